Context: an optimization exercise on an open-source flow, tuned for a short achievable clock period and few clock cycles per item. The choices shown serve that exercise and are no tape-out recipe.
RTL that was checked went through simulation tests only; none was proved equivalent to the original.
The runs stand in the order in which they began. Some may have run side by side, so a run need not build on the results above it, and the first need not be the original design.
Some runs may be left out. An edit can pass the tests and still lose a function that they never use.
No functional check of the RTL was part of runs 1 to 4.
In runs 3 to 8 the design's own scripts or RTL, not TritonCTS, make the clock network.
The flow treats the clock pin as an ideal source. Dropping or thinning the clock tree relies on that and would not hold on a real chip.

==> flow/design.v <==
`timescale 1ns/10ps
`default_nettype none
package fwd_pkg;
	typedef logic [32-1:0] data_t;
	typedef logic [4-1:0] addr_t;
	typedef logic [4:0] plen_t;
	typedef enum logic {FILL, HOLD} buf_state_t;
	typedef enum logic [1:0] {IDLE, READ, DRAIN, GAP} fwd_state_t;
endpackage
`default_nettype wire
`timescale 1ns/10ps
`default_nettype none
module fwd_top (
	input wire logic clk,
	input wire logic reset,
	input wire logic left_in_valid,
	input wire fwd_pkg::data_t left_in_data,
	input wire logic left_in_last,
	output wire logic left_in_ready,
	input wire logic right_in_valid,
	input wire fwd_pkg::data_t right_in_data,
	input wire logic right_in_last,
	output wire logic right_in_ready,
	output wire logic out_valid,
	output wire fwd_pkg::data_t out_data,
	output wire logic out_last
);
	localparam int D = 24;
	localparam int T = 2 * D;
	localparam int G = 8;
	localparam int N = 2 * D;
	localparam int NG = (N + G - 1) / G;
	logic [1:0] in_valid, in_last;
	fwd_pkg::data_t in_data [2];
	assign in_valid = {right_in_valid, left_in_valid};
	assign in_last = {right_in_last, left_in_last};
	assign in_data[0] = left_in_data;
	assign in_data[1] = right_in_data;
	logic [1:0] rdy_q;         
	logic [1:0] v_q;           
	logic [1:0] l_q;           
	fwd_pkg::data_t d_q [2];   
	logic [1:0] push_q;        
	logic [3:0] wc [2];        
	logic [3:0] plen_q [2];    
	logic [D-1:0] wp [2];      
	logic [D-1:0] occ [2];     
	fwd_pkg::data_t mem [N];   
	logic [1:0] cons;          
	assign left_in_ready = rdy_q[0];
	assign right_in_ready = rdy_q[1];
	for (genvar L = 0; L < 2; L++) begin : g_lane
		logic inc;
		logic [D-1:0] occ_n;
		assign inc = in_valid[L] && rdy_q[L];
		always_comb begin
			occ_n = occ[L];
			if (inc && !cons[L]) occ_n = {occ[L][D-2:0], 1'b1};
			else if (!inc && cons[L]) occ_n = {1'b0, occ[L][D-1:1]};
		end
		always_ff @(posedge clk) begin
			d_q[L] <= in_data[L];
			l_q[L] <= in_last[L];
			if (reset) begin
				rdy_q[L] <= 1'b1;
				v_q[L] <= 1'b0;
				push_q[L] <= 1'b0;
				wc[L] <= '0;
				wp[L] <= D'(1);
				occ[L] <= '0;
			end else begin
				rdy_q[L] <= !occ_n[D-1];
				v_q[L] <= inc;
				push_q[L] <= v_q[L] && l_q[L];
				occ[L] <= occ_n;
				if (v_q[L]) begin
					wc[L] <= l_q[L] ? 4'd0 : wc[L] + 4'd1;
					wp[L] <= {wp[L][D-2:0], wp[L][D-1]};
				end
			end
			if (v_q[L] && l_q[L]) plen_q[L] <= wc[L];
		end
		for (genvar i = 0; i < D; i++) begin : g_slot
			always_ff @(posedge clk) begin
				if (v_q[L] && wp[L][i]) mem[L*D+i] <= d_q[L];
			end
		end
	end
	logic [4:0] tq [T];
	logic [T-1:0] twp, trp;    
	logic [T-1:0] tcnt;        
	logic [4:0] th;
	logic th_v;
	logic tpop, tload;
	logic [4:0] tq_rd;
	always_comb begin
		tq_rd = '0;
		for (int i = 0; i < T; i++) tq_rd |= tq[i] & {5{trp[i]}};
	end
	for (genvar i = 0; i < T; i++) begin : g_tag
		always_ff @(posedge clk) begin
			if (push_q[0] && twp[i]) tq[i] <= {1'b0, plen_q[0]};
			else if (push_q[1] && (push_q[0] ? twp[(i+T-1)%T] : twp[i])) tq[i] <= {1'b1, plen_q[1]};
		end
	end
	logic ld_q;                
	logic last_q;              
	logic sel_q;               
	logic [3:0] rem_q;         
	logic [D-1:0] rp [2];      
	logic [D-1:0] g [2];       
	logic boundary, nld, nsel;
	assign boundary = !ld_q || last_q;
	assign tpop = boundary && th_v;
	assign tload = (tpop || !th_v) && tcnt[0];
	assign nld = !boundary || th_v;
	assign nsel = boundary ? th[4] : sel_q;
	assign cons[0] = ld_q && !sel_q;
	assign cons[1] = ld_q && sel_q;
	always_ff @(posedge clk) begin
		if (reset) begin
			twp <= T'(1);
			trp <= T'(1);
			tcnt <= '0;
			th_v <= 1'b0;
		end else begin
			case (push_q)
				2'b01, 2'b10: twp <= {twp[T-2:0], twp[T-1]};
				2'b11: twp <= {twp[T-3:0], twp[T-1:T-2]};
				default: ;
			endcase
			if (tload) begin
				trp <= {trp[T-2:0], trp[T-1]};
				th_v <= 1'b1;
			end else if (tpop) begin
				th_v <= 1'b0;
			end
			case ({2'(push_q[0]) + 2'(push_q[1]), tload})
				{2'd1, 1'b0}: tcnt <= {tcnt[T-2:0], 1'b1};
				{2'd2, 1'b0}: tcnt <= {tcnt[T-3:0], 2'b11};
				{2'd2, 1'b1}: tcnt <= {tcnt[T-2:0], 1'b1};
				{2'd0, 1'b1}: tcnt <= {1'b0, tcnt[T-1:1]};
				default: ;
			endcase
		end
		if (tload) th <= tq_rd;
	end
	for (genvar L = 0; L < 2; L++) begin : g_rd
		logic [D-1:0] rp_n;
		assign rp_n = cons[L] ? {rp[L][D-2:0], rp[L][D-1]} : rp[L];
		always_ff @(posedge clk) begin
			if (reset) begin
				rp[L] <= D'(1);
				g[L] <= '0;
			end else begin
				rp[L] <= rp_n;
				g[L] <= (nld && (nsel == L[0])) ? rp_n : '0;
			end
		end
	end
	always_ff @(posedge clk) begin
		if (reset) begin
			ld_q <= 1'b0;
		end else begin
			ld_q <= nld;
		end
		sel_q <= nsel;
		rem_q <= boundary ? th[3:0] : rem_q - 4'd1;
		last_q <= boundary ? (th[3:0] == 4'd0) : (rem_q == 4'd1);
	end
	fwd_pkg::data_t pa [NG];
	logic lda_q, lasta_q;
	logic ov_q, ol_q;
	fwd_pkg::data_t od_q;
	fwd_pkg::data_t pb;
	for (genvar k = 0; k < NG; k++) begin : g_grp
		fwd_pkg::data_t s;
		always_comb begin
			s = '0;
			for (int i = k * G; i < (k + 1) * G && i < N; i++) s |= mem[i] & {32{g[i / D][i % D]}};
		end
		always_ff @(posedge clk) pa[k] <= s;
	end
	always_comb begin
		pb = '0;
		for (int k = 0; k < NG; k++) pb |= pa[k];
	end
	always_ff @(posedge clk) begin
		if (reset) begin
			lda_q <= 1'b0;
			ov_q <= 1'b0;
		end else begin
			lda_q <= ld_q;
			ov_q <= lda_q;
		end
		lasta_q <= last_q;
		ol_q <= lasta_q;
		od_q <= pb;
	end
	assign out_valid = ov_q;
	assign out_data = od_q;
	assign out_last = ol_q;
endmodule
`default_nettype wire
==> flow/run.sh <==
#!/bin/bash
# synth_recipe.tcl (not shown) runs the flow's synth.tcl, then flattens the netlist and writes it again
# the make line also repeats each setting of config.mk as NAME=value (left out here)
make -C /OpenROAD-flow-scripts/flow DESIGN_CONFIG=/design/flow/config.mk WORK_HOME=/design/flow/orfs CLKGATE_MAP_FILE= SYNTH_SCRIPT=/design/flow/synth_recipe.tcl finish
==> flow/config.mk <==
export PLATFORM = sky130hd
export DESIGN_NAME = fwd_top
export DESIGN_NICKNAME = fwd_top
export VERILOG_FILES = /design/flow/design.v
export SDC_FILE = /design/flow/constraint.sdc
export NUM_CORES = 4
export LEC_CHECK = 0
export CAP_MARGIN = 20
export CORE_MARGIN = 5
export CORE_UTILIZATION = 40
export SLEW_MARGIN = 20
==> flow/constraint.sdc <==
create_clock -name core_clock -period 4.0 [get_ports {clk}]
set_input_delay 0.8000 -clock core_clock [delete_from_list [all_inputs] [get_ports {clk}]]
set_output_delay 0.8000 -clock core_clock [all_outputs]
set_load 0.01 [all_outputs]
==> results.json, run 1 <==
{
  "ys.flop_type": "edfxtp_1",
  "clock-sinks": 2441,
  "arrival_ns": 3.62,
  "cts_resized": 0,
  "grt-ovfl-total": 0,
  "slowest_delay_ns": 0.65,
  "setup_violations": 0,
  "final_common_cell": "edfxtp_1",
  "path_delay_family": "buffers and inverters",
  "period_needed_ns": 2.86,
  "htree_levels": 4,
  "r2r-start": "push_q[0]",
  "grt_pass1_wl_um": 344000,
  "drive_gt1_share_pct": 13.2,
  "critical_path_depth": 7,
  "r2r_slack_ns": 1.14,
  "outcome": "no timing/DRC/antenna violations",
  "finalSetupTns_ns": 0,
  "cp_cell_sequence": "buf_4 -> ha_4 -> buf_4 -> nand2b_1 -> o22ai_1 -> a211oi_1 -> o221a_2",
  "globalRouteTotalUtil_pct": 20.6,
  "relSlewSlack_pct": 21.3,
  "die_w_um": 476,
  "wl_um": 238000,
  "cp-start-kind": "flip-flop",
  "antenna_left": 0,
  "placed_cell_area_mm2": 0.0908,
  "r2r_cells": 7,
  "critPathCapture": "tcnt[2]",
  "crit_buf_inv": 2,
  "syn_nets": 5748,
  "worst_r2r_endpoint": "tcnt[2]",
  "start_util_pct": 40.1,
  "finalHoldViolCount": 0,
  "routedWlPerCell_um": 27.0,
  "hold_slack_ns": 0.327,
  "max_cap_viol_count": 0,
  "cts_setup_buffers": 0,
  "cts_buffer_depth": 3,
  "grt_antenna_before_repair": 7,
  "path_max_fanout": 51,
  "synthToLayoutAreaGrowth_pct": 14.5,
  "io-pin-count": 106,
  "cp_common_cell": "buf_4",
  "grt_max_degree": 117,
  "clk_latency_ns": 0.90,
  "netlist_area_mm2": 0.0867,
  "layout_common_cells": "edfxtp_1, a22oi_1, dfxtp_1",
  "synthCells": 5668,
  "num-nets-final": 5809,
  "drt-pass1-iter-count": 6,
  "yosys_warnings": 12,
  "worst_ep_required_time_ns": 4.76,
  "dp_hpwl_um": 139000,
  "crit_slowest_cell": "ha_4",
  "synth.avg_cell_area_um2": 15.3,
  "critPathKind": "reg2reg",
  "place.gp.congestion": 0.909,
  "first_iter_violations": 5399,
  "cts_tree": "done",
  "worst_pin_slew_ns": 1.18,
  "clk_pin_slew_ns": 0.06,
  "setup_ws_ns": 1.14,
  "seq_area_frac_synth_pct": 76.4,
  "hp-class": "reg2reg",
  "die_area_mm2": 0.226,
  "dp_slack_ns": 0.869,
  "timing.fmax_ghz": 0.349,
  "rows": 171,
  "synth-async-reset-ratio_pct": 0,
  "ys_seq_elements": 2441,
  "ys_types": 48,
  "finalClockSkew_ns": 0.0935,
  "cts_buffers": 240,
  "vias_per_cell": 5.81,
  "cts.root.buffer_cell": "clkbuf_16",
  "synth-edff-count": 1741,
  "rsz0062_at_grt": "false",
  "grt_pass1_vias": 49505,
  "cp-end-kind": "flip-flop",
  "crit_path_start": "push_q[0]",
  "final_area_mm2": 0.0993,
  "die_h_um": 476,
  "vias": 51190,
  "cts.hold.buffers_added": 0,
  "portBuffers": 105,
  "core_area_mm2": 0.217,
  "drv_slew": 0,
  "layout_worst_path_cycle_share_pct": 71.5,
  "drc": 0
}
cells in the mapped netlist (2+ instances only):
cell	instances	share of area, %
a211o_1	2	0.020
a21oi_1	292	1.7
a221oi_1	94	0.95
a22o_1	99	1.0
a22oi_1	788	6.8
and2_1	52	0.38
buf_1	17	0.074
buf_2	15	0.087
buf_6	7	0.091
clkbuf_1	358	1.5
clkinv_1	2	0.0087
dfxtp_1	700	16
edfxtp_1	1741	60
ha_1	10	0.14
inv_1	56	0.24
inv_2	2	0.0087
mux2_2	193	2.5
mux2i_1	97	1.1
nand2_1	239	1.0
nand2b_1	3	0.022
nand3_1	12	0.069
nand3b_1	46	0.40
nand4_1	204	1.5
nor2_1	421	1.8
nor2b_1	4	0.029
nor3_1	9	0.052
nor4_1	34	0.25
nor4b_1	2	0.020
o21a_1	48	0.42
o21ai_0	6	0.035
o221a_1	40	0.52
o221a_2	7	0.091
o22a_1	44	0.44
o22ai_1	2	0.014
or3b_2	2	0.020
or4_1	5	0.043
xnor2_1	3	0.030
xor2_1	2	0.020
metal layers:
| metal | wire [µm] | track usage [%] | part of all wire, % | vias to the layer above |
|---|---|---|---|---|
| li1 | - | - | - | 22348 |
| met1 | 101000 | 28.7 | 42 | 26245 |
| met2 | 110000 | 32.3 | 46 | 2138 |
| met3 | 18700 | 3.79 | 7.9 | 457 |
| met4 | 8240 | 7.34 | 3.5 | 2 |
| met5 | 16 | 0 | 0.0067 | - |
worst min-delay path by stage:
stage                                 start         end  slack, ns  depth (start not counted)
after floorplan                     lasta_q        ol_q       0.31                          0
after global placement              lasta_q        ol_q       0.31                          0
after detailed placement            lasta_q        ol_q       0.31                          0
after CTS                 right_in_data[27]  d_q[1][27]       0.27                          1
after global routing      right_in_data[27]  d_q[1][27]       0.31                          1
final                               lasta_q        ol_q       0.33                          0
registers in the layout, indices dropped and copies added (netlist names), 4 cells and up:
register and count:
wp 48, tq 240, twp 48, pa 192, g 48, mem 1536, occ 48, d_q 64
tcnt 48, trp 48, wc 8, rp 48, plen_q 8, rem_q 4, th 5, od_q 32
final cells by class:
type | count | area [µm²]
diodes | 11 | 27.5
clock buffers | 330 | 6700
clock inverters | 131 | 1700
fillers | 18656 | 117000
inverters | 60 | 225
multi-input cells | 2769 | 18800
flip-flops and latches | 2441 | 66300
well taps | 2854 | 3570
repair buffers | 217 | 1960
per-stage QoR:
stage | cells | utilization, %
global placement | 8339 | 41.9
CTS | 8801 | 45.8
detailed placement | 8340 | 42.0
floorplan | 5668 | -
global route | 8811 | 45.9
finish | 8813 | 45.9
logic make-up after synthesis:
logic type               count (synthesis)  synth area share [%]
AND/OR/NAND/NOR                       1037                  5.65
buffers and inverters                  458                  2.07
adder cells (fa/ha/maj)                 10                 0.144
flip-flops                            2441                  76.4
AO/OA/AOI/OAI                         1427                  12.0
XOR/XNOR                                 5                0.0505
multiplexers                           290                  3.62
Power of run 1 is not shown: the default activity estimate is doubtful for this run.
==> run 2: changes to the inputs <==
--- a/flow/config.mk
+++ b/flow/config.mk
@@ -5,7 +5,9 @@
 export SDC_FILE = /design/flow/constraint.sdc
 export NUM_CORES = 4
 export LEC_CHECK = 0
+export ABC_CLOCK_PERIOD_IN_PS = 1500
 export CAP_MARGIN = 20
 export CORE_MARGIN = 5
 export CORE_UTILIZATION = 40
+export SETUP_SLACK_MARGIN = 2.5
 export SLEW_MARGIN = 20
==> run 2 against run 1 <==
Critical path type is now reg2out. Largest cell class unchanged. Global-route usage increased by 2.6 points. Worst setup slack improved by 0.66 ns. Non-clock buffer count increased by 308. Via count increased by 8.2%. Wire length increased by 16%. Synthesized cell count unchanged.
==> results.json, run 2 <==
{
  "clock-sinks": 2441,
  "drt-pass1-iter-count": 6,
  "finalClockSkew_ns": 0.0774,
  "portBuffers": 105,
  "cts_buffer_depth": 4,
  "antenna_left": 0,
  "cts.root.buffer_cell": "clkbuf_16",
  "vias": 55403,
  "synthCells": 5668,
  "cp_cell_sequence": "buf_6",
  "clk_pin_slew_ns": 0.06,
  "finalHoldViolCount": 0,
  "slowest_delay_ns": 0.40,
  "regMostFlops": "mem",
  "hp-class": "in2reg",
  "yosysTopAreaCellShare_pct": 60.3,
  "first_iter_violations": 6415,
  "synth.avg_cell_area_um2": 15.3,
  "synth.area.top_cells": "edfxtp_1, dfxtp_1, a22oi_1, mux2_2, nor2_1",
  "wl_um": 276000,
  "ys_types": 48,
  "grt-ovfl-total": 0,
  "cts_tree": "done",
  "grt_antenna_before_repair": 9,
  "synth_commonest_cells": "edfxtp_1, a22oi_1, dfxtp_1",
  "drv_slew": 0,
  "ys.flop_type": "edfxtp_1",
  "syn_nets": 5748,
  "worst_pin_slew_ns": 1.10,
  "reg_top3": "mem (1536), tq (240), pa (192)",
  "num-nets-final": 6211,
  "die_h_um": 476,
  "critPathKind": "reg2out",
  "cp-start-kind": "flip-flop",
  "synth-edff-count": 1741,
  "arrival_ns": 1.40,
  "crit_slowest_cell": "dfxtp_4",
  "cp-end-kind": "output port",
  "core_area_mm2": 0.217,
  "yosys.area.top_type": "edfxtp_1",
  "worst_ep_required_time_ns": 3.20,
  "rsz0062_at_grt": "true",
  "dp_hpwl_um": 131000,
  "globalRouteTotalUtil_pct": 23.2,
  "vias_per_cell": 6.02,
  "drive_gt1_share_pct": 26.7,
  "cts_buffers": 274,
  "grt_pass1_vias": 52277,
  "yosysMostFrequentCell": "edfxtp_1",
  "routedWlPerCell_um": 30.0,
  "relSlewSlack_pct": 26.9,
  "drc": 0,
  "layout_worst_path_cycle_share_pct": 55.0,
  "outcome": "no timing/DRC/antenna violations",
  "netlist_area_mm2": 0.0867,
  "largest_register_ffs": 1536,
  "rows": 171,
  "max_cap_viol_count": 0,
  "ys_seq_elements": 2441,
  "synthToLayoutAreaGrowth_pct": 26.8,
  "finalSetupTns_ns": 0,
  "die_area_mm2": 0.226,
  "layout_common_cells": "edfxtp_1, a22oi_1, dfxtp_1",
  "htree_levels": 5,
  "yosys_warnings": 12,
  "start_util_pct": 40.1,
  "clk_latency_ns": 0.92,
  "crit_buf_inv": 1,
  "path_delay_family": "flip-flops",
  "seq_area_frac_synth_pct": 76.4,
  "die_w_um": 476,
  "io-pin-count": 106,
  "grt_max_degree": 166,
  "path_max_fanout": 1,
  "setup_violations": 0,
  "final_common_cell": "edfxtp_1",
  "synth-async-reset-ratio_pct": 0,
  "place.gp.congestion": 0.882,
  "period_needed_ns": 2.20,
  "grt_pass1_wl_um": 383000,
  "timing.fmax_ghz": 0.455
}
[run 2: cell counts after synthesis]
No cell type changed its count.
[run 2: layout make-up]
class	instances	area (µm²)
inverters	60	288
repair inverters	7	73.8
diodes	13	32.5
multi-input cells	2822	23300
repair buffers	525	7660
well taps	2854	3570
fillers	17432	106000
flip-flops and latches	2441	66600
clock inverters	96	800
clock buffers	381	7730
[run 2: logic make-up (layout without fill, tap and decap cells)]
logic type / after synthesis / after routing / share of synthesized area (%)
AOI/OAI and AO/OA: 1427 / 1428 / 12.0
xor gates and xnor gates: 5 / 5 / 0.0505
adders and majority gates: 10 / 10 / 0.144
buffers and inverters: 458 / 1069 / 2.07
DFF: 2441 / 2441 / 76.4
muxes: 290 / 290 / 3.62
other: 0 / 13 / 0
and+or+nand+nor: 1037 / 1089 / 5.65
[run 2: layer usage]
metal	wire length (µm)	GRT usage, %	part of all wire (%)	vias up
met4	14100	10.5	5.1	0
met1	109000	31.8	40	28283
met5	0	0	0	-
met2	126000	35.7	46	3127
met3	27000	4.82	9.8	696
li1	-	-	-	23297
[run 2: final timing paths]
kind / startpoint / slack (ns) / end / cells past startpoint
worst min-delay path: right_in_data[27] / 0.32 / d_q[1][27] / 1
worst max-delay path: od_q[3] / 1.80 / out_data[3] / 1
worst min register to register: pa[0][7] / 0.40 / od_q[7] / 2
worst max register to register: trp[2] / 1.96 / th[2] / 4
[run 2: stage by stage]
step | utilization (%) | setup slack, ns | instances | hold slack [ns] | area (µm²)
finish | 50.8 | 1.80 | 9199 | 0.318 | 110000
global route | 50.8 | 1.74 | 9193 | 0.279 | 110000
global placement | 42.1 | 1.51 | 8281 | 0.379 | 91100
detailed placement | 42.1 | 1.44 | 8283 | 0.389 | 91100
CTS | 49.0 | 1.73 | 9052 | 0.265 | 106000
floorplan | - | 2.13 | 5668 | 0.310 | 87900
[run 2: repair_timing]
item	in CTS	in global routing
gates resized for setup	767	453
hold buffers	0	0
pin swaps	147	100
hold endpoints to repair	0	0
cloned	91	28
setup buffers	201	106
endpoints found under the setup margin	2383	961
Power of run 2 is not shown: the default activity estimate is doubtful for this run.
==> run 3: changes to the inputs <==
==> flow/design.v (replaced) <==
`timescale 1ns/10ps
`default_nettype none
package fwd_pkg;
	typedef logic [32-1:0] data_t;
	typedef logic [4-1:0] addr_t;
	typedef logic [4:0] plen_t;
	typedef enum logic {FILL, HOLD} buf_state_t;
	typedef enum logic [1:0] {IDLE, READ, DRAIN, GAP} fwd_state_t;
endpackage
`default_nettype wire
`timescale 1ns/10ps
`default_nettype none
module fwd_top (
	input wire logic clk,
	input wire logic reset,
	input wire logic left_in_valid,
	input wire fwd_pkg::data_t left_in_data,
	input wire logic left_in_last,
	output wire logic left_in_ready,
	input wire logic right_in_valid,
	input wire fwd_pkg::data_t right_in_data,
	input wire logic right_in_last,
	output wire logic right_in_ready,
	output wire logic out_valid,
	output wire fwd_pkg::data_t out_data,
	output wire logic out_last
);
	localparam int D = 16;
	localparam int K = 4;
	localparam int T = 2 * K;
	logic [1:0] in_valid, in_last;
	fwd_pkg::data_t in_data [2];
	assign in_valid = {right_in_valid, left_in_valid};
	assign in_last = {right_in_last, left_in_last};
	assign in_data[0] = left_in_data;
	assign in_data[1] = right_in_data;
	logic [1:0] rdy_q;         
	logic [1:0] v_q;           
	logic [1:0] l_q;           
	fwd_pkg::data_t d_q [2];   
	logic [3:0] wc [2];        
	logic [D-1:0] wp [2];      
	logic [D-1:0] occ [2];     
	logic [K-1:0] pk [2];      
	fwd_pkg::data_t mem [2][D];
	logic [1:0] cons;          
	logic [1:0] tdone;         
	assign left_in_ready = rdy_q[0];
	assign right_in_ready = rdy_q[1];
	for (genvar L = 0; L < 2; L++) begin : g_lane
		logic inc, inc_pk;
		logic [D-1:0] occ_n;
		logic [K-1:0] pk_n;
		assign inc = in_valid[L] && rdy_q[L];
		assign inc_pk = inc && in_last[L];
		always_comb begin
			occ_n = occ[L];
			if (inc && !cons[L]) occ_n = {occ[L][D-2:0], 1'b1};
			else if (!inc && cons[L]) occ_n = {1'b0, occ[L][D-1:1]};
			pk_n = pk[L];
			if (inc_pk && !tdone[L]) pk_n = {pk[L][K-2:0], 1'b1};
			else if (!inc_pk && tdone[L]) pk_n = {1'b0, pk[L][K-1:1]};
		end
		always_ff @(posedge clk) begin
			d_q[L] <= in_data[L];
			l_q[L] <= in_last[L];
			if (reset) begin
				rdy_q[L] <= 1'b1;
				v_q[L] <= 1'b0;
				wc[L] <= '0;
				wp[L] <= D'(1);
				occ[L] <= '0;
				pk[L] <= '0;
			end else begin
				rdy_q[L] <= !occ_n[D-1] && !pk_n[K-1];
				v_q[L] <= inc;
				occ[L] <= occ_n;
				pk[L] <= pk_n;
				if (v_q[L]) begin
					wc[L] <= l_q[L] ? 4'd0 : wc[L] + 4'd1;
					wp[L] <= {wp[L][D-2:0], wp[L][D-1]};
				end
			end
		end
		for (genvar i = 0; i < D; i++) begin : g_slot
			always_ff @(posedge clk) begin
				if (v_q[L] && wp[L][i]) mem[L][i] <= d_q[L];
			end
		end
	end
	logic [4:0] tq [T];
	logic [T-1:0] twp, trp;    
	logic [T-1:0] tcnt;        
	logic [4:0] th;
	logic th_v;
	logic tpop, tload;
	logic push_one, push_two;
	logic [4:0] tq_rd;
	logic [1:0] push;           
	logic [1:0] q;              
	logic hfree, byp;
	assign push = v_q & l_q;
	assign hfree = tpop || !th_v;
	assign tload = hfree && tcnt[0];
	assign byp = hfree && !tcnt[0] && (push[0] || push[1]);
	assign q[0] = push[0] && !byp;
	assign q[1] = push[1] && !(byp && !push[0]);
	assign push_one = q[0] ^ q[1];
	assign push_two = q[0] && q[1];
	always_comb begin
		tq_rd = '0;
		for (int i = 0; i < T; i++) tq_rd |= tq[i] & {5{trp[i]}};
	end
	for (genvar i = 0; i < T; i++) begin : g_tag
		always_ff @(posedge clk) begin
			if (q[0] && twp[i]) tq[i] <= {1'b0, wc[0]};
			else if (q[1] && (q[0] ? twp[(i+T-1)%T] : twp[i])) tq[i] <= {1'b1, wc[1]};
		end
	end
	logic ld_q;                
	logic last_q;              
	logic sel_q;               
	logic [3:0] rem_q;         
	logic [D-1:0] rp [2];      
	logic [D-1:0] g [2];       
	logic boundary, nld, nsel;
	assign boundary = !ld_q || last_q;
	assign tpop = boundary && th_v;
	assign nld = !boundary || th_v;
	assign nsel = boundary ? th[4] : sel_q;
	assign cons[0] = ld_q && !sel_q;
	assign cons[1] = ld_q && sel_q;
	assign tdone[0] = tpop && !th[4];
	assign tdone[1] = tpop && th[4];
	always_ff @(posedge clk) begin
		if (reset) begin
			twp <= T'(1);
			trp <= T'(1);
			tcnt <= '0;
			th_v <= 1'b0;
		end else begin
			if (push_one) twp <= {twp[T-2:0], twp[T-1]};
			else if (push_two) twp <= {twp[T-3:0], twp[T-1:T-2]};
			if (tload) trp <= {trp[T-2:0], trp[T-1]};
			if (tload || byp) begin
				th_v <= 1'b1;
			end else if (tpop) begin
				th_v <= 1'b0;
			end
			if (push_two && !tload) tcnt <= {tcnt[T-3:0], 2'b11};
			else if ((push_one && !tload) || (push_two && tload)) tcnt <= {tcnt[T-2:0], 1'b1};
			else if (!push_one && !push_two && tload) tcnt <= {1'b0, tcnt[T-1:1]};
		end
		if (tload) th <= tq_rd;
		else if (byp) th <= push[0] ? {1'b0, wc[0]} : {1'b1, wc[1]};
	end
	for (genvar L = 0; L < 2; L++) begin : g_rd
		logic [D-1:0] rp_n;
		assign rp_n = cons[L] ? {rp[L][D-2:0], rp[L][D-1]} : rp[L];
		always_ff @(posedge clk) begin
			if (reset) begin
				rp[L] <= D'(1);
				g[L] <= '0;
			end else begin
				rp[L] <= rp_n;
				g[L] <= (nld && (nsel == L[0])) ? rp_n : '0;
			end
		end
	end
	always_ff @(posedge clk) begin
		if (reset) begin
			ld_q <= 1'b0;
		end else begin
			ld_q <= nld;
		end
		sel_q <= nsel;
		rem_q <= boundary ? th[3:0] : rem_q - 4'd1;
		last_q <= boundary ? (th[3:0] == 4'd0) : (rem_q == 4'd1);
	end
	logic ov_q, ol_q;
	fwd_pkg::data_t od_q;
	fwd_pkg::data_t rd;
	always_comb begin
		rd = '0;
		for (int L = 0; L < 2; L++)
			for (int i = 0; i < D; i++) rd |= mem[L][i] & {32{g[L][i]}};
	end
	always_ff @(posedge clk) begin
		if (reset) begin
			ov_q <= 1'b0;
		end else begin
			ov_q <= ld_q;
		end
		ol_q <= last_q;
		od_q <= rd;
	end
	assign out_valid = ov_q;
	assign out_data = od_q;
	assign out_last = ol_q;
endmodule
`default_nettype wire
==> flow/flow/run.sh (new file) <==
#!/bin/bash
# The standard layout, with a two-level clock tree built by flow/cts_hook.tcl in place of
# TritonCTS: the clock port drives 4 root buffers, each drives leaf buffers, each leaf drives
# a compact cluster of about 30 flip-flops. Every tool's output is in the ORFS logs, and
# make's own output in standard_flow.log.
set -euo pipefail
cd "$(dirname "${BASH_SOURCE[0]}")/.."
work=$(pwd)
bash standard.sh PRE_CTS_TCL="$work/flow/cts_hook.tcl" finish > "$work/standard_flow.log" 2>&1
==> flow/flow/cts_hook.tcl (new file) <==
# Manual two-level clock tree: clk -> NROOT root buffers -> leaf buffers -> flops
proc ct_build {leaf_size nroot root_master leaf_master} {
  set block [ord::get_db_block]
  set clk [$block findNet clk]
  set sinks {}
  foreach it [$clk getITerms] {
    set inst [$it getInst]
    set loc [$inst getLocation]
    set m [$inst getMaster]
    set x [expr {[lindex $loc 0] + [$m getWidth]/2}]
    set y [expr {[lindex $loc 1] + [$m getHeight]/2}]
    lappend sinks [list $x $y $it]
  }
  set n [llength $sinks]
  set nleaf [expr {int(ceil(double($n)/$leaf_size))}]
  # round leaves to a multiple of nroot
  set nleaf [expr {int(ceil(double($nleaf)/$nroot))*$nroot}]
  puts "ct_build: $n sinks, $nleaf leaves, $nroot roots"
  # split sinks into nroot groups, then each into nleaf/nroot groups, by recursive bisection
  set roots [ct_split $sinks $nroot 0]
  set rm [[ord::get_db] findMaster $root_master]
  set lm [[ord::get_db] findMaster $leaf_master]
  set li 0
  set ri 0
  foreach rg $roots {
    set leaves [ct_split $rg [expr {$nleaf/$nroot}] 0]
    set rnet [odb::dbNet_create $block "ctroot_net_$ri"]
    $rnet setSigType CLOCK
    set rinst [odb::dbInst_create $block $rm "ctroot_$ri"]
    set sx 0; set sy 0
    foreach lg $leaves {
      set lnet [odb::dbNet_create $block "ctleaf_net_$li"]
      $lnet setSigType CLOCK
      set linst [odb::dbInst_create $block $lm "ctleaf_$li"]
      set cx 0; set cy 0
      foreach s $lg {
        set it [lindex $s 2]
        $it disconnect
        $it connect $lnet
        set cx [expr {$cx + [lindex $s 0]}]
        set cy [expr {$cy + [lindex $s 1]}]
      }
      set cx [expr {$cx / [llength $lg]}]
      set cy [expr {$cy / [llength $lg]}]
      ct_place $linst $lm $cx $cy
      [$linst findITerm X] connect $lnet
      [$linst findITerm A] connect $rnet
      set sx [expr {$sx + $cx}]
      set sy [expr {$sy + $cy}]
      incr li
    }
    set sx [expr {$sx / [llength $leaves]}]
    set sy [expr {$sy / [llength $leaves]}]
    ct_place $rinst $rm $sx $sy
    [$rinst findITerm X] connect $rnet
    [$rinst findITerm A] connect $clk
    incr ri
  }
}
proc ct_place {inst m cx cy} {
  $inst setLocation [expr {$cx - [$m getWidth]/2}] [expr {$cy - [$m getHeight]/2}]
  $inst setPlacementStatus PLACED
}
# split list of {x y it} into k groups of near-equal size by recursive bisection along the wider side
proc ct_split {items k dummy} {
  if {$k <= 1} { return [list $items] }
  set xs [lsort -integer [lmap s $items {lindex $s 0}]]
  set ys [lsort -integer [lmap s $items {lindex $s 1}]]
  set wx [expr {[lindex $xs end] - [lindex $xs 0]}]
  set wy [expr {[lindex $ys end] - [lindex $ys 0]}]
  set idx [expr {$wx >= $wy ? 0 : 1}]
  set sorted [lsort -integer -index $idx $items]
  set k1 [expr {$k / 2}]
  set k2 [expr {$k - $k1}]
  set n1 [expr {int(round(double([llength $items]) * $k1 / $k))}]
  set a [lrange $sorted 0 [expr {$n1 - 1}]]
  set b [lrange $sorted $n1 end]
  return [concat [ct_split $a $k1 0] [ct_split $b $k2 0]]
}

# Used by ORFS's cts.tcl in place of TritonCTS
proc clock_tree_synthesis {args} {
  puts "clock_tree_synthesis replaced: two-level tree (args ignored: $args)"
  ct_build 30 4 sky130_fd_sc_hd__clkbuf_16 sky130_fd_sc_hd__clkbuf_16
  set_propagated_clock [all_clocks]
}
==> flow/standard.sh (new file) <==
#!/bin/bash
# synth_recipe.tcl (not shown) runs the flow's synth.tcl, then flattens the netlist and writes it again
# the make line also repeats each setting of config.mk as NAME=value (left out here)
make -C /OpenROAD-flow-scripts/flow DESIGN_CONFIG=/design/flow/config.mk WORK_HOME=/design/flow/orfs CLKGATE_MAP_FILE= SYNTH_SCRIPT=/design/flow/synth_recipe.tcl "${@:-finish}"
--- a/flow/config.mk
+++ b/flow/config.mk
@@ -8,6 +8,6 @@
 export ABC_CLOCK_PERIOD_IN_PS = 1500
 export CAP_MARGIN = 20
 export CORE_MARGIN = 5
-export CORE_UTILIZATION = 40
+export CORE_UTILIZATION = 60
 export SETUP_SLACK_MARGIN = 2.5
 export SLEW_MARGIN = 20
removed: flow/run.sh
==> run 3 against run 2 <==
Maximum frequency increased by 7.9%. Critical path depth increased by 6. Largest cell class unchanged. Clock skew decreased by 0.048 ns. Register-to-register slack about the same. Highest routed layer is now met5. Critical endpoint is now tcnt[1]. Critical path type is now reg2reg. Wire length decreased by 35%.
==> results.json, run 3 <==
{
  "largest_register_ffs": 1024,
  "regMostFlops": "mem",
  "period_needed_ns": 2.04,
  "gr-usage-met2_pct": 59.3,
  "cp_cell_sequence": "nand3b_4 -> a31o_4 -> ha_4 -> nor2b_4 -> a211o_4 -> o221a_1 -> a311oi_2",
  "synth_commonest_cells": "edfxtp_1, a22oi_1, dfxtp_1",
  "die_w_um": 291,
  "finalClockSkew_ns": 0.0299,
  "seq_area_frac_synth_pct": 79.6,
  "place.gp.congestion": 0.880,
  "grt-ovfl-total": 0,
  "rows": 103,
  "clk_pin_slew_ns": 0.11,
  "cp-end-kind": "flip-flop",
  "drv_slew": 0,
  "drt-pass1-iter-count": 6,
  "grt_max_degree": 103,
  "path_max_fanout": 5,
  "final_common_cell": "edfxtp_1",
  "synth.area.top_cells": "edfxtp_1, dfxtp_1, a22oi_1, nand4_1, a21oi_1",
  "max_cap_viol_count": 0,
  "finalSetupTns_ns": 0,
  "grt_pass1_wl_um": 235000,
  "synthCells": 2895,
  "layout_common_cells": "edfxtp_1, a22oi_1, dfxtp_1",
  "syn_nets": 2979,
  "die_area_mm2": 0.0845,
  "synth.avg_cell_area_um2": 16.3,
  "slowest_delay_ns": 0.34,
  "setup_ws_ns": 1.96,
  "layout_worst_path_cycle_share_pct": 51.0,
  "worst_ep_required_time_ns": 4.38,
  "grt-busiest-layer": "met2",
  "multi_input_area_mm2": 0.0111,
  "yosysTopAreaCellShare_pct": 67.4,
  "vias": 31981,
  "grt_antenna_before_repair": 5,
  "start_util_pct": 60.1,
  "synth-edff-count": 1061,
  "clk_latency_ns": 0.48,
  "netlist_area_mm2": 0.0473,
  "ys_seq_elements": 1349,
  "reg_top3": "mem (1024), d_q (64), tq (40)",
  "arrival_ns": 2.42,
  "finalHoldViolCount": 0,
  "antenna_left": 0,
  "worst_pin_slew_ns": 0.782,
  "cts.hold.buffers_added": 0,
  "dp_slack_ns": 1.09,
  "timing.fmax_ghz": 0.490,
  "routedWlPerCell_um": 41.1,
  "grt_pass1_vias": 29704,
  "ys_types": 53,
  "vias_per_cell": 7.33,
  "first_iter_violations": 5107,
  "drc": 0,
  "yosysMostFrequentCell": "edfxtp_1",
  "dp_hpwl_um": 74500,
  "ys.flop_type": "edfxtp_1",
  "grt_use_met1_pct": 51.7,
  "cp-start-kind": "flip-flop",
  "die_h_um": 291,
  "critPathKind": "reg2reg",
  "portBuffers": 105,
  "rsz0062_at_grt": "true",
  "crit_slowest_cell": "dfxtp_2",
  "fillers": 4551,
  "synthToLayoutAreaGrowth_pct": 25.0,
  "num-nets-final": 3398,
  "seqCellArea_mm2": 0.0378,
  "core_area_mm2": 0.0786,
  "yosys_warnings": 11,
  "grtUsageMet3_pct": 12.9,
  "synth-async-reset-ratio_pct": 0,
  "globalRouteTotalUtil_pct": 39.6,
  "hp-class": "reg2reg",
  "outcome": "no timing/DRC/antenna violations",
  "io-pin-count": 106,
  "drive_gt1_share_pct": 31.1,
  "relSlewSlack_pct": 47.8,
  "yosys.area.top_type": "edfxtp_1",
  "wl_um": 179000,
  "setup_violations": 0
}
run 3: cell types whose count changed after synthesis, moves of 70 or more:
cell      before   now
a22oi_1      788   533
edfxtp_1    1741  1061
a221oi_1      94     0
mux2_2       193    32
clkbuf_1     358   154
dfxtp_1      700   288
nor2_1       421   182
a22o_1        99     9
a21oi_1      292   140
nand4_1      204   134
nand2_1      239    83
run 3: what timing repair did:
action / in CTS / in global routing
gates cloned: 60 / 19
setup endpoints to repair: 1303 / 711
gates resized for setup: 728 / 266
pin swaps: 137 / 147
setup buffers: 205 / 74
run 3: logic make-up after synthesis:
| logic type | after synthesis | share of synthesized area (%) |
|---|---|---|
| AO/OA/AOI/OAI | 732 | 10.9 |
| AND/OR/NAND/NOR | 540 | 5.91 |
| adder cells (fa/ha/maj) | 14 | 0.371 |
| XOR/XNOR | 3 | 0.0556 |
| buffers and inverters | 186 | 1.53 |
| flip-flops | 1349 | 79.6 |
| multiplexers | 71 | 1.59 |
run 3: final timing paths:
kind / start / endpoint / slack, ns / cells past startpoint
setup / recovery: last_q / tcnt[1] / 1.96 / 7
hold / removal: wp[0][7] / wp[0][7] / 0.50 / 2
setup reg to reg: last_q / tcnt[1] / 1.96 / 7
hold reg to reg: wp[0][7] / wp[0][7] / 0.50 / 2
run 3: metal layers:
metal	routed length, µm	vias up
met4	15700	6
met1	57500	15916
li1	-	12352
met5	112	-
met3	29100	712
met2	76900	2995
run 3: layout make-up:
class                           instances  area share (%)
Multi-Input combinational cell       1374            18.7
Buffer                                 52            2.20
Inverter                               18           0.161
Timing Repair inverter                  3          0.0381
Sequential cell                      1349            64.0
Antenna cell                            3          0.0127
Tap cell                             1050            2.22
Timing Repair Buffer                  516            12.6
run 3: through the flow:
stage	util (%)	hold slack (ns)	instance area (µm²)	std cells
after floorplan	-	0.368	47600	2895
after global placement	63.4	0.379	49800	3952
after detailed placement	63.4	0.400	49800	3952
after CTS	72.5	0.480	57000	4269
after global routing	75.1	0.536	59100	4363
final	75.1	0.501	59100	4365
run 3: worst max-delay path, delay by kind of cell, from the launching register on:
kind                     cells  cell delay (ns)
adder cells (fa/ha/maj)      1             0.24
flip-flops                   1             0.34
AND/OR/NAND/NOR              2             0.34
AO/OA/AOI/OAI                4             1.03
Power of run 3 is not shown: the default activity estimate is doubtful for this run.
==> run 4: changes to the inputs <==
--- a/flow/design.v
+++ b/flow/design.v
@@ -27,7 +27,7 @@
 );
 	localparam int D = 16;
 	localparam int K = 4;
-	localparam int T = 2 * K;
+	localparam int T = 2 * K + 1;
 	logic [1:0] in_valid, in_last;
 	fwd_pkg::data_t in_data [2];
 	assign in_valid = {right_in_valid, left_in_valid};
@@ -35,9 +35,8 @@
 	assign in_data[0] = left_in_data;
 	assign in_data[1] = right_in_data;
 	logic [1:0] rdy_q;         
-	logic [1:0] v_q;           
-	logic [1:0] l_q;           
-	fwd_pkg::data_t d_q [2];   
+	logic [1:0] acc;           
+	logic [1:0] push;          
 	logic [3:0] wc [2];        
 	logic [D-1:0] wp [2];      
 	logic [D-1:0] occ [2];     
@@ -49,6 +48,8 @@
 	assign right_in_ready = rdy_q[1];
 	for (genvar L = 0; L < 2; L++) begin : g_lane
 		logic inc, inc_pk;
+		assign acc[L] = inc;
+		assign push[L] = inc_pk;
 		logic [D-1:0] occ_n;
 		logic [K-1:0] pk_n;
 		assign inc = in_valid[L] && rdy_q[L];
@@ -62,59 +63,49 @@
 			else if (!inc_pk && tdone[L]) pk_n = {1'b0, pk[L][K-1:1]};
 		end
 		always_ff @(posedge clk) begin
-			d_q[L] <= in_data[L];
-			l_q[L] <= in_last[L];
 			if (reset) begin
 				rdy_q[L] <= 1'b1;
-				v_q[L] <= 1'b0;
 				wc[L] <= '0;
 				wp[L] <= D'(1);
 				occ[L] <= '0;
 				pk[L] <= '0;
 			end else begin
 				rdy_q[L] <= !occ_n[D-1] && !pk_n[K-1];
-				v_q[L] <= inc;
 				occ[L] <= occ_n;
 				pk[L] <= pk_n;
-				if (v_q[L]) begin
-					wc[L] <= l_q[L] ? 4'd0 : wc[L] + 4'd1;
+				if (inc) begin
+					wc[L] <= in_last[L] ? 4'd0 : wc[L] + 4'd1;
 					wp[L] <= {wp[L][D-2:0], wp[L][D-1]};
 				end
 			end
 		end
 		for (genvar i = 0; i < D; i++) begin : g_slot
 			always_ff @(posedge clk) begin
-				if (v_q[L] && wp[L][i]) mem[L][i] <= d_q[L];
+				if (inc && wp[L][i]) mem[L][i] <= in_data[L];
 			end
 		end
 	end
 	logic [4:0] tq [T];
 	logic [T-1:0] twp, trp;    
-	logic [T-1:0] tcnt;        
+	logic ne;                  
 	logic [4:0] th;
 	logic th_v;
-	logic tpop, tload;
-	logic push_one, push_two;
+	logic tpop, tload, byp, take;
+	logic hfree;
 	logic [4:0] tq_rd;
-	logic [1:0] push;           
-	logic [1:0] q;              
-	logic hfree, byp;
-	assign push = v_q & l_q;
-	assign hfree = tpop || !th_v;
-	assign tload = hfree && tcnt[0];
-	assign byp = hfree && !tcnt[0] && (push[0] || push[1]);
-	assign q[0] = push[0] && !byp;
-	assign q[1] = push[1] && !(byp && !push[0]);
-	assign push_one = q[0] ^ q[1];
-	assign push_two = q[0] && q[1];
+	assign hfree = !ld_q || last_q || !th_v;
+	assign ne = |(twp & ~trp);
+	assign tload = hfree && ne;
+	assign byp = hfree && !ne && (push[0] || push[1]);
+	assign take = hfree && (ne || push[0] || push[1]);
 	always_comb begin
 		tq_rd = '0;
 		for (int i = 0; i < T; i++) tq_rd |= tq[i] & {5{trp[i]}};
 	end
 	for (genvar i = 0; i < T; i++) begin : g_tag
 		always_ff @(posedge clk) begin
-			if (q[0] && twp[i]) tq[i] <= {1'b0, wc[0]};
-			else if (q[1] && (q[0] ? twp[(i+T-1)%T] : twp[i])) tq[i] <= {1'b1, wc[1]};
+			if (push[0] && twp[i]) tq[i] <= {1'b0, wc[0]};
+			else if (push[1] && (push[0] ? twp[(i+T-1)%T] : twp[i])) tq[i] <= {1'b1, wc[1]};
 		end
 	end
 	logic ld_q;                
@@ -136,20 +127,16 @@
 		if (reset) begin
 			twp <= T'(1);
 			trp <= T'(1);
-			tcnt <= '0;
 			th_v <= 1'b0;
 		end else begin
-			if (push_one) twp <= {twp[T-2:0], twp[T-1]};
-			else if (push_two) twp <= {twp[T-3:0], twp[T-1:T-2]};
-			if (tload) trp <= {trp[T-2:0], trp[T-1]};
-			if (tload || byp) begin
+			if (push[0] && push[1]) twp <= {twp[T-3:0], twp[T-1:T-2]};
+			else if (push[0] || push[1]) twp <= {twp[T-2:0], twp[T-1]};
+			if (take) trp <= {trp[T-2:0], trp[T-1]};
+			if (take) begin
 				th_v <= 1'b1;
 			end else if (tpop) begin
 				th_v <= 1'b0;
 			end
-			if (push_two && !tload) tcnt <= {tcnt[T-3:0], 2'b11};
-			else if ((push_one && !tload) || (push_two && tload)) tcnt <= {tcnt[T-2:0], 1'b1};
-			else if (!push_one && !push_two && tload) tcnt <= {1'b0, tcnt[T-1:1]};
 		end
 		if (tload) th <= tq_rd;
 		else if (byp) th <= push[0] ? {1'b0, wc[0]} : {1'b1, wc[1]};
==> run 4 against run 3 <==
Still clean. Critical path depth is 2 higher. Sequential share of layout area is 2.0 points lower. Die area is 3.2% lower. Wire length is 0.35% lower. Flip-flop and latch count is 69 lower. Register-to-register slack better by 0.20 ns. Critical endpoint is now mem[22][13].
==> results.json, run 4 <==
{
  "largest_register_ffs": 1024,
  "drt-pass1-iter-count": 8,
  "synthToLayoutAreaGrowth_pct": 28.8,
  "globalRouteTotalUtil_pct": 39.5,
  "synthCells": 2777,
  "ys_types": 50,
  "cp-end-kind": "flip-flop",
  "relSlewSlack_pct": 40.9,
  "dp_hpwl_um": 77900,
  "cts.hold.buffers_added": 0,
  "vias_per_cell": 7.51,
  "layout_worst_path_cycle_share_pct": 46.1,
  "finalHoldViolCount": 0,
  "reg_top3": "mem (1024), tq (45)",
  "crit_path_start": "rdy_q[1]",
  "netlist_area_mm2": 0.0457,
  "hold_end": "ol_q",
  "critPathKind": "reg2reg",
  "ys.flop_type": "edfxtp_1",
  "drc": 0,
  "hold_path_depth": 0,
  "hp-class": "reg2reg",
  "seq_area_frac_synth_pct": 79.4,
  "worst_pin_slew_ns": 0.887,
  "timing.fmax_ghz": 0.543,
  "drv_slew": 0,
  "max_cap_viol_count": 0,
  "portBuffers": 105,
  "final_cell_count_no_fill": 4215,
  "fillers": 4015,
  "start_util_pct": 60.4,
  "die_h_um": 286,
  "dp.cells": 3789,
  "yosys_warnings": 10,
  "grt_pass1_wl_um": 227000,
  "regMostFlops": "mem",
  "setup_violations": 0,
  "r2r-start": "rdy_q[1]",
  "clk_pin_slew_ns": 0.11,
  "routedWlPerCell_um": 42.4,
  "path_max_fanout": 8,
  "die_area_mm2": 0.0818,
  "finalSetupTns_ns": 0,
  "ys_seq_elements": 1280,
  "vias": 31654,
  "r2r_cells": 9,
  "synth.area.top_cells": "edfxtp_1, dfxtp_1, a22oi_1, nand4_1, a21oi_1",
  "worst_ep_required_time_ns": 4.21,
  "hp-start": "last_q",
  "synth_commonest_cells": "edfxtp_1, a22oi_1, dfxtp_1",
  "outcome": "no timing/DRC/antenna violations",
  "io-pin-count": 106,
  "first_iter_violations": 5690,
  "final_common_cell": "edfxtp_1",
  "grt-ovfl-total": 0,
  "worst_r2r_endpoint": "mem[22][13]",
  "rows": 101,
  "place.gp.congestion": 0.860,
  "synth.avg_cell_area_um2": 16.5,
  "finalClockSkew_ns": 0.0435,
  "antenna_left": 0,
  "yosysMostFrequentCell": "edfxtp_1",
  "synth-edff-count": 1065,
  "period_needed_ns": 1.84,
  "clk_latency_ns": 0.47,
  "yosysTopAreaCellShare_pct": 70.0,
  "arrival_ns": 2.06,
  "drive_gt1_share_pct": 32.3,
  "wl_um": 179000,
  "yosys.area.top_type": "edfxtp_1",
  "r2r_slack_ns": 2.16,
  "syn_nets": 2859,
  "num-nets-final": 3309,
  "grt_antenna_before_repair": 16,
  "rsz0062_at_grt": "true",
  "core_area_mm2": 0.0757,
  "grt_pass1_vias": 29369,
  "die_w_um": 286,
  "cp-start-kind": "flip-flop",
  "grt_max_degree": 64,
  "layout_common_cells": "edfxtp_1, a22oi_1, a22oi_2",
  "synth-async-reset-ratio_pct": 0
}
run 4: cell count changes in the layout (fill, tap and decap cells not counted), moves of 40 or more:
cell	before	now
and2_4	40	0
dfxtp_1	227	138
nor2_1	165	119
buf_4	130	86
a22oi_1	313	359
a22oi_2	220	163
clkdlybuf4s50_1	64	10
run 4: worst max-delay path by stage:
stage	to	slack [ns]	cells past startpoint
final	mem[22][13]	2.16	9
after global routing	mem[22][13]	2.13	9
after CTS	out_data[14]	2.24	1
after detailed placement	mem[14][5]	0.69	6
after global placement	mem[14][5]	0.75	6
after floorplan	mem[0][0]	2.02	5
run 4: per-layer routing:
metal,part of all wire (%),up-vias,track usage (%)
met4,9.0,8,21.9
met2,43,3212,58.8
met1,31,15577,52.7
met5,0.032,-,0
met3,17,810,11.9
li1,-,12047,-
run 4: per-stage QoR:
stage               cell area, µm²  setup WS [ns]  hold WS, ns  utilization, %
floorplan                    46600           2.02        0.344               -
global placement             49100          0.746        0.366            64.9
detailed placement           49100          0.688        0.369            64.9
CTS                          55300           2.24        0.413            73.1
global route                 58800           2.13        0.419            77.7
finish                       58800           2.16        0.415            77.7
run 4: final cells by class:
cell class	instances	area (µm²)	area share (%)
flip-flops and latches	1280	36500	62.0
multi-input cells	1300	10900	18.6
repair buffers	544	8550	14.5
well taps	978	1220	2.08
plain buffers	48	1200	2.04
inverters	50	393	0.668
repair inverters	3	48.8	0.0829
diodes	12	30.0	0.0510
run 4: timing repair:
action / in CTS / in global routing
setup buffers: 179 / 89
resized for setup: 677 / 402
gates cloned: 55 / 43
endpoints found under the setup margin: 1830 / 1480
pin swaps: 72 / 128
run 4: cells by family after synthesis:
logic type,count (synthesis),share of synthesized area (%)
compound gates,704,10.9
xor+xnor,3,0.0739
fa+ha+maj,12,0.329
buf+inv,202,1.70
flops,1280,79.4
mux,86,1.98
simple gates,490,5.60
run 4: worst max-delay path, stage by stage, from the launching register on:
cell and delay, ns:
dfxtp_4 0.38, buf_12 0.14, nand2_8 0.10, buf_12 0.14, clkinv_16 0.07, buf_6 0.12, nand2_4 0.06, clkinvlp_4 0.15
buf_12 0.19, clkbuf_16 0.20
Power of run 4 is not shown: the default activity estimate is doubtful for this run.
==> run 5: changes to the inputs <==
--- a/flow/design.v
+++ b/flow/design.v
@@ -35,8 +35,9 @@
 	assign in_data[0] = left_in_data;
 	assign in_data[1] = right_in_data;
 	logic [1:0] rdy_q;         
-	logic [1:0] acc;           
-	logic [1:0] push;          
+	logic [1:0] v_q;           
+	logic [1:0] l_q;           
+	fwd_pkg::data_t d_q [2];   
 	logic [3:0] wc [2];        
 	logic [D-1:0] wp [2];      
 	logic [D-1:0] occ [2];     
@@ -48,8 +49,6 @@
 	assign right_in_ready = rdy_q[1];
 	for (genvar L = 0; L < 2; L++) begin : g_lane
 		logic inc, inc_pk;
-		assign acc[L] = inc;
-		assign push[L] = inc_pk;
 		logic [D-1:0] occ_n;
 		logic [K-1:0] pk_n;
 		assign inc = in_valid[L] && rdy_q[L];
@@ -63,28 +62,34 @@
 			else if (!inc_pk && tdone[L]) pk_n = {1'b0, pk[L][K-1:1]};
 		end
 		always_ff @(posedge clk) begin
+			d_q[L] <= in_data[L];
+			l_q[L] <= in_last[L];
 			if (reset) begin
 				rdy_q[L] <= 1'b1;
+				v_q[L] <= 1'b0;
 				wc[L] <= '0;
 				wp[L] <= D'(1);
 				occ[L] <= '0;
 				pk[L] <= '0;
 			end else begin
 				rdy_q[L] <= !occ_n[D-1] && !pk_n[K-1];
+				v_q[L] <= inc;
 				occ[L] <= occ_n;
 				pk[L] <= pk_n;
-				if (inc) begin
-					wc[L] <= in_last[L] ? 4'd0 : wc[L] + 4'd1;
+				if (v_q[L]) begin
+					wc[L] <= l_q[L] ? 4'd0 : wc[L] + 4'd1;
 					wp[L] <= {wp[L][D-2:0], wp[L][D-1]};
 				end
 			end
 		end
 		for (genvar i = 0; i < D; i++) begin : g_slot
 			always_ff @(posedge clk) begin
-				if (inc && wp[L][i]) mem[L][i] <= in_data[L];
+				if (v_q[L] && wp[L][i]) mem[L][i] <= d_q[L];
 			end
 		end
 	end
+	logic [1:0] push;           
+	assign push = v_q & l_q;
 	logic [4:0] tq [T];
 	logic [T-1:0] twp, trp;    
 	logic ne;                  
==> run 5 against run 4 <==
Register-to-register slack improved by 0.05 ns. Sequential share of layout area is 3.3 points higher. Critical endpoint is now od_q[1]. Hold slack improved by 0.058 ns. Via count shrank 1.4%. First-iteration DRC count shrank 5.9%. Design area decreased by 1.4%. Die area grew 2.8%. Area after synthesis grew 2.9%. Global-route usage is 1.4 points lower. Largest cell class unchanged. Critical path depth down 4.
==> results.json, run 5 <==
{
  "outcome": "no timing/DRC/antenna violations",
  "globalRouteTotalUtil_pct": 38.1,
  "ys.flop_type": "edfxtp_1",
  "worst_ep_required_time_ns": 4.32,
  "netlist_area_mm2": 0.0470,
  "path_max_fanout": 6,
  "slowest_delay_ns": 0.54,
  "wl_um": 171000,
  "synthCells": 2827,
  "layout_worst_path_cycle_share_pct": 44.8,
  "setup_violations": 0,
  "seq_area_frac_synth_pct": 80.0,
  "drt-pass1-iter-count": 6,
  "vias_per_cell": 7.32,
  "rsz0062_at_grt": "true",
  "die_w_um": 290,
  "synth.avg_cell_area_um2": 16.6,
  "synth_commonest_cells": "edfxtp_1, a22oi_1, dfxtp_1",
  "grt-ovfl-total": 0,
  "rows": 102,
  "grt_antenna_before_repair": 6,
  "largest_register_ffs": 1024,
  "relSlewSlack_pct": 54.6,
  "yosys_warnings": 11,
  "layout_common_cells": "edfxtp_1, a22oi_1, dfxtp_1",
  "core_area_mm2": 0.0776,
  "crit_buf_inv": 2,
  "ys_types": 45,
  "grt_max_degree": 45,
  "vias": 31203,
  "finalSetupTns_ns": 0,
  "place.gp.congestion": 0.888,
  "clk_pin_slew_ns": 0.10,
  "die_h_um": 290,
  "syn_nets": 2909,
  "synthToLayoutAreaGrowth_pct": 23.3,
  "synth-async-reset-ratio_pct": 0,
  "routedWlPerCell_um": 40.0,
  "cts.hold.buffers_added": 0,
  "reg_top3": "mem (1024), d_q (64), tq (45)",
  "grt_pass1_vias": 29090,
  "fillers": 4639,
  "cp-start-kind": "flip-flop",
  "finalClockSkew_ns": 0.0259,
  "num-nets-final": 3300,
  "start_util_pct": 60.6,
  "grt_pass1_wl_um": 228000,
  "dp_hpwl_um": 74500,
  "finalHoldViolCount": 0,
  "period_needed_ns": 1.79,
  "ys_seq_elements": 1348,
  "worst_pin_slew_ns": 0.680,
  "timing.fmax_ghz": 0.558,
  "arrival_ns": 2.11,
  "synth.area.top_cells": "edfxtp_1, dfxtp_1, a22oi_1, nand4_1, nor2_1",
  "antenna_left": 0,
  "crit_slowest_cell": "or4_4",
  "drc": 0,
  "drv_slew": 0,
  "yosys.area.top_type": "edfxtp_1",
  "hp-class": "reg2reg",
  "path_delay_family": "simple AND/OR/NAND/NOR gates",
  "regMostFlops": "mem",
  "yosysTopAreaCellShare_pct": 68.0,
  "cp-end-kind": "flip-flop",
  "max_cap_viol_count": 0,
  "io-pin-count": 106,
  "clk_latency_ns": 0.47,
  "die_area_mm2": 0.0841,
  "drive_gt1_share_pct": 29.2,
  "final_common_cell": "edfxtp_1",
  "first_iter_violations": 5355,
  "yosysMostFrequentCell": "edfxtp_1",
  "critPathKind": "reg2reg",
  "portBuffers": 105,
  "synth-edff-count": 1065,
  "cp_cell_sequence": "buf_12 -> buf_4 -> a22oi_2 -> nand4_1 -> or4_4"
}
==> run 5: cell count changes in the layout (fill, tap and decap cells not counted), sizes merged, moves of 21 or more <==
cell,change
buf,-44
nand2,-60
dfxtp,+68
and2,+53
clkbuf,-22
dlygate4sd2,-31
dlymetal6s2s,-21
clkinvlp,-26
nor2,+41
clkdlybuf4s50,+54
==> run 5: layout make-up <==
type | instances | area (µm²) | share of cell area [%]
Timing Repair Buffer | 475 | 6600 | 11.4
Timing Repair inverter | 2 | 12.5 | 0.0216
Antenna cell | 5 | 12.5 | 0.0216
Multi-Input combinational cell | 1319 | 10800 | 18.7
Inverter | 20 | 105 | 0.181
Buffer | 52 | 1300 | 2.24
Tap cell | 1040 | 1300 | 2.24
Sequential cell | 1348 | 37800 | 65.2
==> run 5: cell families after synthesis <==
group                    Yosys count  synth area share [%]
XOR/XNOR                           5                0.0931
adder cells (fa/ha/maj)           12                 0.319
buffers and inverters            178                  1.48
AND/OR/NAND/NOR                  500                  5.63
AO/OA/AOI/OAI                    698                  10.5
multiplexers                      86                  1.93
flip-flops                      1348                  80.0
==> run 5: routing by layer <==
| layer | vias to the layer above | share of wire, % | GRT usage (%) |
|---|---|---|---|
| met3 | 629 | 15 | 8.79 |
| met5 | - | 0.0076 | 0 |
| met4 | 2 | 7.2 | 17.9 |
| li1 | 12045 | - | - |
| met2 | 2740 | 45 | 58.9 |
| met1 | 15787 | 33 | 52.2 |
==> run 5: final timing paths <==
path	start	end	slack, ns	depth (start not counted)
worst max register to register	g[0][12]	od_q[1]	2.21	5
worst min-delay path	tq[2][4]	tq[2][4]	0.47	1
worst max-delay path	g[0][12]	od_q[1]	2.21	5
worst min register to register	tq[2][4]	tq[2][4]	0.47	1
==> run 5: repair_timing <==
| item | CTS | global route |
|---|---|---|
| pin swaps | 114 | 109 |
| gates cloned | 53 | 17 |
| endpoints found under the setup margin | 1280 | 508 |
| resized for setup | 707 | 246 |
| setup buffers | 169 | 91 |
==> run 5: stage by stage <==
stage | setup WS [ns] | cell area, µm² | std cells | hold WS (ns) | util, %
CTS | 2.23 | 55600 | 4148 | 0.488 | 71.6
floorplan | 2.29 | 47500 | 2827 | 0.344 | -
global route | 2.18 | 58000 | 4256 | 0.506 | 74.8
global placement | 1.60 | 49600 | 3874 | 0.373 | 63.9
detailed placement | 1.50 | 49600 | 3874 | 0.376 | 63.9
finish | 2.21 | 58000 | 4261 | 0.473 | 74.8
Testbench counts for the RTL of run 5, summed over its fixed seeds: cycles 13,605, packets 1,600.
Power of run 5 is not shown: the default activity estimate is doubtful for this run.
==> run 6: changes to the inputs <==
--- a/flow/design.v
+++ b/flow/design.v
@@ -26,7 +26,7 @@
 	output wire logic out_last
 );
 	localparam int D = 16;
-	localparam int K = 4;
+	localparam int K = 5;
 	localparam int T = 2 * K + 1;
 	logic [1:0] in_valid, in_last;
 	fwd_pkg::data_t in_data [2];
@@ -51,8 +51,8 @@
 		logic inc, inc_pk;
 		logic [D-1:0] occ_n;
 		logic [K-1:0] pk_n;
-		assign inc = in_valid[L] && rdy_q[L];
-		assign inc_pk = inc && in_last[L];
+		assign inc = v_q[L];
+		assign inc_pk = v_q[L] && l_q[L];
 		always_comb begin
 			occ_n = occ[L];
 			if (inc && !cons[L]) occ_n = {occ[L][D-2:0], 1'b1};
@@ -72,8 +72,8 @@
 				occ[L] <= '0;
 				pk[L] <= '0;
 			end else begin
-				rdy_q[L] <= !occ_n[D-1] && !pk_n[K-1];
-				v_q[L] <= inc;
+				rdy_q[L] <= !pk_n[K-2] && (!occ_n[D-2] || (!occ_n[D-1] && !(in_valid[L] && rdy_q[L])));
+				v_q[L] <= in_valid[L] && rdy_q[L];
 				occ[L] <= occ_n;
 				pk[L] <= pk_n;
 				if (v_q[L]) begin
@@ -92,6 +92,8 @@
 	assign push = v_q & l_q;
 	logic [4:0] tq [T];
 	logic [T-1:0] twp, trp;    
+	logic [T-1:0] tcnt;        
+	logic [T-1:0] tcnt_p;      
 	logic ne;                  
 	logic [4:0] th;
 	logic th_v;
@@ -99,10 +101,15 @@
 	logic hfree;
 	logic [4:0] tq_rd;
 	assign hfree = !ld_q || last_q || !th_v;
-	assign ne = |(twp & ~trp);
+	assign ne = tcnt[0];
 	assign tload = hfree && ne;
 	assign byp = hfree && !ne && (push[0] || push[1]);
 	assign take = hfree && (ne || push[0] || push[1]);
+	always_comb begin
+		if (push[0] && push[1]) tcnt_p = {tcnt[T-3:0], 2'b11};
+		else if (push[0] || push[1]) tcnt_p = {tcnt[T-2:0], 1'b1};
+		else tcnt_p = tcnt;
+	end
 	always_comb begin
 		tq_rd = '0;
 		for (int i = 0; i < T; i++) tq_rd |= tq[i] & {5{trp[i]}};
@@ -132,19 +139,20 @@
 		if (reset) begin
 			twp <= T'(1);
 			trp <= T'(1);
+			tcnt <= '0;
 			th_v <= 1'b0;
 		end else begin
 			if (push[0] && push[1]) twp <= {twp[T-3:0], twp[T-1:T-2]};
 			else if (push[0] || push[1]) twp <= {twp[T-2:0], twp[T-1]};
 			if (take) trp <= {trp[T-2:0], trp[T-1]};
+			tcnt <= take ? {1'b0, tcnt_p[T-1:1]} : tcnt_p;
 			if (take) begin
 				th_v <= 1'b1;
 			end else if (tpop) begin
 				th_v <= 1'b0;
 			end
 		end
-		if (tload) th <= tq_rd;
-		else if (byp) th <= push[0] ? {1'b0, wc[0]} : {1'b1, wc[1]};
+		if (take) th <= ne ? tq_rd : (push[0] ? {1'b0, wc[0]} : {1'b1, wc[1]});
 	end
 	for (genvar L = 0; L < 2; L++) begin : g_rd
 		logic [D-1:0] rp_n;
@@ -169,22 +177,28 @@
 		rem_q <= boundary ? th[3:0] : rem_q - 4'd1;
 		last_q <= boundary ? (th[3:0] == 4'd0) : (rem_q == 4'd1);
 	end
-	logic ov_q, ol_q;
+	logic pv_q, pl_q, ov_q, ol_q;
+	fwd_pkg::data_t pr_q [2];
 	fwd_pkg::data_t od_q;
-	fwd_pkg::data_t rd;
-	always_comb begin
-		rd = '0;
-		for (int L = 0; L < 2; L++)
+	for (genvar L = 0; L < 2; L++) begin : g_pick
+		fwd_pkg::data_t rd;
+		always_comb begin
+			rd = '0;
 			for (int i = 0; i < D; i++) rd |= mem[L][i] & {32{g[L][i]}};
+		end
+		always_ff @(posedge clk) pr_q[L] <= rd;
 	end
 	always_ff @(posedge clk) begin
 		if (reset) begin
+			pv_q <= 1'b0;
 			ov_q <= 1'b0;
 		end else begin
-			ov_q <= ld_q;
-		end
-		ol_q <= last_q;
-		od_q <= rd;
+			pv_q <= ld_q;
+			ov_q <= pv_q;
+		end
+		pl_q <= last_q;
+		ol_q <= pl_q;
+		od_q <= pr_q[0] | pr_q[1];
 	end
 	assign out_valid = ov_q;
 	assign out_data = od_q;
==> run 6 against run 5 <==
Synthesized cell count increased by 3.3%. Sequential share of layout area increased by 1.8 points. Maximum frequency rose by 1.1%. Die area grew 5.4%. Wire length down 14%. Worst setup slack improved by 0.020 ns. Critical path depth fell by 4. Via count fell by 3.2%. Design area up 2.3%. Clock skew shrank 0.0038 ns. Highest routed layer unchanged.
==> results.json, run 6 <==
{
  "outcome": "no timing/DRC/antenna violations",
  "multi_input_area_mm2": 0.0114,
  "synth-edff-count": 1073,
  "die_w_um": 298,
  "synthCells": 2921,
  "yosysTopAreaCellShare_pct": 64.8,
  "hold_end": "ol_q",
  "critPathKind": "reg2out",
  "io-pin-count": 106,
  "routedWlPerCell_um": 34.1,
  "setup_violations": 0,
  "yosys.area.top_type": "edfxtp_1",
  "regMostFlops": "mem",
  "finalClockSkew_ns": 0.0221,
  "clk_latency_ns": 0.48,
  "wl_um": 147000,
  "arrival_ns": 0.97,
  "hold_path_depth": 0,
  "path_max_fanout": 1,
  "timing.fmax_ghz": 0.564,
  "synth.area.top_cells": "edfxtp_1, dfxtp_1, a22o_1, a221oi_1, nor2_1",
  "final_common_cell": "edfxtp_1",
  "worst_pin_slew_ns": 0.751,
  "drv_slew": 0,
  "antenna_left": 0,
  "largest_register_ffs": 1024,
  "worst_r2r_endpoint": "occ[1][6]",
  "finalSetupTns_ns": 0,
  "synth_commonest_cells": "edfxtp_1, dfxtp_1, a22o_1",
  "met3_length_um": 17300,
  "fillers": 4980,
  "seq_area_frac_synth_pct": 79.7,
  "layout_worst_path_cycle_share_pct": 44.3,
  "netlist_area_mm2": 0.0497,
  "layout_common_cells": "edfxtp_1, dfxtp_1, a22o_1",
  "hold_slack_ns": 0.360,
  "worst_ep_required_time_ns": 3.20,
  "path_delay_family": "flip-flops",
  "hp-start": "pl_q",
  "rows": 105,
  "r2r_slack_ns": 2.24,
  "dp_hpwl_um": 66100,
  "grt_pass1_wl_um": 202000,
  "synth-async-reset-ratio_pct": 0,
  "reg_top3": "mem (1024), d_q (64), pr_q (64)",
  "syn_nets": 3003,
  "vias_per_cell": 6.99,
  "wl_met1_um": 57300,
  "period_needed_ns": 1.77,
  "grt-ovfl-total": 0,
  "drive_gt1_share_pct": 26.2,
  "yosysMostFrequentCell": "edfxtp_1",
  "num-nets-final": 3338,
  "cp_cell_sequence": "buf_6",
  "crit_path_start": "od_q[1]",
  "max_cap_viol_count": 0,
  "grt_antenna_before_repair": 3,
  "top_layer_used": "met5",
  "seqCellArea_mm2": 0.0398,
  "drt-pass1-iter-count": 7,
  "first_iter_violations": 4455,
  "relSlewSlack_pct": 49.9,
  "cts.hold.buffers_added": 0,
  "hp-class": "reg2reg",
  "rsz0062_at_grt": "true",
  "yosys_warnings": 12,
  "core_area_mm2": 0.0821,
  "crit_buf_inv": 1,
  "drc": 0,
  "cp-end-kind": "output port",
  "place.gp.congestion": 0.834,
  "globalRouteTotalUtil_pct": 31.0,
  "finalHoldViolCount": 0,
  "crit_slowest_cell": "dfxtp_4",
  "portBuffers": 105,
  "vias": 30213,
  "cp-start-kind": "flip-flop",
  "die_h_um": 298,
  "ys_seq_elements": 1441,
  "ys.flop_type": "edfxtp_1",
  "grt_max_degree": 85,
  "r2r_cells": 11,
  "synth.avg_cell_area_um2": 17.0,
  "wl_met2_um": 67300,
  "start_util_pct": 60.5,
  "r2r-start": "v_q[1]",
  "clk_pin_slew_ns": 0.10,
  "die_area_mm2": 0.0887,
  "grt_pass1_vias": 28215,
  "slowest_delay_ns": 0.40,
  "ys_types": 54,
  "synthToLayoutAreaGrowth_pct": 19.4
}
-- run 6: area by class of cell --
cell class / instances / area share, %
Antenna cell: 1 / 0.00422
Buffer: 56 / 2.36
Inverter: 11 / 0.110
Multi-Input combinational cell: 1333 / 19.2
Sequential cell: 1441 / 67.0
Tap cell: 1070 / 2.26
Timing Repair Buffer: 410 / 9.02
Timing Repair inverter: 3 / 0.0379
-- run 6: stage by stage --
step,area [µm²],worst slack (ns),util [%],std cells
after CTS,57100,2.22,69.5,4244
after floorplan,50000,2.21,-,2921
final,59300,2.23,72.3,4325
after global placement,51900,1.28,63.2,3972
after detailed placement,51900,1.19,63.2,3972
after global routing,59300,2.19,72.3,4324
-- run 6: cell families (layout without fill, tap and decap cells) --
family	Yosys count	in the layout	synth area share (%)
AND/OR/NAND/NOR	438	478	4.38
AO/OA/AOI/OAI	746	747	12.1
flip-flops	1441	1441	79.7
multiplexers	88	88	1.89
XOR/XNOR	6	7	0.121
adder cells (fa/ha/maj)	13	13	0.322
buffers and inverters	189	480	1.50
other	0	1	0
-- run 6: worst max-delay path by stage --
stage                              end  slack [ns]  cells after the start
after floorplan               rdy_q[0]        2.21                     10
after global placement       occ[1][0]        1.28                      5
after detailed placement    occ[1][12]        1.19                      5
after CTS                 out_data[27]        2.22                      1
after global routing         occ[1][6]        2.19                     11
final                      out_data[1]        2.23                      1
-- run 6: metal layers --
layer | vias to the layer above | GRT usage, %
met4 | 2 | 7.22
met5 | - | 0
li1 | 12417 | -
met1 | 15488 | 46.7
met3 | 302 | 5.34
met2 | 2004 | 48.5
-- run 6: timing repair --
action                                  4_1_cts  5_1_grt
resized for setup                           514      294
endpoints found under the setup margin     1414      611
setup buffers                               162       62
pin swaps                                    82      105
cloned                                       54       18
Testbench counts for the RTL of run 6, summed over its fixed seeds: cycles 13,613, packets 1,600.
Power of run 6 is not shown: the default activity estimate is doubtful for this run.
==> run 7: changes to the inputs <==
==> flow/flow/run.sh (replaced) <==
#!/bin/bash
# The standard layout, with a two-level clock tree built by flow/cts_hook.tcl in place of
# TritonCTS: the clock port drives 4 root buffers, each drives leaf buffers, each leaf drives
# a compact cluster of about 30 flip-flops. Before that, each flip-flop that drives an
# output port's buffer is moved next to that buffer (detailed placement then legalizes). Every tool's output is in the ORFS logs, and
# make's own output in standard_flow.log.
set -euo pipefail
cd "$(dirname "${BASH_SOURCE[0]}")/.."
work=$(pwd)
bash standard.sh PRE_CTS_TCL="$work/flow/cts_hook.tcl" finish > "$work/standard_flow.log" 2>&1
--- a/flow/flow/cts_hook.tcl
+++ b/flow/flow/cts_hook.tcl
@@ -78,9 +78,37 @@
   return [concat [ct_split $a $k1 0] [ct_split $b $k2 0]]
 }
 
+# Move each flip-flop that drives an output port's buffer next to that buffer
+proc ct_pull_outputs {} {
+  set block [ord::get_db_block]
+  set n 0
+  foreach bt [$block getBTerms] {
+    if {[$bt getIoType] ne "OUTPUT"} { continue }
+    set net [$bt getNet]
+    if {$net eq "NULL"} { continue }
+    set buf ""
+    foreach it [$net getITerms] { if {[$it isOutputSignal]} { set buf [$it getInst] } }
+    if {$buf eq ""} { continue }
+    set in ""
+    foreach it [$buf getITerms] { if {[$it isInputSignal]} { set in $it } }
+    if {$in eq ""} { continue }
+    set n2 [$in getNet]
+    if {$n2 eq "NULL"} { continue }
+    set ff ""
+    foreach it [$n2 getITerms] { if {[$it isOutputSignal]} { set ff [$it getInst] } }
+    if {$ff eq "" || ![[$ff getMaster] isSequential]} { continue }
+    set loc [$buf getLocation]
+    $ff setLocation [lindex $loc 0] [lindex $loc 1]
+    $ff setPlacementStatus PLACED
+    incr n
+  }
+  puts "ct_pull_outputs: moved $n flip-flops next to their output buffers"
+}
+
 # Used by ORFS's cts.tcl in place of TritonCTS
 proc clock_tree_synthesis {args} {
   puts "clock_tree_synthesis replaced: two-level tree (args ignored: $args)"
+  ct_pull_outputs
   ct_build 30 4 sky130_fd_sc_hd__clkbuf_16 sky130_fd_sc_hd__clkbuf_16
   set_propagated_clock [all_clocks]
 }
==> run 7 against run 6 <==
Worst setup slack gained 0.049 ns. Cell count up 1.0%. Hold slack improved by 0.010 ns. Sequential share of layout area shrank 0.66 points. Area after synthesis did not move. Design area is 0.97% higher. Clock skew grew 0.0016 ns. Wire length increased by 0.98%. Flip-flop and latch count unchanged.
==> results.json, run 7 <==
{
  "yosysTopAreaCellShare_pct": 64.8,
  "r2r_cells": 7,
  "outcome": "no timing/DRC/antenna violations",
  "synthToLayoutAreaGrowth_pct": 20.6,
  "syn_nets": 3003,
  "path_delay_family": "flip-flops",
  "worst_pin_slew_ns": 0.766,
  "reg_top3": "mem (1024), d_q (64), pr_q (64)",
  "layout_worst_path_cycle_share_pct": 43.1,
  "rows": 105,
  "synth-edff-count": 1073,
  "setup_violations": 0,
  "place.gp.congestion": 0.834,
  "drt-pass1-iter-count": 6,
  "final_cell_count_no_fill": 4370,
  "fillers": 4928,
  "finalHoldViolCount": 0,
  "drive_gt1_share_pct": 27.5,
  "path_max_fanout": 1,
  "synth.avg_cell_area_um2": 17.0,
  "crit_buf_inv": 1,
  "dp_hpwl_um": 66100,
  "globalRouteTotalUtil_pct": 31.4,
  "regMostFlops": "mem",
  "cp_cell_sequence": "buf_6",
  "hp-class": "reg2reg",
  "crit_slowest_cell": "dfxtp_2",
  "cts.hold.buffers_added": 0,
  "period_needed_ns": 1.72,
  "cp-start-kind": "flip-flop",
  "yosysMostFrequentCell": "edfxtp_1",
  "routedWlPerCell_um": 34.1,
  "grt_max_degree": 85,
  "cp-end-kind": "output port",
  "clk_pin_slew_ns": 0.10,
  "drv_slew": 0,
  "grt_pass1_wl_um": 204000,
  "hold_path_depth": 0,
  "antenna_left": 0,
  "vias": 30460,
  "die_w_um": 298,
  "seq_area_frac_synth_pct": 79.7,
  "clk_latency_ns": 0.48,
  "dp.cells": 3972,
  "portBuffers": 105,
  "start_util_pct": 60.5,
  "die_h_um": 298,
  "die_area_mm2": 0.0887,
  "synth-async-reset-ratio_pct": 0,
  "synth.area.top_cells": "edfxtp_1, dfxtp_1, a22o_1, a221oi_1, nor2_1",
  "grt_pass1_vias": 28508,
  "ys_seq_elements": 1441,
  "worst_ep_required_time_ns": 3.20,
  "finalSetupTns_ns": 0,
  "layout_common_cells": "edfxtp_1, dfxtp_1, a22o_1",
  "slowest_delay_ns": 0.34,
  "synth_commonest_cells": "edfxtp_1, dfxtp_1, a22o_1",
  "ys_types": 54,
  "hold_slack_ns": 0.370,
  "wl_um": 149000,
  "netlist_area_mm2": 0.0497,
  "critPathKind": "reg2out",
  "max_cap_viol_count": 0,
  "yosys.area.top_type": "edfxtp_1",
  "largest_register_ffs": 1024,
  "vias_per_cell": 6.97,
  "grt_antenna_before_repair": 3,
  "relSlewSlack_pct": 48.9,
  "ys.flop_type": "edfxtp_1",
  "drc": 0,
  "rsz0062_at_grt": "true",
  "final_common_cell": "edfxtp_1",
  "critical_path_depth": 1,
  "first_iter_violations": 4261,
  "synthCells": 2921,
  "finalClockSkew_ns": 0.0236,
  "io-pin-count": 106,
  "yosys_warnings": 12,
  "arrival_ns": 0.92,
  "num-nets-final": 3383,
  "grt-ovfl-total": 0,
  "timing.fmax_ghz": 0.580,
  "core_area_mm2": 0.0821
}
==> run 7: cell counts after synthesis <==
Identical to the previous run, type by type.
==> run 7: area by class of cell <==
type / count / area [µm²] / share of cell area [%]
well taps: 1070 / 1340 / 2.23
diodes: 1 / 2.50 / 0.00418
repair inverters: 3 / 22.5 / 0.0376
repair buffers: 460 / 5890 / 9.83
flip-flops and latches: 1441 / 39700 / 66.3
multi-input cells: 1328 / 11500 / 19.1
plain buffers: 56 / 1400 / 2.34
inverters: 11 / 57.6 / 0.0960
==> run 7: kinds of logic (layout without fill, tap and decap cells) <==
logic type                 after synthesis  count (layout)  synth area share [%]
AOI/OAI and AO/OA                      746             748                  12.1
xor gates and xnor gates                 6               7                 0.121
adders and majority gates               13              13                 0.322
buffers and inverters                  189             530                  1.50
DFF                                   1441            1441                  79.7
muxes                                   88              88                  1.89
other                                    0               1                     0
and+or+nand+nor                        438             472                  4.38
==> run 7: repair_timing <==
action,in CTS,in global routing
setup buffers,209,71
pin swaps,99,109
setup endpoints to repair,1414,573
resized for setup,533,247
cloned,49,12
==> run 7: through the flow <==
stage	utilization (%)	setup WS [ns]	cell area [µm²]
3_3_place_gp	63.2	1.28	51900
2_1_floorplan	-	2.21	50000
6_report	73.0	2.28	59900
3_5_place_dp	63.2	1.19	51900
5_1_grt	73.0	2.23	59900
4_1_cts	70.2	2.24	57600
==> run 7: worst paths after layout <==
| kind | startpoint | endpoint | slack, ns |
|---|---|---|---|
| setup / recovery | od_q[6] | out_data[6] | 2.28 |
| hold / removal | pl_q | ol_q | 0.37 |
| setup reg to reg | v_q[1] | tcnt[7] | 2.31 |
| hold reg to reg | pl_q | ol_q | 0.37 |
==> run 7: worst reg2reg max path, stage by stage, from the launching register on <==
cell	delay, ns
dfxtp_4	0.38
buf_8	0.12
buf_6	0.12
buf_6	0.11
buf_6	0.13
a22o_4	0.31
o221ai_2	0.29
o22ai_4	0.12
==> run 7: layer usage <==
layer	GRT usage [%]	vias up	wire (µm)
li1	-	12501	-
met1	46.6	15669	57400
met2	48.7	2011	67900
met3	6.15	277	18000
met4	8.19	2	5500
met5	0	-	13
Power of run 7 is not shown: the default activity estimate is doubtful for this run.
==> run 8: changes to the inputs <==
--- a/flow/config.mk
+++ b/flow/config.mk
@@ -8,6 +8,7 @@
 export ABC_CLOCK_PERIOD_IN_PS = 1500
 export CAP_MARGIN = 20
 export CORE_MARGIN = 5
-export CORE_UTILIZATION = 60
+export CORE_UTILIZATION = 70
+export PLACE_DENSITY = 0.75
 export SETUP_SLACK_MARGIN = 2.5
 export SLEW_MARGIN = 20
==> run 8 against run 7 <==
Synthesized cell count unchanged. Clock skew up 0.017 ns. Register-to-register slack worse by 0.08 ns. Critical path depth up 8. Die area down 14%. Hold slack worse by 0.0067 ns. Design area down 0.81%. Cell count down 4.3%. Global-route usage up 4.4 points. Maximum frequency down 2.7%. Critical endpoint is now occ[0][9]. Highest routed layer unchanged.
==> results.json, run 8 <==
{
  "finalHoldViolCount": 0,
  "crit_slowest_cell": "dfxtp_4",
  "synthCells": 2921,
  "die_w_um": 276,
  "cp-start-kind": "flip-flop",
  "synth-edff-count": 1073,
  "routedWlPerCell_um": 36.7,
  "seq_area_frac_synth_pct": 79.7,
  "slowest_delay_ns": 0.41,
  "vias": 31661,
  "drv_slew": 0,
  "vias_per_cell": 7.57,
  "antenna_left": 0,
  "yosys_warnings": 12,
  "synth-async-reset-ratio_pct": 0,
  "cp-end-kind": "flip-flop",
  "relSlewSlack_pct": 38.9,
  "worst_pin_slew_ns": 0.915,
  "drt-pass1-iter-count": 8,
  "finalSetupTns_ns": 0,
  "period_needed_ns": 1.77,
  "wl_met1_um": 51000,
  "rows": 97,
  "hp-class": "reg2reg",
  "core_area_mm2": 0.0703,
  "globalRouteTotalUtil_pct": 35.8,
  "seqCellArea_mm2": 0.0397,
  "synthToLayoutAreaGrowth_pct": 19.6,
  "io-pin-count": 106,
  "grt_pass1_wl_um": 202000,
  "netlist_area_mm2": 0.0497,
  "ys_seq_elements": 1441,
  "cp_cell_sequence": "nor2b_4 -> buf_12 -> inv_6 -> ha_4 -> buf_8 -> nand3b_1 -> a21oi_2 -> a21oi_1 -> nor2_1",
  "outcome": "no timing/DRC/antenna violations",
  "fillers": 2930,
  "dp.cells": 3830,
  "die_area_mm2": 0.0764,
  "layout_common_cells": "edfxtp_1, dfxtp_1, a22o_1",
  "drive_gt1_share_pct": 27.0,
  "place.gp.congestion": 0.862,
  "synth.area.top_cells": "edfxtp_1, dfxtp_1, a22o_1, a221oi_1, nor2_1",
  "drc": 0,
  "rsz0062_at_grt": "true",
  "layout_worst_path_cycle_share_pct": 44.3,
  "yosysMostFrequentCell": "edfxtp_1",
  "clk_pin_slew_ns": 0.12,
  "final_cell_count_no_fill": 4180,
  "r2r_slack_ns": 2.23,
  "synth.avg_cell_area_um2": 17.0,
  "wl_um": 153000,
  "finalClockSkew_ns": 0.0405,
  "multi_input_area_mm2": 0.0118,
  "synth_commonest_cells": "edfxtp_1, dfxtp_1, a22o_1",
  "setup_violations": 0,
  "start_util_pct": 70.7,
  "grt_pass1_vias": 29636,
  "ys.flop_type": "edfxtp_1",
  "yosys.area.top_type": "edfxtp_1",
  "portBuffers": 105,
  "first_iter_violations": 5455,
  "num-nets-final": 3324,
  "dp_hpwl_um": 63500,
  "fin_util_pct": 84.6,
  "grt_antenna_before_repair": 3,
  "critPathKind": "reg2reg",
  "max_cap_viol_count": 0,
  "arrival_ns": 2.16,
  "syn_nets": 3003,
  "ys_types": 54,
  "grt_max_degree": 95,
  "die_h_um": 276,
  "clk_latency_ns": 0.49,
  "grt-ovfl-total": 0,
  "wl_met2_um": 69700,
  "largest_register_ffs": 1024,
  "yosysTopAreaCellShare_pct": 64.8,
  "reg_top3": "mem (1024), d_q (64), pr_q (64)",
  "top_layer_used": "met5",
  "met3_length_um": 23900,
  "timing.fmax_ghz": 0.564,
  "regMostFlops": "mem",
  "final_common_cell": "edfxtp_1",
  "path_max_fanout": 8,
  "antenna_cells": 0,
  "worst_ep_required_time_ns": 4.39
}
run 8: cell counts after synthesis:
Identical to the previous run, type by type.
run 8: final timing paths:
path,to,startpoint,cells after the start
max,occ[0][9],ld_q,9
min,ol_q,pl_q,0
max reg2reg,occ[0][9],ld_q,9
min reg2reg,ol_q,pl_q,0
run 8: final cells by class:
type                    instances  area share (%)
flip-flops and latches       1441            66.9
well taps                     940            1.98
plain buffers                  56            2.36
repair inverters                2          0.0253
repair buffers                400            8.75
inverters                      11           0.131
multi-input cells            1330            19.9
run 8: worst max-delay path, delay by kind of cell, from the launching register on:
| family | cells | cell delay (ns) |
|---|---|---|
| adder cells (fa/ha/maj) | 1 | 0.21 |
| buffers and inverters | 3 | 0.33 |
| AO/OA/AOI/OAI | 2 | 0.19 |
| flip-flops | 1 | 0.41 |
| AND/OR/NAND/NOR | 3 | 0.54 |
run 8: layer usage:
layer	global-route usage, %	up-vias
met5	0	-
met4	12.0	6
met3	8.04	625
met2	55.2	3056
met1	51.9	15587
li1	-	12387
run 8: cell families after synthesis:
kind of cell / count (synthesis) / synth area share, %
mux: 88 / 1.89
flops: 1441 / 79.7
xor+xnor: 6 / 0.121
buf+inv: 189 / 1.50
fa+ha+maj: 13 / 0.322
simple gates: 438 / 4.38
compound gates: 746 / 12.1
run 8: timing repair:
item | 4_1_cts | 5_1_grt
setup buffers | 137 | 90
hold buffers | 0 | 0
endpoints found under the setup margin | 1401 | 620
gates cloned | 50 | 17
pin swaps | 77 | 92
gates resized for setup | 558 | 321
run 8: through the flow:
stage | setup slack (ns) | hold WS, ns | instance area [µm²]
after global routing | 2.15 | 0.366 | 59400
after floorplan | 2.21 | 0.310 | 50000
final | 2.23 | 0.364 | 59400
after CTS | 2.25 | 0.370 | 56600
after detailed placement | 1.20 | 0.340 | 51700
after global placement | 1.40 | 0.345 | 51700
Power of run 8 is not shown: the default activity estimate is doubtful for this run.

afterwards: timing with drivers on the ports:
How much do the figures lean on ideal ports? The routed layouts below were timed once more, with nothing changed but the port constraints. Step 1: set_driving_cell puts a clkbuf_16 on clk and a buf_2 on each other input, an assumption about the parent block. Step 2 times the ports against the registers' clock, not the clock port: input delays grow and output delays shrink by t, the midpoint of the rising clock arrivals with the driver on. Slacks: ideal / step 1 / step 2; pairs: ideal / step 1.
run | t, ns | setup slack, ns | hold slack, ns | worst data-port slew with drivers (ns) | pins driven straight from the clock port
run 1 | 0.945 | 1.138 / 1.138 / 1.107 | 0.327 / 0.273 / 0.327 | 0.21 | 1
run 2 | 0.969 | 1.800 / 1.715 / 1.482 | 0.318 / 0.256 / 0.399 | 0.18 | 1
run 3 | 0.612 | 1.961 / 1.961 / 1.961 | 0.501 / 0.427 / 0.501 | 0.15 | 4
run 4 | 0.607 | 2.157 / 2.069 / 1.690 | 0.415 / 0.415 / 0.415 | 0.11 | 4
run 5 | 0.609 | 2.207 / 2.075 / 2.032 | 0.473 / 0.473 / 0.473 | 0.16 | 4
run 6 | 0.623 | 2.227 / 2.072 / 1.906 | 0.360 / 0.360 / 0.360 | 0.07 | 4
run 7 | 0.608 | 2.275 / 2.133 / 2.036 | 0.370 / 0.370 / 0.370 | 0.07 | 4
run 8 | 0.620 | 2.227 / 2.099 / 1.938 | 0.364 / 0.364 / 0.364 | 0.10 | 4
After both steps every run listed still meets setup and hold. The setup slack of run 4, which loses most, moves by -0.088 ns with the drivers and by -0.467 ns with both steps.
